What follows belongs to an exercise in optimizing a design on an open flow for small area; a production flow would make more cautious choices. The RTL was checked by simulation tests, not by an equivalence proof against the original design. Runs are listed by start time; runs that overlapped did not see each other's results, and the first one shown may already differ from the original design. Not every run is shown, and edits may drop behaviour that the tests do not exercise. No activity file was given, so power comes from the tool's default toggle rates. The clock port is modelled as an ideal driver; clocking choices that lean on that would not hold on a real chip.

[design/flow/constraint.sdc]
create_clock -name core_clock -period 10.0 [get_ports {axi_clock}]
set_input_delay 2.0000 -clock core_clock [delete_from_list [all_inputs] [get_ports {axi_clock}]]
set_output_delay 2.0000 -clock core_clock [all_outputs]
set_load 0.01 [all_outputs]
[design/flow/config.mk]
export PLATFORM = sky130hd
export DESIGN_NAME = fb_readout
export DESIGN_NICKNAME = fb_readout
export VERILOG_FILES = /design/flow/design.v
export SDC_FILE = /design/flow/constraint.sdc
export NUM_CORES = 4
export LEC_CHECK = 0
export CAP_MARGIN = 20
export CORE_MARGIN = 2
export CORE_UTILIZATION = 40
export SLEW_MARGIN = 20
export SYNTH_MEMORY_MAX_BITS = 16384
[design/flow/run.sh]
#!/bin/bash
# synth_recipe.tcl (not shown) runs the flow's synth.tcl, then flattens the netlist and writes it again
# the make line also repeats each setting of config.mk as NAME=value (left out here)
make -C /OpenROAD-flow-scripts/flow DESIGN_CONFIG=/design/flow/config.mk WORK_HOME=/design/flow/orfs CLKGATE_MAP_FILE= SYNTH_SCRIPT=/design/flow/synth_recipe.tcl finish
[design/flow/design.v]
`timescale 1ns/100ps
module line_fetcher (
	input logic axi_clock,
	input logic global_reset,
	input logic zoom,	 
	input logic line_req,
	input logic [2:0] line_cnt,	 
	output logic ar_valid,
	output logic [28:0] ar_addr,	 
	input logic arready,
	input logic r_valid,
	input logic [8*32-1:0] r_data,
	output logic [1:0] wr_en,	 
	output logic [8*24-1:0] wr_data
);
	logic [1:0] burst;
	logic odd_beat;
	logic [11:0] src_row;
	logic [11:0] src_col;
	always_ff @(posedge axi_clock) begin
		if (global_reset) begin
			ar_valid <= 1'b0;
		end else if (line_req) begin
			ar_valid <= 1'b1;
		end else if (ar_valid && arready && (burst == (zoom ? 2'd1 : 2'd3))) begin
			ar_valid <= 1'b0;
		end
		if (line_req) begin
			burst <= 2'd0;
		end else if (ar_valid && arready) begin
			burst <= burst + 2'd1;
		end
		if (line_req) begin
			odd_beat <= 1'b0;
		end else if (r_valid) begin
			odd_beat <= ~odd_beat;
		end
	end
	always_comb begin
		if (zoom) begin
			src_row = {10'd0, line_cnt[1:0]} + 12'(8);
			src_col = {6'd0, burst[0], 5'd0} + 12'(16);
		end else begin
			src_row = {9'd0, line_cnt[1:0], 1'b0};
			src_col = {5'd0, burst, 5'd0};
		end
	end
	assign ar_addr = {3'b000, src_row, src_col, 2'b00};
	assign wr_en[0] = r_valid && (zoom || !odd_beat);
	assign wr_en[1] = r_valid && (zoom || odd_beat);
	genvar j;
	generate
		for (j = 0; j < 8; j++) begin : g_lane
			logic [23:0] a;
			logic [23:0] b;
			logic [8:0] sum_r;
			logic [8:0] sum_g;
			logic [8:0] sum_b;
			assign a = r_data[64*(j%4) + 8 +: 24];
			assign b = r_data[64*(j%4) + 40 +: 24];
			assign sum_r = {1'b0, a[23:16]} + {1'b0, b[23:16]};
			assign sum_g = {1'b0, a[15:8]} + {1'b0, b[15:8]};
			assign sum_b = {1'b0, a[7:0]} + {1'b0, b[7:0]};
			assign wr_data[24*j +: 24] = zoom ? r_data[32*j + 8 +: 24] :
				{sum_r[8:1], sum_g[8:1], sum_b[8:1]};
		end
	endgenerate
endmodule
`timescale 1ns/100ps
module line_buffer (
	input logic axi_clock,
	input logic wr_bank,
	input logic [1:0] wr_en,	 
	input logic [8*24-1:0] wr_data,
	input logic rd_shift,	 
	input logic [2:0] rd_lane,
	output logic [23:0] rd_data
);
	localparam int DEPTH = 64 / 8;
	logic [15:0][23:0] head;	 
	genvar b, j;
	generate
		for (b = 0; b < 2; b++) begin : g_bank
			for (j = 0; j < 8; j++) begin : g_col
				logic en;
				logic [DEPTH*24-1:0] sr;
				assign en = (wr_bank == b) ? wr_en[j/4] : rd_shift;
				always_ff @(posedge axi_clock) begin
					if (en) sr <= {sr[(DEPTH-1)*24-1:0], wr_data[24*j +: 24]};
				end
				assign head[8*b+j] = sr[DEPTH*24-1 -: 24];
			end
		end
	endgenerate
	assign rd_data = head[{~wr_bank, rd_lane}];
endmodule
`timescale 1ns/100ps
module pixel_scanout (
	input logic axi_clock,
	input logic global_reset,
	input logic frame_start,
	input logic line_start,
	input logic pixel_den,
	output logic line_req,	 
	output logic [2:0] line_cnt,	 
	output logic rd_shift,	 
	output logic [2:0] rd_lane,
	output logic pixels_valid
);
	logic fs_q, ls_q, den_q;
	logic fs_qq, ls_qq, den_qq;
	logic [2:0] x;
	always_ff @(posedge axi_clock) begin
		fs_q <= frame_start;
		ls_q <= line_start;
		den_q <= pixel_den;
		if (global_reset) begin
			fs_qq <= 1'b0;
			ls_qq <= 1'b0;
			den_qq <= 1'b0;
		end else begin
			fs_qq <= fs_q;
			ls_qq <= ls_q;
			den_qq <= den_q;
		end
	end
	assign line_req = fs_qq || (ls_qq && (line_cnt < 3'd3));
	always_ff @(posedge axi_clock) begin
		if (fs_qq) begin
			line_cnt <= 3'd0;
		end else if (ls_qq) begin
			if (!line_cnt[2]) line_cnt <= line_cnt + 3'd1;
		end
		if (ls_qq) begin
			x <= 3'd0;
		end else if (den_qq) begin
			x <= x + 3'd1;
		end
	end
	assign rd_shift = den_qq && (x == 3'd7);
	assign rd_lane = x;
	assign pixels_valid = den_qq;
endmodule
`timescale 1ns/100ps
module fb_readout (
	input logic axi_clock,
	input logic global_reset,
	input logic frame_start,
	input logic line_start,
	input logic pixel_den,
	input logic arready,
	input logic zoom,	 
	output logic ar_valid,
	output logic [28:0] ar_addr,
	input logic r_valid,
	input logic r_last,
	input logic [255:0] r_data,
	output logic pixels_valid,
	output logic [23:0] pixels_rgb
);
	logic line_req;
	logic [2:0] line_cnt;
	logic [1:0] wr_en;
	logic [8*24-1:0] wr_data;
	logic rd_shift;
	logic [2:0] rd_lane;
	line_fetcher line_fetcher_inst (
		.axi_clock(axi_clock),
		.global_reset(global_reset),
		.zoom(zoom),
		.line_req(line_req),
		.line_cnt(line_cnt),
		.ar_valid(ar_valid),
		.ar_addr(ar_addr),
		.arready(arready),
		.r_valid(r_valid),
		.r_data(r_data),
		.wr_en(wr_en),
		.wr_data(wr_data)
	);
	line_buffer line_buffer_inst (
		.axi_clock(axi_clock),
		.wr_bank(line_cnt[0]),
		.wr_en(wr_en),
		.wr_data(wr_data),
		.rd_shift(rd_shift),
		.rd_lane(rd_lane),
		.rd_data(pixels_rgb)
	);
	pixel_scanout pixel_scanout_inst (
		.axi_clock(axi_clock),
		.global_reset(global_reset),
		.frame_start(frame_start),
		.line_start(line_start),
		.pixel_den(pixel_den),
		.line_req(line_req),
		.line_cnt(line_cnt),
		.rd_shift(rd_shift),
		.rd_lane(rd_lane),
		.pixels_valid(pixels_valid)
	);
endmodule
==> results of run 1 <==
==> layer usage <==
layer,GRT usage,up-vias
li1,-,18600
met3,0.0355,460
met4,0.0650,42
met5,0,-
met2,0.218,1164
met1,0.177,20500
==> area by class of cell <==
type | count | area, um2
Multi-Input combinational cell | 1132 | 9120
Timing Repair Buffer | 287 | 3010
Tap cell | 3366 | 4210
Sequential cell | 3088 | 92600
Fill cell | 20600 | 136000
Clock buffer | 371 | 8180
Clock inverter | 146 | 1270
Inverter | 46 | 174
Antenna cell | 27 | 67.6
==> logic make-up (layout without fill, tap and decap cells) <==
logic type,count (synthesis),count (layout),share of synthesized area
AND/OR/NAND/NOR,443,443,0.0211
XOR/XNOR,21,21,0.00180
adder cells (fa/ha/maj),100,100,0.0131
other,1,49,0.0000367
flip-flops,3088,3088,0.905
multiplexers,124,124,0.0240
AO/OA/AOI/OAI,422,422,0.0275
buffers and inverters,152,850,0.00746
==> layout by cell type, fill, tap and decap left out, types with 45 or more instances in the layout <==
master           instances
o21ai_0                101
ha_1                    88
clkinv_1                60
clkinv_2                50
a21o_1                  75
clkdlybuf4s50_1        231
nand2_1                155
inv_1                   45
clkbuf_16              318
a22oi_1                 48
edfxtp_1              3072
nor2_1                  91
clkbuf_1                51
mux4_2                  96
a21oi_1                 88
==> sequential cells by signal, summed over array words and instances, names as in the netlist <==
register	cells
line_buffer_inst.g_bank.g_col.sr	3072
pixel_scanout_inst.line_cnt	3
pixel_scanout_inst.x	3
line_fetcher_inst.burst	2
line_fetcher_inst.ar_valid	1
line_fetcher_inst.odd_beat	1
pixel_scanout_inst.den_q	1
pixel_scanout_inst.den_qq	1
pixel_scanout_inst.fs_q	1
pixel_scanout_inst.fs_qq	1
pixel_scanout_inst.ls_q	1
pixel_scanout_inst.ls_qq	1
==> power groups by stage <==
stage / Sequential, mW / Clock [mW] / Combinational [mW]
after CTS: 16.6 / 11.1 / 2.33
after global placement: 16.8 / 0 / 2.28
after detailed placement: 16.9 / 0 / 2.32
after floorplan: 17.6 / 0 / 1.30
final: 16.6 / 10.8 / 2.25
after global routing: 16.7 / 11.6 / 2.45
==> critical path: cells and delay by family (launching register included) <==
| family | cells | cell delay [ns] |
|---|---|---|
| flip-flops | 1 | 0.92 |
| AO/OA/AOI/OAI | 1 | 0.22 |
| buffers and inverters | 2 | 1.22 |
| AND/OR/NAND/NOR | 2 | 1.17 |
==> worst paths after layout <==
path         slack [ns]                                               endpoint                                                  from  cells past startpoint
max reg2reg        6.14   line_buffer_inst.g_bank[0].g_col[5].sr[35]$_DFFE_PP_                  pixel_scanout_inst.x[1]$_SDFFE_PP0P_                      7
min reg2reg        0.35  line_buffer_inst.g_bank[0].g_col[3].sr[116]$_DFFE_PP_  line_buffer_inst.g_bank[0].g_col[3].sr[92]$_DFFE_PP_                      0
min                0.35  line_buffer_inst.g_bank[0].g_col[3].sr[116]$_DFFE_PP_  line_buffer_inst.g_bank[0].g_col[3].sr[92]$_DFFE_PP_                      0
max                3.53                                         pixels_rgb[18]           pixel_scanout_inst.line_cnt[0]$_SDFFE_PP0P_                      5
==> metrics by stage <==
stage / cells / utilization / setup WS [ns] / hold slack [ns] / power, mW
after floorplan: 4372 / - / -6.51 / 0.400 / 18.9
after global placement: 7919 / 0.429 / 4.24 / 0.400 / 19.1
after detailed placement: 7919 / 0.429 / 4.22 / 0.405 / 19.2
after CTS: 8436 / 0.466 / 3.20 / 0.349 / 30.0
after global routing: 8447 / 0.467 / 3.26 / 0.361 / 30.7
final: 8463 / 0.467 / 3.53 / 0.355 / 29.6
==> flow_summary.toml, run 1 <==
[run_status]
outcome = "complete, no violations"

[clock_network]
htree_levels = 5
cts_resized = 0
postCtsSetupBuffers = 0
clkTransAtPathRegs_ns = 0.06
cts_max_path_buffers = 4
clk_latency_ns = 0.93
cts_tree = "done"
clock-sinks = 3088
cts_root_buf = "clkbuf_16"
cts_buffers = 313
ctsHoldBuffers = 0

[detailed_routing]
drt-initial-drc-count = 3982
vias = 40800
ant_nets = 0
vias_per_cell = 4.82
top_layer_used = "met5"
wl_met1_um = 73200
wl_per_cell_um = 21.2
drc_errors = 0
dr.pass1.iters = 5
wl_um = 180000
wl_met2_um = 87000
route.met3.wl_um = 11500

[finish]
final_nets = 5233
drive_above_1_share = 0.118
finalInstanceArea_um2 = 119000
area_growth_pct = 16.0

[pwr]
p_per_area_nw_per_um2 = 249
clockPowerShare = 0.363
p_sw_frac = 0.215
peakVddDrop_mv = 0.177
p_leak_nw = 38.5
internal-power_mw = 23.2
pwr-share-comb = 0.076
seq_power_share = 0.561
switchingPower_mw = 6.35

[die]
start_util = 0.402
die_y_um = 510
dieArea_um2 = 260000
rows = 185
io_pins = 320
die_w_um = 510
coreArea_um2 = 254000

[synthesis]
synthFlopType = "edfxtp_1"
synth_area_leaders = "edfxtp_1, mux4_2, ha_1"
synth_area_um2 = 102000
avgSynthCellArea_um2 = 23.5
seq_area_frac_synth = 0.905
yosysTopAreaCellShare = 0.902
synthCells = 4351
post_synth_num_cell_types = 46
ys_ff_latch = 3088
yosys.area.top_type = "edfxtp_1"
synth_edf_count = 3072
synthTopCellsByCount = "edfxtp_1, nand2_1, o21ai_0"
async_reset_ff_frac = 0
ys_warn_count = 3
yosysMostFrequentCell = "edfxtp_1"

[critical_path]
end_kind = "output port"
critPathMaxFanout = 14
worst_setup_path_start_kind = "register"
crit_path_max_incr_delay_ns = 0.92
crit_arrival_ns = 4.47
cp_slowest_cell = "dfxtp_1"
path_cells = "nor2b_4, buf_4, a22oi_1, nand2_1, clkdlybuf4s50_1"
path_class = "register to output port"
crit_required_ns = 8.00

[global_routing]
gr-total-overflow = 0
grt_pass1_vias = 39900
grt_max_degree = 169
grt_usage = 0.137
grt_pass1_wl_um = 259000
antenna_found_initial = 80

[run]
cap_violations = 0

[timing]
maxSlewHeadroom = 0.126
slew_viol_final = 0
post-route-period-util = 0.647
finalHoldViolCount = 0
finalClockSkew_ns = 0.0639
rsz0062_at_grt = "false"
setup_tns_ns = 0
setup_violations = 0
clock.fmax_mhz = 155
min_period_ns = 6.47
tightest_slew_ns = 1.31

[min_path]
hp-class = "register to register"

[placed_design]
dpl_cell_area_um2 = 109000
post-dp-hpwl_um = 114000
portBuffers = 232
gp_congestion = 0.903
==> inputs of run 2 (changes only) <==
--- a/design/flow/config.mk
+++ b/design/flow/config.mk
@@ -8,5 +8,7 @@
 export CAP_MARGIN = 20
 export CORE_MARGIN = 2
 export CORE_UTILIZATION = 40
+export CTS_CLUSTER_DIAMETER = 60
+export CTS_CLUSTER_SIZE = 32
 export SLEW_MARGIN = 20
 export SYNTH_MEMORY_MAX_BITS = 16384
==> run 2 against run 1 <==
  * Maximum frequency up 0.23%
  * Sequential power hardly changed
  * Flip-flop and latch count unchanged
==> flow_summary.toml, run 2 <==
[placed_design]
placed_cells_incl_taps = 7919
preCtsSetupSlack_ns = 4.22
gp_congestion = 0.903
dpl_cell_area_um2 = 109000
post-dp-hpwl_um = 114000
portBuffers = 232

[pwr]
p_leak_nw = 36.6
power.total_mw = 26.5
p_per_area_nw_per_um2 = 231
peakVddDrop_mv = 0.162

[min_path]
hp-class = "register to register"

[clock_network]
cts_max_path_buffers = 3
clk_latency_ns = 0.83
clkTransAtPathRegs_ns = 0.11
postCtsSetupBuffers = 0
htree_levels = 4
clock-sinks = 3088
cts_tree = "done"
cts_root_buf = "clkbuf_16"
cts_buffers = 156
ctsHoldBuffers = 0
cts_resized = 0

[timing]
post-route-period-util = 0.645
tightest_slew_ns = 1.23
maxSlewHeadroom = 0.181
setup_violations = 0
clock.fmax_mhz = 155
setup_tns_ns = 0
hold_ws_ns = 0.382
finalClockSkew_ns = 0.0378
min_period_ns = 6.45
rsz0062_at_grt = "false"
finalHoldViolCount = 0
slew_viol_final = 0
setup_slack_ns = 3.55

[global_routing]
grt_max_degree = 169
grt_pass1_wl_um = 253000
grt_pass1_vias = 38300
grt_usage = 0.134
antenna_found_initial = 77
gr-total-overflow = 0

[finish]
regArea_um2 = 92600
largest_reg_flops = 3072
layout_common_cells = "edfxtp_1, clkdlybuf4s50_1, clkbuf_16"
finalNonFillerCells = 8224
final_common_cell = "edfxtp_1"
fill_cells = 20900
drive_above_1_share = 0.0966
reg.largest.list = "line_buffer_inst.g_bank.g_col.sr x3072, pixel_scanout_inst.line_cnt x3, pixel_scanout_inst.x x3"
area_growth_pct = 12.4
finalInstanceArea_um2 = 115000
multi_input_area_um2 = 9120
final_nets = 5076
utilization = 0.452
regMostFlops = "line_buffer_inst.g_bank.g_col.sr"

[synthesis]
yosys.area_share.xor_xnor = 0.00180
ys_ff_latch = 3088
synth_edf_count = 3072
seq_area_frac_synth = 0.905
synth-compound-area-share = 0.0275
yosys.area_share.adder = 0.0131
synthFlopType = "edfxtp_1"
synth_area_leaders = "edfxtp_1, mux4_2, ha_1"
synthMuxAreaShare = 0.0240
avgSynthCellArea_um2 = 23.5
synth_comb_area_leader = "compound AO/OA/AOI/OAI gates"
ys_warn_count = 3
synthTopCellsByCount = "edfxtp_1, nand2_1, o21ai_0"
synthCells = 4351
synthSimpleGateAreaFrac = 0.0211
yosysMostFrequentCell = "edfxtp_1"
async_reset_ff_frac = 0
synth_area_um2 = 102000
post_synth_num_cell_types = 46
yosysTopAreaCellShare = 0.902
yosys.area.top_type = "edfxtp_1"

[run_status]
outcome = "complete, no violations"

[detailed_routing]
ant_nets = 0
vias = 39800
drc_errors = 0
vias_per_cell = 4.83
dr.pass1.iters = 8
wl_per_cell_um = 21.4
wl_um = 176000
drt-initial-drc-count = 4112

[critical_path]
crit_required_ns = 8.00
crit_arrival_ns = 4.45
worst_setup_path_start_kind = "register"
r2r_slack_ns = 6.20
path_class = "register to output port"
end_kind = "output port"
critPathMaxFanout = 14

[run]
cap_violations = 0

[die]
die_w_um = 510
start_util = 0.402
dieArea_um2 = 260000
die_y_um = 510
coreArea_um2 = 254000
io_pins = 320
rows = 185
==> run 2: cell counts after synthesis <==
No cell type changed its count.
==> run 2: final cells by class <==
| cell class | instances | area share |
|---|---|---|
| multi-input combinational | 1132 | 0.0794 |
| antenna | 25 | 0.000544 |
| tap | 3366 | 0.0366 |
| clock buffer | 162 | 0.0347 |
| clock inverter | 118 | 0.0159 |
| sequential | 3088 | 0.805 |
| timing repair buffer | 287 | 0.0262 |
| inverter | 46 | 0.00151 |
==> run 2: final timing paths <==
path                                                         start                                                     to  cells past startpoint
min reg2reg  line_buffer_inst.g_bank[0].g_col[1].sr[121]$_DFFE_PP_  line_buffer_inst.g_bank[0].g_col[1].sr[145]$_DFFE_PP_                      0
max                    pixel_scanout_inst.line_cnt[0]$_SDFFE_PP0P_                                          pixels_rgb[6]                      5
max reg2reg                   pixel_scanout_inst.x[1]$_SDFFE_PP0P_   line_buffer_inst.g_bank[0].g_col[5].sr[86]$_DFFE_PP_                      7
min          line_buffer_inst.g_bank[0].g_col[1].sr[121]$_DFFE_PP_  line_buffer_inst.g_bank[0].g_col[1].sr[145]$_DFFE_PP_                      0
==> run 2: power breakdown <==
| group | switching [mW] | internal, mW |
|---|---|---|
| Sequential | 0.323 | 16.2 |
| Clock | 4.40 | 3.32 |
| Combinational | 1.60 | 0.643 |
==> run 2: critical path, stage by stage, from the launching register on <==
cell	delay (ns)
dfxtp_1	0.94
nor2b_4	0.84
buf_4	0.58
a22oi_1	0.21
nand2_1	0.39
clkdlybuf4s50_1	0.63
==> run 2: metal layers <==
layer	share of wire	GRT usage	wire [um]	vias up
met4	0.040	0.0506	6970	40
met1	0.41	0.175	72900	20100
met3	0.059	0.0305	10400	378
met2	0.49	0.218	85700	1036
met5	0.0014	0	238	-
li1	-	-	-	18200
==> run 2: kinds of logic (layout without fill, tap and decap cells) <==
logic type	count (synthesis)	in the layout
fa+ha+maj	100	100
xor+xnor	21	21
compound gates	422	422
flops	3088	3088
other cells	1	47
buf+inv	152	613
simple gates	443	443
mux	124	124
==> inputs of run 3 (changes only) <==
--- a/design/flow/config.mk
+++ b/design/flow/config.mk
@@ -7,8 +7,8 @@
 export LEC_CHECK = 0
 export CAP_MARGIN = 20
 export CORE_MARGIN = 2
-export CORE_UTILIZATION = 40
-export CTS_CLUSTER_DIAMETER = 60
-export CTS_CLUSTER_SIZE = 32
+export CORE_UTILIZATION = 60
+export CTS_CLUSTER_DIAMETER = 50
+export CTS_CLUSTER_SIZE = 36
 export SLEW_MARGIN = 20
 export SYNTH_MEMORY_MAX_BITS = 16384
==> run 3 against run 2 <==
  * Clock power rose by 9.8%
  * Synthesized area did not move
  * First-iteration DRC count fell by 21%
  * Global-route usage rose by 5.6 points
  * Largest power group unchanged
  * Still clean on timing, DRC and antenna
  * Die area fell by 33%
  * Hold slack improved by 0.013 ns
  * Sequential share of layout area rose by 0.38 points
  * Non-clock buffer count did not move
  * Sequential power barely moved
==> flow_summary.toml, run 3 <==
[clock_network]
ctsHoldBuffers = 0
clkTransAtPathRegs_ns = 0.10
postCtsSetupBuffers = 0
cts_root_buf = "clkbuf_16"
cts_resized = 0
cts_buffers = 185
cts_tree = "done"
htree_levels = 4
clk_latency_ns = 0.84
clock-sinks = 3088
cts_max_path_buffers = 3

[detailed_routing]
wl_per_cell_um = 22.9
vias_per_cell = 5.47
ant_nets = 0
vias = 38900
dr.pass1.iters = 5
wl_um = 163000
drt-initial-drc-count = 3241
drc_errors = 0

[critical_path]
crit_path_max_incr_delay_ns = 0.71
critPathTopFamily = "buffers and inverters"
crit_path_end = "pixels_rgb[13]"
regToRegStartpoint = "pixel_scanout_inst.x[1]$_SDFFE_PP0P_"
worst_setup_path_start_kind = "register"
path_buf_inv = 2
path_class = "register to output port"
crit_arrival_ns = 4.04
cp_slowest_cell = "buf_4"
path_cells = "buf_4, mux4_2, a22oi_1, nand2_1, clkdlybuf4s50_1"
crit_path_start = "pixel_scanout_inst.x[0]$_SDFFE_PP0P_"
r2r_slack_ns = 5.41
critPathMaxFanout = 34
crit_required_ns = 8.00
end_kind = "output port"
rr_endpoint = "line_buffer_inst.g_bank[1].g_col[1].sr[90]$_DFFE_PP_"
worstSetupPathDepth = 5
ff2ff_path_depth = 7

[global_routing]
grt_usage = 0.189
grt_pass1_vias = 37700
grt_max_degree = 192
grt_pass1_wl_um = 238000
gr-total-overflow = 0
antenna_found_initial = 23

[pwr]
p_leak_nw = 37.1
pwr-share-comb = 0.080
switchingPower_mw = 6.44
clockPowerShare = 0.312
peakVddDrop_mv = 0.231
seq_power_share = 0.609
p_sw_frac = 0.237
internal-power_mw = 20.8
p_per_area_nw_per_um2 = 238
power.total_mw = 27.2

[die]
rows = 151
die_y_um = 417
dieArea_um2 = 174000
io_pins = 320
start_util = 0.604
die_w_um = 417
coreArea_um2 = 169000

[finish]
layout_common_cells = "edfxtp_1, clkdlybuf4s50_1, clkbuf_16"
regArea_um2 = 92600
area_growth_pct = 11.9
multi_input_area_um2 = 9120
final_nets = 5105
reg.largest.list = "line_buffer_inst.g_bank.g_col.sr x3072, pixel_scanout_inst.line_cnt x3, pixel_scanout_inst.x x3"
fill_cells = 10700
regMostFlops = "line_buffer_inst.g_bank.g_col.sr"
drive_above_1_share = 0.109
largest_reg_flops = 3072
final_common_cell = "edfxtp_1"

[timing]
min_period_ns = 6.04
setup_slack_ns = 3.96
maxSlewHeadroom = 0.215
tightest_slew_ns = 1.18
finalClockSkew_ns = 0.0425
clock.fmax_mhz = 166
post-route-period-util = 0.604
finalHoldViolCount = 0
slew_viol_final = 0
rsz0062_at_grt = "false"
setup_violations = 0
setup_tns_ns = 0

[run]
cap_violations = 0

[synthesis]
avgSynthCellArea_um2 = 23.5
async_reset_ff_frac = 0
synthFlopType = "edfxtp_1"
synth_area_leaders = "edfxtp_1, mux4_2, ha_1"
synth_edf_count = 3072
yosysMostFrequentCell = "edfxtp_1"
ys_warn_count = 3
seq_area_frac_synth = 0.905
synthTopCellsByCount = "edfxtp_1, nand2_1, o21ai_0"
synth_area_um2 = 102000
synthCells = 4351
yosys.area.top_type = "edfxtp_1"
post_synth_num_cell_types = 46
yosysTopAreaCellShare = 0.902
ys_ff_latch = 3088

[min_path]
min_path_cells = 0
hp-class = "register to register"

[placed_design]
post-dp-hpwl_um = 104000
gp_congestion = 0.848
preCtsSetupSlack_ns = 4.41
portBuffers = 232

[run_status]
outcome = "complete, no violations"
## run 3: final cells by class
cell class,count,share of cell area
antenna,5,0.000109
sequential,3088,0.809
clock inverter,159,0.0186
inverter,46,0.00152
tap,2218,0.0243
timing repair buffer,287,0.0254
multi-input combinational,1132,0.0797
clock buffer,190,0.0414
## run 3: cell families (layout without fill, tap and decap cells)
family	after synthesis	count (layout)	synth area share
adders and majority gates	100	100	0.0131
AOI/OAI and AO/OA	422	422	0.0275
and+or+nand+nor	443	443	0.0211
muxes	124	124	0.0240
other	1	27	0.0000367
buffers and inverters	152	682	0.00746
xor gates and xnor gates	21	21	0.00180
DFF	3088	3088	0.905
## run 3: worst reg2reg max path, stage by stage, from the launching register on
cell and delay (ns):
dfxtp_4 0.66, buf_4 0.81, ha_1 0.32, ha_1 0.18, nand2_1 0.14, mux2i_4 0.73, buf_4 0.57, buf_4 0.75
## run 3: power by group through the flow
stage / registers, mW / logic (mW) / clock network (mW)
2_1_floorplan: 17.6 / 1.30 / 0
3_3_place_gp: 16.8 / 2.20 / 0
3_5_place_dp: 16.9 / 2.23 / 0
4_1_cts: 16.6 / 2.24 / 8.77
5_1_grt: 16.7 / 2.36 / 9.20
6_report: 16.6 / 2.17 / 8.48
## run 3: worst min path at each step
| stage | from | endpoint |
|---|---|---|
| finish | line_buffer_inst.g_bank[1].g_col[7].sr[73]$_DFFE_PP_ | line_buffer_inst.g_bank[1].g_col[7].sr[97]$_DFFE_PP_ |
| global route | line_buffer_inst.g_bank[1].g_col[4].sr[164]$_DFFE_PP_ | line_buffer_inst.g_bank[1].g_col[4].sr[188]$_DFFE_PP_ |
| CTS | line_buffer_inst.g_bank[1].g_col[7].sr[16]$_DFFE_PP_ | line_buffer_inst.g_bank[1].g_col[7].sr[40]$_DFFE_PP_ |
| detailed placement | line_buffer_inst.g_bank[0].g_col[0].sr[82]$_DFFE_PP_ | line_buffer_inst.g_bank[0].g_col[0].sr[106]$_DFFE_PP_ |
| global placement | line_buffer_inst.g_bank[0].g_col[0].sr[130]$_DFFE_PP_ | line_buffer_inst.g_bank[0].g_col[0].sr[154]$_DFFE_PP_ |
| floorplan | line_buffer_inst.g_bank[0].g_col[0].sr[76]$_DFFE_PP_ | line_buffer_inst.g_bank[0].g_col[0].sr[100]$_DFFE_PP_ |
## run 3: metal layers
metal / GRT usage / up-vias / wire length [um]
li1: - / 18400 / -
met1: 0.255 / 19500 / 67700
met2: 0.313 / 715 / 82300
met3: 0.0310 / 334 / 6590
met4: 0.0794 / 10 / 6390
met5: 0 / - / 69
## run 3: per-stage QoR
| stage | std cells | util | cell area (um2) | hold slack, ns |
|---|---|---|---|---|
| floorplan | 4372 | - | 102000 | 0.400 |
| global placement | 6769 | 0.635 | 108000 | 0.400 |
| detailed placement | 6769 | 0.635 | 108000 | 0.405 |
| CTS | 7118 | 0.676 | 114000 | 0.393 |
| global route | 7122 | 0.676 | 114000 | 0.392 |
| finish | 7125 | 0.676 | 114000 | 0.395 |
==> inputs of run 4 (changes only) <==
--- a/design/flow/design.v
+++ b/design/flow/design.v
@@ -48,21 +48,25 @@
 	assign ar_addr = {3'b000, src_row, src_col, 2'b00};
 	assign wr_en[0] = r_valid && (zoom || !odd_beat);
 	assign wr_en[1] = r_valid && (zoom || odd_beat);
+	function automatic logic [7:0] mean8(input logic [7:0] a, input logic [7:0] b);
+		logic [8:0] c;
+		logic [7:0] s;
+		c[1] = a[0] & b[0];
+		for (int i = 1; i < 8; i++) begin
+			s[i] = a[i] ^ b[i] ^ c[i];
+			c[i+1] = (a[i] & b[i]) | (c[i] & (a[i] ^ b[i]));
+		end
+		mean8 = {c[8], s[7:1]};
+	endfunction
 	genvar j;
 	generate
 		for (j = 0; j < 8; j++) begin : g_lane
 			logic [23:0] a;
 			logic [23:0] b;
-			logic [8:0] sum_r;
-			logic [8:0] sum_g;
-			logic [8:0] sum_b;
 			assign a = r_data[64*(j%4) + 8 +: 24];
 			assign b = r_data[64*(j%4) + 40 +: 24];
-			assign sum_r = {1'b0, a[23:16]} + {1'b0, b[23:16]};
-			assign sum_g = {1'b0, a[15:8]} + {1'b0, b[15:8]};
-			assign sum_b = {1'b0, a[7:0]} + {1'b0, b[7:0]};
 			assign wr_data[24*j +: 24] = zoom ? r_data[32*j + 8 +: 24] :
-				{sum_r[8:1], sum_g[8:1], sum_b[8:1]};
+				{mean8(a[23:16], b[23:16]), mean8(a[15:8], b[15:8]), mean8(a[7:0], b[7:0])};
 		end
 	endgenerate
 endmodule
==> design/flow/flow/run.sh (new file) <==
#!/bin/bash
# The standard layout with two changes: ports get the smallest buffer, and
# clock tree synthesis uses large sink clusters without dummy loads.
set -euo pipefail
cd "$(dirname "$0")/.."
export BUFFER_PORTS_ARGS="-buffer_cell sky130_fd_sc_hd__buf_1"
export CTS_ARGS="-sink_clustering_enable -repair_clock_nets -dont_use_dummy_load -sink_clustering_size 40 -sink_clustering_max_diameter 65 -buf_list sky130_fd_sc_hd__clkbuf_16"
bash standard.sh > flow_standard.log 2>&1
==> design/flow/standard.sh (new file) <==
#!/bin/bash
# synth_recipe.tcl (not shown) runs the flow's synth.tcl, then flattens the netlist and writes it again
# the make line also repeats each setting of config.mk as NAME=value (left out here)
make -C /OpenROAD-flow-scripts/flow DESIGN_CONFIG=/design/flow/config.mk WORK_HOME=/design/flow/orfs CLKGATE_MAP_FILE= SYNTH_SCRIPT=/design/flow/synth_recipe.tcl "${@:-finish}"
--- a/design/flow/config.mk
+++ b/design/flow/config.mk
@@ -8,7 +8,5 @@
 export CAP_MARGIN = 20
 export CORE_MARGIN = 2
 export CORE_UTILIZATION = 60
-export CTS_CLUSTER_DIAMETER = 50
-export CTS_CLUSTER_SIZE = 36
 export SLEW_MARGIN = 20
 export SYNTH_MEMORY_MAX_BITS = 16384
removed: design/flow/run.sh
==> run 4 against run 3 <==
  * Synthesized area fell by 2.4%
  * Flip-flop and latch count unchanged
  * Power fell by 10%
  * Synthesized cell count shrank 8.2%
  * Critical path depth did not move
  * Critical path type unchanged
  * Largest cell class unchanged
  * Highest routed layer unchanged
==> flow_summary.toml, run 4 <==
[run_status]
outcome = "complete, no violations"

[die]
die_w_um = 412
io_pins = 320
start_util = 0.605
rows = 149
dieArea_um2 = 170000
die_y_um = 412
coreArea_um2 = 165000

[clock_network]
clkTransAtPathRegs_ns = 0.08
cts_root_buf = "clkbuf_16"
cts_resized = 0
clk_latency_ns = 0.79
cts_max_path_buffers = 3
clock-sinks = 3088
htree_levels = 4
ctsHoldBuffers = 0
postCtsSetupBuffers = 0
cts_tree = "done"
cts_buffers = 144

[finish]
finalInstanceArea_um2 = 107000
area_growth_pct = 7.42
drive_above_1_share = 0.0678
largest_reg_flops = 3072
reg.largest.list = "line_buffer_inst.g_bank.g_col.sr x3072, pixel_scanout_inst.line_cnt x3, pixel_scanout_inst.x x3"
final_common_cell = "edfxtp_1"
final_nets = 4690
regMostFlops = "line_buffer_inst.g_bank.g_col.sr"
finalNonFillerCells = 6533
layout_common_cells = "edfxtp_1, nand2_1, buf_1"

[synthesis]
ys_ff_latch = 3088
synth_area_leaders = "edfxtp_1, mux4_2, fa_1"
synth_comb_area_leader = "multiplexers"
seq_area_frac_synth = 0.927
avgSynthCellArea_um2 = 25.0
synthCells = 3994
synthFlopType = "edfxtp_1"
yosys.area_share.adder = 0.0174
yosys.area_share.xor_xnor = 0.000439
post_synth_num_cell_types = 27
yosysTopAreaCellShare = 0.924
synthMuxAreaShare = 0.0228
yosysMostFrequentCell = "edfxtp_1"
synthTopCellsByCount = "edfxtp_1, nand2_1, mux4_2"
synthSimpleGateAreaFrac = 0.0148
synth-compound-area-share = 0.00865
synth_edf_count = 3072
ys_warn_count = 3
yosys.area.top_type = "edfxtp_1"
async_reset_ff_frac = 0
synth_area_um2 = 99800

[timing]
maxSlewHeadroom = 0.206
hold_ws_ns = 0.370
tightest_slew_ns = 1.19
slew_viol_final = 0
setup_tns_ns = 0
post-route-period-util = 0.590
min_period_ns = 5.90
clock.fmax_mhz = 170
setup_violations = 0
finalHoldViolCount = 0
setup_slack_ns = 4.10
finalClockSkew_ns = 0.0496
rsz0062_at_grt = "false"

[global_routing]
grt_max_degree = 203
grt_pass1_wl_um = 211000
antenna_found_initial = 21
grt_usage = 0.171
gr-total-overflow = 0
grt_pass1_vias = 33700

[run]
cap_violations = 0

[pwr]
p_per_area_nw_per_um2 = 228
peakVddDrop_mv = 0.182
p_leak_nw = 34.1

[detailed_routing]
ant_nets = 0
vias = 34500
vias_per_cell = 5.28
drt-initial-drc-count = 3051
drc_errors = 0
wl_um = 143000
dr.pass1.iters = 5
wl_per_cell_um = 21.9

[critical_path]
critPathMaxFanout = 40
path_class = "register to output port"
crit_arrival_ns = 3.90
worst_setup_path_start_kind = "register"
end_kind = "output port"
crit_required_ns = 8.00

[placed_design]
dpl_cell_area_um2 = 104000
post-dp-hpwl_um = 85000
placed_cells_incl_taps = 6380
gp_congestion = 0.828
preCtsSetupSlack_ns = 3.87
portBuffers = 232

[min_path]
hp-class = "register to register"
run 4: kinds of logic (layout without fill, tap and decap cells):
kind of cell | Yosys count | in the layout
flops | 3088 | 3088
mux | 107 | 107
other cells | 1 | 31
buf+inv | 181 | 501
compound gates | 148 | 148
xor+xnor | 5 | 5
fa+ha+maj | 88 | 88
simple gates | 376 | 376
run 4: final timing paths:
path,start,to,slack [ns],depth (start not counted)
max,pixel_scanout_inst.x[0]$_SDFFE_PP0P_,pixels_rgb[2],4.10,5
min,line_buffer_inst.g_bank[1].g_col[4].sr[0]$_DFFE_PP_,line_buffer_inst.g_bank[1].g_col[4].sr[24]$_DFFE_PP_,0.37,0
max reg2reg,pixel_scanout_inst.x[1]$_SDFFE_PP0P_,line_buffer_inst.g_bank[1].g_col[6].sr[48]$_DFFE_PP_,5.51,7
min reg2reg,line_buffer_inst.g_bank[1].g_col[4].sr[0]$_DFFE_PP_,line_buffer_inst.g_bank[1].g_col[4].sr[24]$_DFFE_PP_,0.37,0
run 4: routing by layer:
layer  up-vias  global-route usage  part of all wire
li1      16100                   -                 -
met4         4              0.0612             0.035
met5         -                   0           0.00019
met3       261              0.0296             0.038
met2       589               0.280              0.50
met1     17500               0.237              0.43
run 4: through the flow:
stage	util	total power [mW]
after floorplan	-	18.7
after global placement	0.628	18.7
after detailed placement	0.628	18.8
after CTS	0.650	24.8
after global routing	0.650	25.4
final	0.650	24.5
run 4: where the power goes:
part | internal [mW] | switching, mW | total, mW
Sequential | 16.2 | 0.356 | 16.6
Clock | 2.58 | 3.43 | 6.01
Combinational | 0.457 | 1.40 | 1.86
Total | 19.3 | 5.19 | 24.5
run 4: layout make-up:
cell class                      count  area (um2)
Clock buffer                      144        3600
Inverter                           86         328
Tap cell                         2189        2740
Antenna cell                        9        22.5
Timing Repair Buffer              271        1380
Sequential cell                  3088       92600
Fill cell                       10700       57800
Multi-Input combinational cell    746        6570
run 4: worst max-delay path, cell delays in order, from the launching register on:
cell and delay (ns):
dfxtp_4 1.00, buf_4 0.71, mux4_2 0.59, a22oi_1 0.32
nand2_1 0.19, buf_1 0.17
==> inputs of run 5 (changes only) <==
==> design/flow/flow/run.sh (replaced) <==
#!/bin/bash
# The standard layout with two changes: ports get the smallest buffer, and
# clock tree synthesis uses large sink clusters without dummy loads.
set -euo pipefail
cd "$(dirname "$0")/.."
export BUFFER_PORTS_ARGS="-buffer_cell sky130_fd_sc_hd__buf_1"
export CTS_ARGS="-sink_clustering_enable -repair_clock_nets -dont_use_dummy_load -sink_clustering_size 36 -sink_clustering_max_diameter 80 -buf_list sky130_fd_sc_hd__clkbuf_16"
bash standard.sh > flow_standard.log 2>&1
==> run 5 against run 4 <==
  * Hold slack got worse by 0.0099 ns
  * Design area fell by 0.30%
  * Flip-flop and latch count did not move
  * Die area did not move
  * Global-route usage fell by 0.074 points
  * Clock power fell by 4.7%
  * Count of clock-buffer cells in the layout fell by 13
  * Synthesized cell count did not move
  * Critical path type unchanged
  * Critical endpoint unchanged
  * Largest power group unchanged
==> flow_summary.toml, run 5 <==
[critical_path]
crit_arrival_ns = 3.83
critPathMaxFanout = 40
path_cells = "buf_4, mux4_2, a22oi_1, nand2_1, buf_1"
path_class = "register to output port"
crit_required_ns = 8.00
crit_path_max_incr_delay_ns = 0.99
worst_setup_path_start_kind = "register"
path_buf_inv = 2
end_kind = "output port"
critPathTopFamily = "flip-flops"
cp_slowest_cell = "dfxtp_4"

[clock_network]
cts_tree = "done"
postCtsSetupBuffers = 0
cts_resized = 0
clock-sinks = 3088
cts_root_buf = "clkbuf_16"
clk_latency_ns = 0.79
cts_max_path_buffers = 3
htree_levels = 4
clkTransAtPathRegs_ns = 0.11
ctsHoldBuffers = 0
cts_buffers = 131

[timing]
clock.fmax_mhz = 171
tightest_slew_ns = 1.20
finalHoldViolCount = 0
maxSlewHeadroom = 0.201
setup_slack_ns = 4.17
finalClockSkew_ns = 0.0569
rsz0062_at_grt = "false"
slew_viol_final = 0
setup_violations = 0
post-route-period-util = 0.583
setup_tns_ns = 0
min_period_ns = 5.83
hold_ws_ns = 0.360

[finish]
final_nets = 4677
area_growth_pct = 7.10
reg.largest.list = "line_buffer_inst.g_bank.g_col.sr x3072, pixel_scanout_inst.line_cnt x3, pixel_scanout_inst.x x3"
utilization = 0.648
finalInstanceArea_um2 = 107000
largest_reg_flops = 3072
layout_common_cells = "edfxtp_1, nand2_1, buf_1"
regMostFlops = "line_buffer_inst.g_bank.g_col.sr"
drive_above_1_share = 0.0650
final_common_cell = "edfxtp_1"
finalNonFillerCells = 6521

[placed_design]
placed_cells_incl_taps = 6380
dpl_cell_area_um2 = 104000
portBuffers = 232
gp_congestion = 0.828
post-dp-hpwl_um = 85000
preCtsSetupSlack_ns = 3.87

[synthesis]
synth_edf_count = 3072
post_synth_num_cell_types = 27
ys_warn_count = 3
synthFlopType = "edfxtp_1"
seq_area_frac_synth = 0.927
yosysTopAreaCellShare = 0.924
synthTopCellsByCount = "edfxtp_1, nand2_1, mux4_2"
synth_area_um2 = 99800
avgSynthCellArea_um2 = 25.0
yosys.area.top_type = "edfxtp_1"
synth_area_leaders = "edfxtp_1, mux4_2, fa_1"
synthCells = 3994
ys_ff_latch = 3088
async_reset_ff_frac = 0
yosysMostFrequentCell = "edfxtp_1"

[die]
start_util = 0.605
rows = 149
coreArea_um2 = 165000
die_w_um = 412
die_y_um = 412
dieArea_um2 = 170000
io_pins = 320

[pwr]
p_leak_nw = 34.0
power.total_mw = 24.2
peakVddDrop_mv = 0.220
p_per_area_nw_per_um2 = 226

[run]
cap_violations = 0

[detailed_routing]
wl_um = 143000
dr.pass1.iters = 5
drc_errors = 0
wl_per_cell_um = 21.9
drt-initial-drc-count = 3280
vias = 34400
vias_per_cell = 5.27
ant_nets = 0

[global_routing]
grt_max_degree = 203
grt_usage = 0.171
antenna_found_initial = 18
grt_pass1_vias = 33700
gr-total-overflow = 0
grt_pass1_wl_um = 211000

[min_path]
hp-class = "register to register"

[run_status]
outcome = "complete, no violations"
run 5: cell counts after synthesis:
Identical to the previous run, type by type.
run 5: metal layers:
layer	up-vias	part of all wire	global-route usage
met5	-	0.00018	0
met4	4	0.032	0.0600
met3	238	0.035	0.0262
met2	528	0.51	0.281
met1	17500	0.43	0.238
li1	16100	-	-
run 5: worst reg2reg max path, stage by stage, from the launching register on:
cell and delay [ns]:
dfxtp_4 0.66, buf_4 0.74, ha_1 0.29, ha_1 0.17, nand2_1 0.13, mux2i_4 0.64, buf_12 0.63, buf_4 0.84
run 5: logic make-up after synthesis:
kind of cell    after synthesis  share of synthesized area
simple gates                376                     0.0148
other cells                   1                  0.0000376
xor+xnor                      5                   0.000439
flops                      3088                      0.927
fa+ha+maj                    88                     0.0174
compound gates              148                    0.00865
buf+inv                     181                    0.00847
mux                         107                     0.0228
run 5: cell type report:
cell class / count / area (um2)
Antenna cell: 10 / 25.0
Clock buffer: 131 / 3280
Tap cell: 2189 / 2740
Multi-Input combinational cell: 746 / 6570
Inverter: 86 / 328
Timing Repair Buffer: 271 / 1380
Sequential cell: 3088 / 92600
Fill cell: 10700 / 58100
run 5: power breakdown:
part,internal (mW),switching [mW]
Clock,2.36,3.37
Combinational,0.457,1.41
Sequential,16.2,0.356
Total,19.0,5.13
run 5: final timing paths:
| kind | startpoint | end | slack, ns | depth (start not counted) |
|---|---|---|---|---|
| setup / recovery | pixel_scanout_inst.x[0]$_SDFFE_PP0P_ | pixels_rgb[2] | 4.17 | 5 |
| hold / removal | line_buffer_inst.g_bank[1].g_col[7].sr[70]$_DFFE_PP_ | line_buffer_inst.g_bank[1].g_col[7].sr[94]$_DFFE_PP_ | 0.36 | 0 |
| setup reg to reg | pixel_scanout_inst.x[1]$_SDFFE_PP0P_ | line_buffer_inst.g_bank[1].g_col[4].sr[48]$_DFFE_PP_ | 5.56 | 7 |
| hold reg to reg | line_buffer_inst.g_bank[1].g_col[7].sr[70]$_DFFE_PP_ | line_buffer_inst.g_bank[1].g_col[7].sr[94]$_DFFE_PP_ | 0.36 | 0 |
==> inputs of run 6 (changes only) <==
--- a/design/flow/config.mk
+++ b/design/flow/config.mk
@@ -5,8 +5,8 @@
 export SDC_FILE = /design/flow/constraint.sdc
 export NUM_CORES = 4
 export LEC_CHECK = 0
-export CAP_MARGIN = 20
+export CAP_MARGIN = 5
 export CORE_MARGIN = 2
 export CORE_UTILIZATION = 60
-export SLEW_MARGIN = 20
+export SLEW_MARGIN = 5
 export SYNTH_MEMORY_MAX_BITS = 16384
==> run 6 against run 5 <==
  * First-iteration DRC count is the same
  * Non-clock buffer count is the same
  * Clock skew is the same
  * Register-to-register slack is essentially flat
  * Flip-flop and latch count is the same
  * Maximum frequency is the same
  * Setup slack is the same
  * Combinational power is essentially flat
  * Hold slack is the same
  * Power is the same
==> flow_summary.toml, run 6 <==
[finish]
reg.largest.list = "line_buffer_inst.g_bank.g_col.sr x3072, pixel_scanout_inst.line_cnt x3, pixel_scanout_inst.x x3"
fill_cells = 10700
layout_common_cells = "edfxtp_1, nand2_1, buf_1"
final_nets = 4677
drive_above_1_share = 0.0650
area_growth_pct = 7.10
utilization = 0.648
final_common_cell = "edfxtp_1"
finalInstanceArea_um2 = 107000
regMostFlops = "line_buffer_inst.g_bank.g_col.sr"
finalNonFillerCells = 6521
largest_reg_flops = 3072

[critical_path]
crit_path_max_incr_delay_ns = 0.99
path_cells = "buf_4, mux4_2, a22oi_1, nand2_1, buf_1"
worst_setup_path_start_kind = "register"
regToRegStartpoint = "pixel_scanout_inst.x[1]$_SDFFE_PP0P_"
path_class = "register to output port"
r2r_slack_ns = 5.56
ff2ff_path_depth = 7
cp_slowest_cell = "dfxtp_4"
end_kind = "output port"
critPathMaxFanout = 40
rr_endpoint = "line_buffer_inst.g_bank[1].g_col[4].sr[48]$_DFFE_PP_"
crit_arrival_ns = 3.83
crit_path_start = "pixel_scanout_inst.x[0]$_SDFFE_PP0P_"
crit_required_ns = 8.00

[synthesis]
synthTopCellsByCount = "edfxtp_1, nand2_1, mux4_2"
seq_area_frac_synth = 0.927
synth_area_leaders = "edfxtp_1, mux4_2, fa_1"
synthCells = 3994
yosysTopAreaCellShare = 0.924
yosys.area.top_type = "edfxtp_1"
ys_ff_latch = 3088
post_synth_num_cell_types = 27
synthFlopType = "edfxtp_1"
ys_warn_count = 3
async_reset_ff_frac = 0
synth_edf_count = 3072
synth_area_um2 = 99800
avgSynthCellArea_um2 = 25.0
yosysMostFrequentCell = "edfxtp_1"

[timing]
clock.fmax_mhz = 171
tightest_slew_ns = 1.20
maxSlewHeadroom = 0.201
finalClockSkew_ns = 0.0569
slew_viol_final = 0
setup_violations = 0
rsz0062_at_grt = "false"
setup_slack_ns = 4.17
hold_ws_ns = 0.360
setup_tns_ns = 0
finalHoldViolCount = 0
post-route-period-util = 0.583
min_period_ns = 5.83

[clock_network]
cts_resized = 0
clkTransAtPathRegs_ns = 0.11
clk_latency_ns = 0.79
postCtsSetupBuffers = 0
cts_root_buf = "clkbuf_16"
cts_tree = "done"
htree_levels = 4
cts_buffers = 131
clock-sinks = 3088
ctsHoldBuffers = 0
cts_max_path_buffers = 3

[die]
die_y_um = 412
die_w_um = 412
start_util = 0.605
dieArea_um2 = 170000
rows = 149
io_pins = 320
coreArea_um2 = 165000

[detailed_routing]
dr.pass1.iters = 5
drc_errors = 0
vias = 34400
drt-initial-drc-count = 3280
ant_nets = 0
wl_per_cell_um = 21.9
vias_per_cell = 5.27
wl_um = 143000

[pwr]
p_leak_nw = 34.0
peakVddDrop_mv = 0.220
power.total_mw = 24.2
p_per_area_nw_per_um2 = 226

[global_routing]
grt_pass1_wl_um = 211000
grt_usage = 0.171
antenna_found_initial = 18
gr-total-overflow = 0
grt_pass1_vias = 33700
grt_max_degree = 203

[placed_design]
dpl_cell_area_um2 = 104000
portBuffers = 232
preCtsSetupSlack_ns = 3.87
placed_cells_incl_taps = 6380
post-dp-hpwl_um = 85000
gp_congestion = 0.828

[min_path]
min_path_cells = 0
hp-class = "register to register"
hold_start = "line_buffer_inst.g_bank[1].g_col[7].sr[70]$_DFFE_PP_"
min_to = "line_buffer_inst.g_bank[1].g_col[7].sr[94]$_DFFE_PP_"

[run]
cap_violations = 0

[run_status]
outcome = "complete, no violations"
==> run 6: cell counts in the layout (fill, tap and decap cells not counted) <==
Identical to the previous run, type by type.
==> run 6: worst max path at each step <==
stage	to	slack (ns)	cells past startpoint
after floorplan	line_buffer_inst.g_bank[1].g_col[4].sr[0]$_DFFE_PP_	-6.42	4
after global placement	line_buffer_inst.g_bank[0].g_col[7].sr[22]$_DFFE_PP_	3.90	13
after detailed placement	line_buffer_inst.g_bank[0].g_col[7].sr[22]$_DFFE_PP_	3.87	13
after CTS	pixels_rgb[2]	3.90	5
after global routing	pixels_rgb[2]	3.83	5
final	pixels_rgb[2]	4.17	5
==> run 6: cell families after synthesis <==
logic type               after synthesis  synth area share
AO/OA/AOI/OAI                        148           0.00865
adder cells (fa/ha/maj)               88            0.0174
buffers and inverters                181           0.00847
flip-flops                          3088             0.927
multiplexers                         107            0.0228
other                                  1         0.0000376
XOR/XNOR                               5          0.000439
AND/OR/NAND/NOR                      376            0.0148
==> run 6: layout make-up <==
type | count | area [um2] | area share
well taps | 2189 | 2740 | 0.0256
clock buffers | 131 | 3280 | 0.0307
multi-input cells | 746 | 6570 | 0.0614
repair buffers | 271 | 1380 | 0.0129
flip-flops and latches | 3088 | 92600 | 0.866
inverters | 86 | 328 | 0.00307
diodes | 10 | 25.0 | 0.000234
==> run 6: critical path: cells and delay by family (launching register included) <==
kind | cells | cell delay (ns)
mux | 1 | 0.59
simple gates | 1 | 0.19
buf+inv | 2 | 0.88
compound gates | 1 | 0.29
flops | 1 | 0.99
==> run 6: metal layers <==
| layer | GRT usage | routed length [um] | up-vias |
|---|---|---|---|
| met3 | 0.0262 | 4990 | 238 |
| met4 | 0.0600 | 4630 | 4 |
| met5 | 0 | 26 | - |
| met1 | 0.238 | 61000 | 17500 |
| met2 | 0.281 | 72100 | 528 |
| li1 | - | - | 16100 |
==> run 6: report_power, final <==
group	switching, mW	internal (mW)
Clock	3.37	2.36
Combinational	1.41	0.457
Sequential	0.356	16.2
==> inputs of run 7 (changes only) <==
--- a/design/flow/config.mk
+++ b/design/flow/config.mk
@@ -5,8 +5,10 @@
 export SDC_FILE = /design/flow/constraint.sdc
 export NUM_CORES = 4
 export LEC_CHECK = 0
-export CAP_MARGIN = 5
+export CAP_MARGIN = 20
 export CORE_MARGIN = 2
 export CORE_UTILIZATION = 60
-export SLEW_MARGIN = 5
+export GPL_ROUTABILITY_DRIVEN = 0
+export GPL_TIMING_DRIVEN = 0
+export SLEW_MARGIN = 20
 export SYNTH_MEMORY_MAX_BITS = 16384
==> run 7 against run 6 <==
  * Die area did not move
  * Flip-flop and latch count did not move
  * Power grew 3.0%
==> flow_summary.toml, run 7 <==
[clock_network]
cts_buffers = 119
cts_resized = 0
htree_levels = 3
clkTransAtPathRegs_ns = 0.12
ctsHoldBuffers = 0
cts_max_path_buffers = 3
clock-sinks = 3088
cts_tree = "done"
postCtsSetupBuffers = 0
cts_root_buf = "clkbuf_16"
clk_latency_ns = 0.76

[synthesis]
synth_area_leaders = "edfxtp_1, mux4_2, fa_1"
yosysMostFrequentCell = "edfxtp_1"
synth_edf_count = 3072
yosys.area.top_type = "edfxtp_1"
synthCells = 3994
post_synth_num_cell_types = 27
ys_warn_count = 3
synth_area_um2 = 99800
seq_area_frac_synth = 0.927
synthTopCellsByCount = "edfxtp_1, nand2_1, mux4_2"
synthFlopType = "edfxtp_1"
yosysTopAreaCellShare = 0.924
avgSynthCellArea_um2 = 25.0
ys_ff_latch = 3088
async_reset_ff_frac = 0

[die]
die_w_um = 412
dieArea_um2 = 170000
io_pins = 320
coreArea_um2 = 165000
die_y_um = 412
rows = 149
start_util = 0.605

[finish]
regArea_um2 = 92600
reg.largest.list = "line_buffer_inst.g_bank.g_col.sr x3072, pixel_scanout_inst.line_cnt x3, pixel_scanout_inst.x x3"
regMostFlops = "line_buffer_inst.g_bank.g_col.sr"
multi_input_area_um2 = 6540
final_common_cell = "edfxtp_1"
final_nets = 4914
drive_above_1_share = 0.109
layout_common_cells = "edfxtp_1, nand2_1, buf_1"
fill_cells = 10300
largest_reg_flops = 3072
area_growth_pct = 11.9

[placed_design]
portBuffers = 231
post-dp-hpwl_um = 121000

[run]
cap_violations = 0

[timing]
rsz0062_at_grt = "false"
maxSlewHeadroom = 0.191
clock.fmax_mhz = 171
tightest_slew_ns = 1.21
setup_tns_ns = 0
setup_violations = 0
post-route-period-util = 0.584
min_period_ns = 5.84
slew_viol_final = 0
finalClockSkew_ns = 0.0597
hold_ws_ns = 0.378
finalHoldViolCount = 0

[min_path]
min_path_cells = 0
min_to = "line_buffer_inst.g_bank[1].g_col[0].sr[114]$_DFFE_PP_"
hp-class = "register to register"
hold_start = "line_buffer_inst.g_bank[1].g_col[0].sr[90]$_DFFE_PP_"

[pwr]
p_per_area_nw_per_um2 = 223
switchingPower_mw = 5.50
internal-power_mw = 19.4
peakVddDrop_mv = 0.168
p_sw_frac = 0.221
power.total_mw = 24.9
pwr-share-comb = 0.117
seq_power_share = 0.663
clockPowerShare = 0.220
p_leak_nw = 36.1

[global_routing]
grt_max_degree = 37
antenna_found_initial = 23
grt_pass1_wl_um = 249000
grt_pass1_vias = 36000
gr-total-overflow = 0
grt_usage = 0.210

[detailed_routing]
vias = 36600
ant_nets = 0
dr.pass1.iters = 6
wl_um = 175000
drc_errors = 0
drt-initial-drc-count = 3666
vias_per_cell = 5.42
wl_per_cell_um = 25.9

[critical_path]
crit_arrival_ns = 3.84
path_class = "input port to output port"
worst_setup_path_start_kind = "input port"
rr_endpoint = "line_buffer_inst.g_bank[1].g_col[2].sr[184]$_DFFE_PP_"
crit_required_ns = 8.00
critPathMaxFanout = 10
ff2ff_path_depth = 17
r2r_slack_ns = 5.97
end_kind = "output port"
regToRegStartpoint = "pixel_scanout_inst.x[0]$_SDFFE_PP0P_"

[run_status]
outcome = "complete, no violations"
## run 7: cell counts after synthesis
Identical to the previous run, type by type.
## run 7: final cells by class
| type | count | share of cell area |
|---|---|---|
| plain buffers | 95 | 0.00539 |
| flip-flops and latches | 3088 | 0.829 |
| well taps | 2189 | 0.0245 |
| repair buffers | 425 | 0.0530 |
| multi-input cells | 746 | 0.0586 |
| diodes | 9 | 0.000202 |
| clock buffers | 119 | 0.0267 |
| inverters | 86 | 0.00289 |
## run 7: stage by stage
step,cell area [um2],setup WS [ns],std cells,utilization
2_1_floorplan,100000,-6.42,4015,-
3_3_place_gp,104000,-13.27,6435,0.628
5_1_grt,112000,4.09,6751,0.677
4_1_cts,112000,4.11,6747,0.677
6_report,112000,4.16,6757,0.677
3_5_place_dp,109000,3.62,6628,0.659
## run 7: worst max path at each step
stage                     startpoint                                              endpoint  slack, ns
final                           zoom                                            ar_addr[8]       4.16
after global routing            zoom                                            ar_addr[8]       4.09
after CTS                       zoom                                            ar_addr[8]       4.11
after detailed placement  r_data[80]  line_buffer_inst.g_bank[0].g_col[5].sr[14]$_DFFE_PP_       3.62
after global placement          zoom  line_buffer_inst.g_bank[1].g_col[1].sr[16]$_DFFE_PP_     -13.27
after floorplan                 zoom   line_buffer_inst.g_bank[1].g_col[4].sr[0]$_DFFE_PP_      -6.42
## run 7: routing by layer
layer | vias to the layer above | part of all wire | GRT usage
li1 | 16700 | - | -
met1 | 18800 | 0.43 | 0.302
met2 | 858 | 0.48 | 0.334
met5 | - | 0.00019 | 0
met3 | 301 | 0.045 | 0.0276
met4 | 6 | 0.046 | 0.0884
## run 7: power groups by stage
stage | clock, mW | combinational [mW] | sequential, mW
floorplan | 0 | 1.18 | 17.6
global placement | 0 | 2.18 | 18.1
detailed placement | 0 | 2.98 | 16.8
CTS | 5.69 | 2.99 | 16.5
global route | 6.06 | 3.10 | 16.6
finish | 5.49 | 2.91 | 16.5
## run 7: cells by family (layout without fill, tap and decap cells)
family | count (synthesis) | in the layout | share of synthesized area
DFF | 3088 | 3088 | 0.927
other | 1 | 31 | 0.0000376
buffers and inverters | 181 | 725 | 0.00847
AOI/OAI and AO/OA | 148 | 148 | 0.00865
xor gates and xnor gates | 5 | 5 | 0.000439
muxes | 107 | 107 | 0.0228
and+or+nand+nor | 376 | 376 | 0.0148
adders and majority gates | 88 | 88 | 0.0174
## run 7: worst max-delay path, cell delays in order
cell	delay (ns)
buf_8	0.15
clkinv_1	0.11
buf_2	0.52
buf_2	0.62
ha_1	0.26
buf_1	0.15
==> inputs of run 8 (changes only) <==
==> design/flow/flow/run.sh (replaced) <==
#!/bin/bash
# The standard layout with two changes: ports get the smallest buffer, and
# clock tree synthesis uses large sink clusters without dummy loads.
set -euo pipefail
cd "$(dirname "$0")/.."
export BUFFER_PORTS_ARGS="-buffer_cell sky130_fd_sc_hd__buf_1"
export CTS_ARGS="-sink_clustering_enable -repair_clock_nets -dont_use_dummy_load -sink_clustering_size 20 -sink_clustering_max_diameter 80 -buf_list sky130_fd_sc_hd__clkbuf_16 -sink_clustering_buffer sky130_fd_sc_hd__clkbuf_8"
bash standard.sh > flow_standard.log 2>&1
--- a/design/flow/config.mk
+++ b/design/flow/config.mk
@@ -7,8 +7,6 @@
 export LEC_CHECK = 0
 export CAP_MARGIN = 20
 export CORE_MARGIN = 2
-export CORE_UTILIZATION = 60
-export GPL_ROUTABILITY_DRIVEN = 0
-export GPL_TIMING_DRIVEN = 0
+export CORE_UTILIZATION = 50
 export SLEW_MARGIN = 20
 export SYNTH_MEMORY_MAX_BITS = 16384
==> run 8 against run 7 <==
  * Wire length decreased by 16%
  * Die area grew 20%
  * Flip-flop and latch count did not move
  * Register-to-register slack lost 0.62 ns
  * Setup slack lost 0.16 ns
  * Largest cell class unchanged
  * Highest routed layer is now met4
==> flow_summary.toml, run 8 <==
[synthesis]
synth_edf_count = 3072
seq_area_frac_synth = 0.927
synth_area_um2 = 99800
async_reset_ff_frac = 0
avgSynthCellArea_um2 = 25.0
synthTopCellsByCount = "edfxtp_1, nand2_1, mux4_2"
yosysTopAreaCellShare = 0.924
post_synth_num_cell_types = 27
synthCells = 3994
synth_area_leaders = "edfxtp_1, mux4_2, fa_1"
ys_warn_count = 3
yosys.area.top_type = "edfxtp_1"
ys_ff_latch = 3088
synthFlopType = "edfxtp_1"
yosysMostFrequentCell = "edfxtp_1"

[timing]
clock.fmax_mhz = 167
post-route-period-util = 0.600
rsz0062_at_grt = "false"
tightest_slew_ns = 1.14
finalClockSkew_ns = 0.0826
finalHoldViolCount = 0
maxSlewHeadroom = 0.241
setup_tns_ns = 0
min_period_ns = 6.00
slew_viol_final = 0
setup_violations = 0

[min_path]
min_path_cells = 0
min_to = "line_buffer_inst.g_bank[1].g_col[1].sr[65]$_DFFE_PP_"
hp-class = "register to register"
hold_start = "line_buffer_inst.g_bank[1].g_col[1].sr[41]$_DFFE_PP_"

[finish]
area_growth_pct = 7.04
fill_cells = 14800
utilization = 0.540
final_nets = 4729
regMostFlops = "line_buffer_inst.g_bank.g_col.sr"
final_common_cell = "edfxtp_1"
largest_reg_flops = 3072
multi_input_area_um2 = 6570
drive_above_1_share = 0.0761
reg.largest.list = "line_buffer_inst.g_bank.g_col.sr x3072, pixel_scanout_inst.line_cnt x3, pixel_scanout_inst.x x3"
regArea_um2 = 92600
layout_common_cells = "edfxtp_1, nand2_1, buf_1"

[run]
cap_violations = 0

[global_routing]
grt_usage = 0.144
grt_max_degree = 187
antenna_found_initial = 20
grt_pass1_wl_um = 215000
gr-total-overflow = 0
grt_pass1_vias = 34900

[run_status]
outcome = "complete, no violations"

[critical_path]
critPathMaxFanout = 19
ff2ff_path_depth = 7
rr_endpoint = "line_buffer_inst.g_bank[0].g_col[7].sr[0]$_DFFE_PP_"
crit_required_ns = 8.00
regToRegStartpoint = "pixel_scanout_inst.x[0]$_SDFFE_PP0P_"
worst_setup_path_start_kind = "register"
end_kind = "output port"
path_class = "register to output port"
r2r_slack_ns = 5.35
crit_arrival_ns = 4.00

[detailed_routing]
wl_per_cell_um = 20.8
vias = 35000
dr.pass1.iters = 6
wl_um = 146000
drc_errors = 0
drt-initial-drc-count = 3080
ant_nets = 0
vias_per_cell = 4.98

[die]
start_util = 0.505
dieArea_um2 = 203000
rows = 163
io_pins = 320
coreArea_um2 = 198000
die_y_um = 451
die_w_um = 451

[pwr]
peakVddDrop_mv = 0.190
power.total_mw = 23.6
p_per_area_nw_per_um2 = 221
p_leak_nw = 33.7

[clock_network]
cts_tree = "done"
htree_levels = 4
clkTransAtPathRegs_ns = 0.12
cts_max_path_buffers = 3
clk_latency_ns = 0.79
clock-sinks = 3088
cts_root_buf = "clkbuf_16"
postCtsSetupBuffers = 0
ctsHoldBuffers = 0
cts_buffers = 176
cts_resized = 0

[placed_design]
post-dp-hpwl_um = 89100
gp_congestion = 0.816
portBuffers = 232
[run 8: worst max-delay path by stage]
stage / startpoint / endpoint / slack (ns) / cells after the start
after global placement: r_data[144] / line_buffer_inst.g_bank[1].g_col[2].sr[14]$_DFFE_PP_ / 3.75 / 13
final: pixel_scanout_inst.line_cnt[0]$_SDFFE_PP0P_ / pixels_rgb[17] / 4.00 / 5
after global routing: pixel_scanout_inst.line_cnt[0]$_SDFFE_PP0P_ / pixels_rgb[17] / 3.75 / 5
after CTS: pixel_scanout_inst.line_cnt[0]$_SDFFE_PP0P_ / pixels_rgb[17] / 3.71 / 5
after floorplan: zoom / line_buffer_inst.g_bank[1].g_col[4].sr[0]$_DFFE_PP_ / -6.42 / 4
after detailed placement: r_data[144] / line_buffer_inst.g_bank[1].g_col[2].sr[14]$_DFFE_PP_ / 3.74 / 13
[run 8: stage by stage]
| stage | cell area [um2] | hold WS [ns] | std cells | worst slack, ns |
|---|---|---|---|---|
| final | 107000 | 0.328 | 7030 | 4.00 |
| after floorplan | 100000 | 0.400 | 4015 | -6.42 |
| after detailed placement | 104000 | 0.405 | 6838 | 3.74 |
| after CTS | 107000 | 0.332 | 7014 | 3.71 |
| after global routing | 107000 | 0.336 | 7025 | 3.75 |
| after global placement | 104000 | 0.400 | 6838 | 3.75 |
[run 8: cell type report]
class | count | area share
diodes | 16 | 0.000375
well taps | 2640 | 0.0309
multi-input cells | 746 | 0.0615
flip-flops and latches | 3088 | 0.867
inverters | 86 | 0.00305
repair buffers | 278 | 0.0132
clock buffers | 176 | 0.0245
[run 8: layer usage]
metal | wire length, um | part of all wire | GRT usage | vias up
li1 | - | - | - | 16200
met1 | 59500 | 0.41 | 0.182 | 17900
met2 | 74200 | 0.51 | 0.242 | 576
met3 | 5290 | 0.036 | 0.0245 | 287
met4 | 6950 | 0.048 | 0.0690 | 0
met5 | 0 | 0 | 0 | -
[run 8: cells by family after synthesis]
group / count (synthesis) / synth area share
other cells: 1 / 0.0000376
simple gates: 376 / 0.0148
buf+inv: 181 / 0.00847
xor+xnor: 5 / 0.000439
mux: 107 / 0.0228
compound gates: 148 / 0.00865
fa+ha+maj: 88 / 0.0174
flops: 3088 / 0.927
[run 8: report_power, final]
group	switching, mW	total [mW]	internal, mW	leakage, nW
registers	0.374	16.6	16.2	28.7
logic	1.41	1.87	0.457	3.69
clock network	3.35	5.10	1.75	1.35
total	5.14	23.6	18.4	33.7
[run 8: critical path, cell delays in order (launching register included)]
cell and delay [ns]:
dfxtp_1 0.98, nor2b_4 0.51, buf_4 0.61, a22oi_1 0.21
nand2_1 0.28, buf_1 0.46
==> inputs of run 9 (changes only) <==
--- a/design/flow/config.mk
+++ b/design/flow/config.mk
@@ -7,6 +7,6 @@
 export LEC_CHECK = 0
 export CAP_MARGIN = 20
 export CORE_MARGIN = 2
-export CORE_UTILIZATION = 50
+export CORE_UTILIZATION = 60
 export SLEW_MARGIN = 20
 export SYNTH_MEMORY_MAX_BITS = 16384
==> run 9 against run 8 <==
  * Power decreased by 0.29%
  * Count of clock-buffer cells in the layout decreased by 3
  * First-iteration DRC count increased by 2.7%
  * Core utilization increased by 10 points
  * Critical path depth unchanged
  * Setup slack improved by 0.13 ns
  * Combinational power about the same
  * Largest cell class unchanged
  * Register-to-register slack improved by 0.18 ns
  * Flip-flop and latch count unchanged
  * Hold slack improved by 0.066 ns
  * Sequential power about the same
  * Critical path type unchanged
  * Still clean
  * Critical endpoint is now pixels_rgb[2]
==> flow_summary.toml, run 9 <==
[clock_network]
cts_root_buf = "clkbuf_16"
clock-sinks = 3088
cts_tree = "done"
ctsHoldBuffers = 0
htree_levels = 4
cts_resized = 0
cts_max_path_buffers = 3
clk_latency_ns = 0.78
postCtsSetupBuffers = 0
cts_buffers = 173
clkTransAtPathRegs_ns = 0.11

[synthesis]
seq_area_frac_synth = 0.927
synth_comb_area_leader = "multiplexers"
avgSynthCellArea_um2 = 25.0
synth_area_um2 = 99800
yosys.area_share.adder = 0.0174
ys_warn_count = 3
yosysMostFrequentCell = "edfxtp_1"
synth-compound-area-share = 0.00865
async_reset_ff_frac = 0
synthCells = 3994
synthTopCellsByCount = "edfxtp_1, nand2_1, mux4_2"
yosys.area_share.xor_xnor = 0.000439
synth_area_leaders = "edfxtp_1, mux4_2, fa_1"
synth_edf_count = 3072
post_synth_num_cell_types = 27
ys_ff_latch = 3088
yosys.area.top_type = "edfxtp_1"
synthSimpleGateAreaFrac = 0.0148
yosysTopAreaCellShare = 0.924
synthFlopType = "edfxtp_1"
synthMuxAreaShare = 0.0228

[finish]
layout_common_cells = "edfxtp_1, nand2_1, buf_1"
regMostFlops = "line_buffer_inst.g_bank.g_col.sr"
final_common_cell = "edfxtp_1"
area_growth_pct = 6.42
final_nets = 4720
drive_above_1_share = 0.0742
largest_reg_flops = 3072
fill_cells = 10800
reg.largest.list = "line_buffer_inst.g_bank.g_col.sr x3072, pixel_scanout_inst.line_cnt x3, pixel_scanout_inst.x x3"

[critical_path]
path_class = "register to output port"
r2r_slack_ns = 5.53
worstSetupPathDepth = 5
worst_setup_path_start_kind = "register"
cp_slowest_cell = "dfxtp_4"
crit_required_ns = 8.00
rr_endpoint = "line_buffer_inst.g_bank[1].g_col[7].sr[48]$_DFFE_PP_"
crit_path_start = "pixel_scanout_inst.x[0]$_SDFFE_PP0P_"
critPathTopFamily = "flip-flops"
ff2ff_path_depth = 7
crit_path_max_incr_delay_ns = 1.01
crit_path_end = "pixels_rgb[2]"
end_kind = "output port"
regToRegStartpoint = "pixel_scanout_inst.x[1]$_SDFFE_PP0P_"
critPathMaxFanout = 40
path_cells = "buf_4, mux4_2, a22oi_1, nand2_1, buf_1"
path_buf_inv = 2
crit_arrival_ns = 3.87

[timing]
maxSlewHeadroom = 0.189
rsz0062_at_grt = "false"
hold_ws_ns = 0.394
post-route-period-util = 0.587
clock.fmax_mhz = 170
finalHoldViolCount = 0
slew_viol_final = 0
min_period_ns = 5.87
tightest_slew_ns = 1.22
setup_tns_ns = 0
finalClockSkew_ns = 0.0487
setup_violations = 0

[detailed_routing]
drc_errors = 0
drt-initial-drc-count = 3164
wl_um = 144000
dr.pass1.iters = 5
wl_per_cell_um = 21.9
vias_per_cell = 5.24
vias = 34400
ant_nets = 0

[global_routing]
grt_usage = 0.172
antenna_found_initial = 18
grt_pass1_vias = 34000
gr-total-overflow = 0
grt_max_degree = 203
grt_pass1_wl_um = 212000

[placed_design]
portBuffers = 232
gp_congestion = 0.828
post-dp-hpwl_um = 85000

[pwr]
p_per_area_nw_per_um2 = 221
p_leak_nw = 33.7
peakVddDrop_mv = 0.217

[run_status]
outcome = "complete, no violations"

[die]
die_w_um = 412
rows = 149
start_util = 0.605
die_y_um = 412
dieArea_um2 = 170000
io_pins = 320
coreArea_um2 = 165000

[min_path]
hp-class = "register to register"

[run]
cap_violations = 0
[run 9: through the flow]
stage | cell area, um2 | utilization | setup slack [ns] | power [mW] | instances
4_1_cts | 106000 | 0.643 | 3.88 | 23.9 | 6553
3_3_place_gp | 104000 | 0.628 | 3.90 | 18.7 | 6380
6_report | 106000 | 0.644 | 4.13 | 23.5 | 6565
5_1_grt | 106000 | 0.644 | 3.80 | 24.5 | 6559
3_5_place_dp | 104000 | 0.628 | 3.87 | 18.8 | 6380
2_1_floorplan | 100000 | - | -6.42 | 18.7 | 4015
[run 9: worst min-delay path by stage]
stage	from	end	slack [ns]	cells past startpoint
2_1_floorplan	line_buffer_inst.g_bank[0].g_col[0].sr[76]$_DFFE_PP_	line_buffer_inst.g_bank[0].g_col[0].sr[100]$_DFFE_PP_	0.40	0
3_5_place_dp	line_buffer_inst.g_bank[0].g_col[0].sr[92]$_DFFE_PP_	line_buffer_inst.g_bank[0].g_col[0].sr[116]$_DFFE_PP_	0.40	0
4_1_cts	line_buffer_inst.g_bank[0].g_col[6].sr[25]$_DFFE_PP_	line_buffer_inst.g_bank[0].g_col[6].sr[49]$_DFFE_PP_	0.39	0
6_report	line_buffer_inst.g_bank[1].g_col[6].sr[154]$_DFFE_PP_	line_buffer_inst.g_bank[1].g_col[6].sr[178]$_DFFE_PP_	0.39	0
3_3_place_gp	line_buffer_inst.g_bank[0].g_col[7].sr[85]$_DFFE_PP_	line_buffer_inst.g_bank[0].g_col[7].sr[109]$_DFFE_PP_	0.40	0
5_1_grt	line_buffer_inst.g_bank[1].g_col[7].sr[49]$_DFFE_PP_	line_buffer_inst.g_bank[1].g_col[7].sr[73]$_DFFE_PP_	0.39	0
[run 9: layout make-up]
type | instances | area (um2) | area share
Tap cell | 2189 | 2740 | 0.0258
Inverter | 86 | 328 | 0.00309
Multi-Input combinational cell | 746 | 6570 | 0.0618
Antenna cell | 11 | 27.5 | 0.000259
Timing Repair Buffer | 272 | 1410 | 0.0133
Sequential cell | 3088 | 92600 | 0.872
Clock buffer | 173 | 2570 | 0.0242
[run 9: cell families after synthesis]
| family | after synthesis |
|---|---|
| AO/OA/AOI/OAI | 148 |
| XOR/XNOR | 5 |
| adder cells (fa/ha/maj) | 88 |
| buffers and inverters | 181 |
| flip-flops | 3088 |
| multiplexers | 107 |
| other | 1 |
| AND/OR/NAND/NOR | 376 |
[run 9: metal layers]
metal  up-vias  routed length, um  share of wire  global-route usage
li1      16200                  -              -                   -
met1     17400              61500           0.43               0.239
met2       589              71400           0.50               0.280
met3       281               5500          0.038              0.0292
met4         4               5240          0.036              0.0634
met5         -                 27        0.00019                   0
[run 9: where the power goes]
group / switching, mW / internal, mW / total (mW)
logic: 1.41 / 0.461 / 1.87
clock network: 3.33 / 1.73 / 5.05
registers: 0.355 / 16.2 / 16.6
total: 5.09 / 18.4 / 23.5
[run 9: worst register-to-register path, delay by kind of cell (launching register included)]
| kind | cells | cell delay, ns |
|---|---|---|
| simple gates | 1 | 0.13 |
| mux | 1 | 0.64 |
| flops | 1 | 0.67 |
| buf+inv | 3 | 2.21 |
| fa+ha+maj | 2 | 0.45 |
==> inputs of run 10 (changes only) <==
--- a/design/flow/design.v
+++ b/design/flow/design.v
@@ -54,7 +54,7 @@
 		c[1] = a[0] & b[0];
 		for (int i = 1; i < 8; i++) begin
 			s[i] = a[i] ^ b[i] ^ c[i];
-			c[i+1] = (a[i] & b[i]) | (c[i] & (a[i] ^ b[i]));
+			c[i+1] = (a[i] & b[i]) | (a[i] & c[i]) | (b[i] & c[i]);
 		end
 		mean8 = {c[8], s[7:1]};
 	endfunction
==> run 10 against run 9 <==
  * Global-route usage down 1.4 points
  * Core utilization down 0.053 points
  * Synthesized cell count down 0.28%
  * Critical endpoint is now pixels_rgb[6]
  * Largest power group unchanged
  * Highest routed layer unchanged
==> flow_summary.toml, run 10 <==
[finish]
layout_common_cells = "edfxtp_1, nand2_1, buf_1"
reg.largest.list = "line_buffer_inst.g_bank.g_col.sr x3072, pixel_scanout_inst.line_cnt x3, pixel_scanout_inst.x x3"
drive_above_1_share = 0.0761
finalInstanceArea_um2 = 106000
regMostFlops = "line_buffer_inst.g_bank.g_col.sr"
utilization = 0.643
area_growth_pct = 6.44
fill_cells = 10900
final_common_cell = "edfxtp_1"
final_nets = 4718
largest_reg_flops = 3072

[critical_path]
path_class = "register to output port"
worst_setup_path_start_kind = "register"
critPathMaxFanout = 38
end_kind = "output port"
crit_arrival_ns = 3.83
r2r_slack_ns = 5.03
crit_required_ns = 8.00

[die]
start_util = 0.604
coreArea_um2 = 165000
die_y_um = 412
io_pins = 320
dieArea_um2 = 169000
die_w_um = 412
rows = 149

[global_routing]
gr-total-overflow = 0
grt_max_degree = 181
grt_pass1_wl_um = 199000
grt_pass1_vias = 33500
antenna_found_initial = 10
grt_usage = 0.158

[synthesis]
synth_edf_count = 3072
ys_warn_count = 3
synthCells = 3983
yosysMostFrequentCell = "edfxtp_1"
yosysTopAreaCellShare = 0.925
yosys.area.top_type = "edfxtp_1"
seq_area_frac_synth = 0.928
avgSynthCellArea_um2 = 25.0
synth_area_leaders = "edfxtp_1, mux4_2, fa_1"
post_synth_num_cell_types = 26
synth_area_um2 = 99700
async_reset_ff_frac = 0
synthTopCellsByCount = "edfxtp_1, nand2_1, mux4_2"
synthFlopType = "edfxtp_1"
ys_ff_latch = 3088

[clock_network]
postCtsSetupBuffers = 0
cts_buffers = 173
clkTransAtPathRegs_ns = 0.11
cts_max_path_buffers = 3
htree_levels = 4
cts_resized = 0
cts_tree = "done"
clk_latency_ns = 0.79
clock-sinks = 3088
cts_root_buf = "clkbuf_16"
ctsHoldBuffers = 0

[detailed_routing]
vias = 34200
dr.pass1.iters = 5
wl_per_cell_um = 20.1
drt-initial-drc-count = 3176
ant_nets = 0
vias_per_cell = 5.22
wl_um = 132000
drc_errors = 0

[timing]
min_period_ns = 5.83
clock.fmax_mhz = 172
maxSlewHeadroom = 0.259
post-route-period-util = 0.583
finalHoldViolCount = 0
finalClockSkew_ns = 0.0539
slew_viol_final = 0
tightest_slew_ns = 1.10
rsz0062_at_grt = "false"
setup_violations = 0
setup_tns_ns = 0

[placed_design]
gp_congestion = 0.823
post-dp-hpwl_um = 75700
dpl_cell_area_um2 = 104000
portBuffers = 232

[run]
cap_violations = 0

[min_path]
hp-class = "register to register"

[pwr]
peakVddDrop_mv = 0.193
p_per_area_nw_per_um2 = 221
p_leak_nw = 33.7

[run_status]
outcome = "complete, no violations"
## run 10: power breakdown
group          switching [mW]  leakage (nW)  internal (mW)  total, mW
combinational            1.36          3.69          0.461       1.82
sequential              0.356          28.7           16.2       16.6
clock                    3.31          1.33           1.72       5.03
## run 10: per-layer routing
metal / vias up / part of all wire / track usage
met5: - / 0.00021 / 0
li1: 16100 / - / -
met4: 6 / 0.022 / 0.0455
met2: 624 / 0.48 / 0.244
met1: 17300 / 0.44 / 0.233
met3: 183 / 0.057 / 0.0349
## run 10: stage by stage
step | hold WS, ns | instances | total power [mW] | setup slack (ns)
2_1_floorplan | 0.400 | 4004 | 18.7 | -6.42
3_3_place_gp | 0.400 | 6379 | 18.7 | 3.88
3_5_place_dp | 0.405 | 6379 | 18.8 | 3.78
4_1_cts | 0.369 | 6552 | 23.8 | 3.87
5_1_grt | 0.369 | 6552 | 24.5 | 3.80
6_report | 0.367 | 6556 | 23.4 | 4.17
## run 10: path summary, 6_finish.rpt
| check | startpoint | end | cells after the start |
|---|---|---|---|
| max | pixel_scanout_inst.x[0]$_SDFFE_PP0P_ | pixels_rgb[6] | 5 |
| min | line_buffer_inst.g_bank[1].g_col[7].sr[45]$_DFFE_PP_ | line_buffer_inst.g_bank[1].g_col[7].sr[69]$_DFFE_PP_ | 0 |
| max reg2reg | pixel_scanout_inst.x[0]$_SDFFE_PP0P_ | line_buffer_inst.g_bank[1].g_col[5].sr[113]$_DFFE_PP_ | 7 |
| min reg2reg | line_buffer_inst.g_bank[1].g_col[7].sr[45]$_DFFE_PP_ | line_buffer_inst.g_bank[1].g_col[7].sr[69]$_DFFE_PP_ | 0 |
## run 10: worst max-delay path, stage by stage (launching register included)
cell	delay (ns)
dfxtp_4	0.91
buf_4	0.86
mux4_2	0.65
a22oi_1	0.19
nand2_1	0.23
buf_1	0.19
## run 10: final cells by class
cell class | count | area (um2) | share of cell area
Timing Repair Buffer | 280 | 1440 | 0.0135
Inverter | 40 | 153 | 0.00144
Multi-Input combinational cell | 782 | 6640 | 0.0626
Sequential cell | 3088 | 92600 | 0.872
Tap cell | 2189 | 2740 | 0.0258
Antenna cell | 4 | 10.0 | 0.0000943
Clock buffer | 173 | 2570 | 0.0242
## run 10: kinds of logic after synthesis
group           share of synthesized area
fa+ha+maj                          0.0174
other cells                     0.0000376
mux                                0.0229
buf+inv                           0.00671
compound gates                    0.00620
simple gates                       0.0179
flops                               0.928
xor+xnor                         0.000439

==> re-timing with driven ports <==
Ports are ideal in the flow. The routed layouts listed here were re-timed in OpenROAD. Step 1 sets driving cells, clkbuf_16 on the clock port and buf_2 on the other inputs (assumed; they add their load-dependent delay and slew). Step 2, shift: input delay + t, output delay - t, t = (earliest + latest rising clock arrival at the registers) / 2. This alone moves slack from input paths to output paths. a / b / c = ideal ports / drivers / drivers and shift; a / b = the first two.
run	shift t [ns]	slack for setup (ns)	hold slack, ns	worst setup path after step 2
run 1	0.980	3.531 / 3.436 / 4.416	0.355 / 0.355 / 0.355	register to output
run 2	0.907	3.545 / 3.459 / 4.366	0.382 / 0.382 / 0.382	register to output
run 3	0.895	3.965 / 3.882 / 4.448	0.395 / 0.395 / 0.395	input to register
run 4	0.853	4.102 / 4.021 / 3.931	0.370 / 0.370 / 0.370	input to register
run 5	0.849	4.168 / 4.087 / 3.928	0.360 / 0.360 / 0.360	input to register
run 6	0.849	4.168 / 4.087 / 3.928	0.360 / 0.360 / 0.360	input to register
run 7	0.814	4.159 / 4.100 / 3.714	0.378 / 0.378 / 0.378	input to register
run 8	0.838	4.001 / 3.915 / 3.724	0.328 / 0.328 / 0.328	input to register
run 9	0.835	4.129 / 4.047 / 3.975	0.394 / 0.394 / 0.394	input to register
run 10	0.843	4.171 / 4.089 / 3.836	0.367 / 0.367 / 0.367	input to register
After both steps every run listed still meets setup and hold. For run 7, which loses most, drivers alone change the setup slack by -0.059 ns; drivers and shift together by -0.445 ns.
